Context: an optimization exercise on an open-source flow, tuned for small area. The choices shown serve that exercise and are no tape-out recipe. Where RTL was checked, it was by simulation tests only, not by an equivalence proof against the original. Runs are listed by start time; runs that overlapped did not see each other's results, and the first one shown may already differ from the original design. Some runs may be left out. An edit can pass the tests and still lose a function that they never use. Only the layout flow was run in runs 2 and 4; the RTL was not checked for function there.

==> flow/design.v <==
module gru_fp_sequencer #(
  parameter int INPUTDIMEN = 4,
  parameter int CELLNUM    = 4,
  parameter int DATABIT    = 16,
  parameter int WDEPTH     = 16,
  parameter int TIMEOUT    = 1023,
  localparam int BW = INPUTDIMEN*CELLNUM*DATABIT,
  localparam int XW = INPUTDIMEN*DATABIT,
  localparam int AW = $clog2(WDEPTH)
) (
  input  logic              clk,
  input  logic              rst_n,
  input  logic              start,
  input  logic              reload,
  input  logic              abort,
  input  logic [7:0]        num_steps,
  output logic [AW-1:0]     w_addr,
  input  logic [6*DATABIT-1:0] w_q,
  output logic [BW-1:0]     wxr,
  output logic [BW-1:0]     wxz,
  output logic [BW-1:0]     wxh,
  output logic [BW-1:0]     whr,
  output logic [BW-1:0]     whz,
  output logic [BW-1:0]     whh,
  output logic              xt_req,
  input  logic              xt_valid,
  input  logic [XW-1:0]     xt_in,
  output logic [XW-1:0]     xt_out,
  output logic              hl_start,
  input  logic              hl_done,
  output logic              ave_start,
  output logic [7:0]        ave_t,
  output logic              head_start,
  input  logic              head_done,
  output logic              busy,
  output logic              done,
  output logic              error,
  output logic              weights_valid
);
  localparam int TW = $clog2(TIMEOUT+1);
  typedef enum logic [3:0] {
    S_IDLE, S_LOAD, S_FETCH, S_RUN, S_WAIT_HL,
    S_AVG, S_HEAD, S_WAIT_HEAD, S_DONE
  } state_t;
  state_t          r_state;
  state_t          w_next;
  logic [AW:0]     r_lcnt;
  logic [TW-1:0]   r_wd;
  logic [7:0]      r_idx;
  logic [7:0]      r_steps;
  logic            r_err;
  logic            r_wvalid;
  logic [XW-1:0]   r_xt;
  logic [BW-1:0]   r_wxr, r_wxz, r_wxh;
  logic [BW-1:0]   r_whr, r_whz, r_whh;
  logic            w_tmo;
  logic            w_hit;
  logic            w_last;
  logic            w_cap;
  logic            w_wait;
  logic            w_accept;
  assign w_hit    = (r_wd == TW'(TIMEOUT-1));
  assign w_last   = (r_lcnt == (AW+1)'(WDEPTH));
  assign w_cap    = (r_state == S_LOAD) && !abort
                    && (r_lcnt != '0);
  assign w_wait   = (r_state == S_FETCH)
                    || (r_state == S_WAIT_HL)
                    || (r_state == S_WAIT_HEAD);
  assign w_accept = (r_state == S_IDLE) && start && !abort;
  always_comb begin
    w_next = r_state;
    w_tmo  = 1'b0;
    unique case (r_state)
      S_IDLE:
        if (w_accept && num_steps != '0)
          w_next = (reload || !r_wvalid) ? S_LOAD : S_FETCH;
      S_LOAD:
        if (w_last) w_next = S_FETCH;
      S_FETCH:
        if (xt_valid) w_next = S_RUN;
        else if (w_hit) begin
          w_next = S_IDLE;
          w_tmo  = 1'b1;
        end
      S_RUN:
        w_next = S_WAIT_HL;
      S_WAIT_HL:
        if (hl_done) w_next = S_AVG;
        else if (w_hit) begin
          w_next = S_IDLE;
          w_tmo  = 1'b1;
        end
      S_AVG:
        w_next = (r_idx == r_steps) ? S_HEAD : S_FETCH;
      S_HEAD:
        w_next = S_WAIT_HEAD;
      S_WAIT_HEAD:
        if (head_done) w_next = S_DONE;
        else if (w_hit) begin
          w_next = S_IDLE;
          w_tmo  = 1'b1;
        end
      S_DONE:
        w_next = S_IDLE;
      default:
        w_next = S_IDLE;
    endcase
    if (abort) begin
      w_next = S_IDLE;
      w_tmo  = 1'b0;
    end
  end
  always_ff @(posedge clk or negedge rst_n) begin
    if (!rst_n) begin
      r_state  <= S_IDLE;
      r_lcnt   <= '0;
      r_wd     <= '0;
      r_idx    <= '0;
      r_steps  <= '0;
      r_err    <= 1'b0;
      r_wvalid <= 1'b0;
      r_xt     <= '0;
      r_wxr    <= '0;
      r_wxz    <= '0;
      r_wxh    <= '0;
      r_whr    <= '0;
      r_whz    <= '0;
      r_whh    <= '0;
    end else begin
      r_state <= w_next;
      if (w_next != r_state) r_wd <= '0;
      else if (w_wait)       r_wd <= r_wd + 1'b1;
      if (r_state == S_LOAD && w_next == S_LOAD)
        r_lcnt <= r_lcnt + 1'b1;
      else
        r_lcnt <= '0;
      if (w_cap) begin
        r_whh <= {r_whh[BW-DATABIT-1:0], w_q[0*DATABIT +: DATABIT]};
        r_whz <= {r_whz[BW-DATABIT-1:0], w_q[1*DATABIT +: DATABIT]};
        r_whr <= {r_whr[BW-DATABIT-1:0], w_q[2*DATABIT +: DATABIT]};
        r_wxh <= {r_wxh[BW-DATABIT-1:0], w_q[3*DATABIT +: DATABIT]};
        r_wxz <= {r_wxz[BW-DATABIT-1:0], w_q[4*DATABIT +: DATABIT]};
        r_wxr <= {r_wxr[BW-DATABIT-1:0], w_q[5*DATABIT +: DATABIT]};
      end
      if (r_state == S_IDLE && w_next == S_LOAD)
        r_wvalid <= 1'b0;
      else if (w_cap && w_last)
        r_wvalid <= 1'b1;
      if (w_accept) begin
        r_err   <= (num_steps == '0);
        r_steps <= num_steps;
        r_idx   <= '0;
      end else if (w_tmo) begin
        r_err <= 1'b1;
      end
      if (r_state == S_RUN && !abort)
        r_idx <= r_idx + 1'b1;
      if (r_state == S_FETCH && xt_valid && !abort)
        r_xt <= xt_in;
    end
  end
  assign w_addr = (r_state == S_LOAD && !r_lcnt[AW])
                  ? r_lcnt[AW-1:0] : '0;
  assign wxr           = r_wxr;
  assign wxz           = r_wxz;
  assign wxh           = r_wxh;
  assign whr           = r_whr;
  assign whz           = r_whz;
  assign whh           = r_whh;
  assign xt_req        = (r_state == S_FETCH);
  assign xt_out        = r_xt;
  assign hl_start      = (r_state == S_RUN) && !abort;
  assign ave_start     = (r_state == S_AVG) && !abort;
  assign ave_t         = r_idx;
  assign head_start    = (r_state == S_HEAD) && !abort;
  assign done          = (r_state == S_DONE) && !abort;
  assign busy          = (r_state != S_IDLE);
  assign error         = r_err;
  assign weights_valid = r_wvalid;
endmodule
==> flow/run.sh <==
#!/bin/bash
# synth_recipe.tcl (not shown) runs the flow's synth.tcl, then flattens the netlist and writes it again
# the make line also repeats each setting of config.mk as NAME=value (left out here)
make -C /OpenROAD-flow-scripts/flow DESIGN_CONFIG=/design/flow/config.mk WORK_HOME=/design/flow/orfs CLKGATE_MAP_FILE= SYNTH_SCRIPT=/design/flow/synth_recipe.tcl finish
==> flow/config.mk <==
export PLATFORM = sky130hd
export DESIGN_NAME = gru_fp_sequencer
export DESIGN_NICKNAME = gru_fp_sequencer
export VERILOG_FILES = /design/flow/design.v
export SDC_FILE = /design/flow/constraint.sdc
export NUM_CORES = 4
export LEC_CHECK = 0
export CAP_MARGIN = 20
export CORE_AREA = 10 10 650 650
export DIE_AREA = 0 0 660 660
export SLEW_MARGIN = 20
==> flow/constraint.sdc <==
create_clock -name core_clock -period 5.0 [get_ports {clk}]
set_input_delay 1.0000 -clock core_clock [delete_from_list [all_inputs] [get_ports {clk}]]
set_output_delay 1.0000 -clock core_clock [all_outputs]
set_load 0.01 [all_outputs]
==> impl_metrics.ini, run 1 <==
[layout]
syn_to_final_growth_pct = 51.4
final_cells = 11113
nets = 5695
final_area_um2 = 93100
drive_above_1_share_pct = 34.3
nFillCells = 42468

[cts]
clkTransAtPathRegs_ns = 0.06
cts-htree-levels = 4
ctsResizeCount = 0
cts_buffers = 191
insertion_delay_ns = 0.89
hold_buffers = 0
postCtsSetupBuffers = 0
cts_sinks = 1637
cts_buffer_depth = 4
root_buffer = clkbuf_16
cts_tree = built

[floorplanning]
die_x_um = 660
die_area_um2 = 436000
start_util_pct = 15.1
core_um2 = 407000
ios = 1796
die_h_um = 660
rows = 234

[grt]
grt-ovfl-total = 0
antenna_found_initial = 56
grtUsageTotal_pct = 12.0
grt_pass1_vias = 42146
grt_max_degree = 141
grt_pass1_wl_um = 372000

[place]
post-place-cells = 10749
gp_congestion = 0.901
dp_hpwl_um = 227000
post_dp_cell_area_um2 = 86300
numPortBuffers = 1795

[critical_path]
cp.arrival_ns = 3.29
cpLargestDelayFamily = simple AND/OR/NAND/NOR gates
start_kind = register
crit_path_max_fanout = 18
critPathMaxStageDelay_ns = 0.88
crit_path_top_delay_cell = clkdlybuf4s50_1
cp_data_required_time_ns = 4.00
path_class = register to output pin
crit_chain = nor2_2 > nand3_1 > nor2_1 > and2_1 > clkdlybuf4s50_1
timing.critical_path.buf_inv = 1
endpoint_kind = output pin

[route]
firstDrtPassIters = 5
vias = 39875
avgViaCountPerCell = 3.59
drtIter0Drc = 2386
ant_nets = 0
wire_per_inst_um = 25.1
route.detailed.drc = 0
detail_route.wirelength_um = 278000

[timing]
finalSetupViolCount = 0
rsz0062_at_grt = false
max_freq_ghz = 0.233
finalCritPeriodShare_pct = 85.7
finalCriticalPeriod_ns = 4.29
hold_slack_ns = 0.0827
maxSlewHeadroom_pct = 30.8
worstMarginPinSlew_ns = 1.04
drv_slew = 0
fin_skew_ns = 0.0567
tns_ns = 0
hold_viol = 0

[synthesis]
syn_nets = 3787
yosysTopAreaCell = dfrtp_1
synth.top_cell.area_share_pct = 66.6
netlist_area_um2 = 61500
synthMuxAreaShare_pct = 29.5
async_flop_share_pct = 100
synthFlopType = dfrtp_1
synth_comb_area_leader = multiplexers
synth_edf_count = 0
yosysMostFrequentCell = dfrtp_1
synthCells = 3606
synth_area_leaders = dfrtp_1, mux2_2, mux2_1
syn_avg_cell_area_um2 = 17.0
yosys_warnings = 1
synthXorXnorAreaFrac_pct = 0.313
ys_types = 53
synthTopCellsByCount = dfrtp_1, mux2_2, buf_4, mux2_1, buf_2
ys_ff_latch = 1637
synth_compound_area_share_pct = 0.427
yosys.area_share.simple_pct = 0.981
synthAdderAreaFrac_pct = 0.102
ys_seq_area_share_pct = 66.6

[run]
maxCapViolations = 0

[hold_path]
hold_class = input port to async pin

[run_status]
outcome = finished clean
cell type report:
class	count	area, um^2	share of cell area, %
Antenna cell	20	50.0	0.0538
Clock buffer	262	5470	5.88
Clock inverter	82	1270	1.37
Inverter	9	33.8	0.0363
Multi-Input combinational cell	1774	19300	20.7
Sequential cell	1637	41000	44.0
Tap cell	5428	6790	7.30
Timing Repair Buffer	1901	19200	20.6
metal layers:
metal	wire [um]	global-route usage, %
met1	105000	13.7
met2	143000	21.6
met3	21300	3.41
met4	9530	3.91
met5	10	0
cells in the final DEF (no fill, tap or decap), drive strengths merged, types with 3 or more instances in the layout:
| master | synthesis | routed |
|---|---|---|
| and2 | 4 | 4 |
| buf | 177 | 107 |
| nand2b | 3 | 3 |
| clkbuf | 9 | 262 |
| or4 | 3 | 3 |
| nor3 | 23 | 23 |
| nor2 | 14 | 14 |
| clkinv | 0 | 37 |
| inv | 9 | 23 |
| diode | 0 | 20 |
| nor4b | 3 | 3 |
| clkinvlp | 0 | 5 |
| nor3b | 3 | 3 |
| xor2 | 16 | 16 |
| bufinv | 0 | 26 |
| xnor2 | 6 | 6 |
| ha | 5 | 5 |
| mux2i | 3 | 3 |
| clkdlybuf4s50 | 0 | 1794 |
| nand3 | 14 | 14 |
| nand2 | 14 | 14 |
| o21ai | 11 | 11 |
| nor4 | 5 | 5 |
| a2111oi | 3 | 3 |
| nand4 | 7 | 7 |
| mux2 | 1609 | 1609 |
| a21oi | 3 | 3 |
| dfrtp | 1637 | 1637 |
final timing paths:
kind	from	end	slack, ns	cells after the start
setup / recovery	r_state[2]	w_addr[2]	0.71	5
hold / removal	rst_n	r_wxz[254]	0.08	1
setup reg to reg	r_state[2]	r_whh[151]	1.70	6
hold reg to reg	r_whr[250]	r_whr[250]	0.49	1
max in group asynchronous	rst_n	r_whr[176]	3.25	2
min in group core_clock	r_whr[250]	r_whr[250]	0.49	1
kinds of logic after synthesis:
family / after synthesis
AOI/OAI and AO/OA: 31
muxes: 1612
adders and majority gates: 5
DFF: 1637
and+or+nand+nor: 104
buffers and inverters: 195
xor gates and xnor gates: 22
sequential cells by signal, summed over array words and instances, names as in the netlist:
name and cells:
r_wxr 256, r_whh 256, r_steps 8, r_err 1
r_lcnt 5, r_whz 256, r_idx 8, r_wxz 256
r_whr 256, r_xt 64, r_wxh 256, r_wvalid 1
r_wd 10, r_state 4
stage by stage:
stage               util [%]  worst slack, ns
global route            22.8            0.489
detailed placement      21.2            0.757
CTS                     22.8            0.624
floorplan                  -             2.11
finish                  22.9            0.715
global placement        21.2            0.746
worst register-to-register path: stages (launching register included):
cell     delay (ns)
dfrtp_1        0.58
nor2_2         0.28
nand3_1        0.29
nor3_4         0.62
buf_12         0.30
buf_12         0.46
mux2_2         0.62
Power of run 1 is not shown: the default activity estimate is doubtful for this run.
==> inputs of run 2 (changes only) <==
--- a/flow/design.v
+++ b/flow/design.v
@@ -40,2 +40,3 @@
   localparam int TW = $clog2(TIMEOUT+1);
+  localparam int CW = (TW > AW+1) ? TW : AW+1;
   typedef enum logic [3:0] {
@@ -46,4 +47,3 @@
   state_t          w_next;
-  logic [AW:0]     r_lcnt;
-  logic [TW-1:0]   r_wd;
+  logic [CW-1:0]   r_cnt;
   logic [7:0]      r_idx;
@@ -55,16 +55,10 @@
   logic [BW-1:0]   r_whr, r_whz, r_whh;
-  logic            w_tmo;
-  logic            w_hit;
-  logic            w_last;
-  logic            w_cap;
-  logic            w_wait;
-  logic            w_accept;
-  assign w_hit    = (r_wd == TW'(TIMEOUT-1));
-  assign w_last   = (r_lcnt == (AW+1)'(WDEPTH));
-  assign w_cap    = (r_state == S_LOAD) && !abort
-                    && (r_lcnt != '0);
-  assign w_wait   = (r_state == S_FETCH)
-                    || (r_state == S_WAIT_HL)
+  logic w_load, w_wait, w_hit, w_last, w_accept, w_go, w_tmo;
+  assign w_load   = (r_state == S_LOAD);
+  assign w_wait   = (r_state == S_FETCH) || (r_state == S_WAIT_HL)
                     || (r_state == S_WAIT_HEAD);
+  assign w_hit    = &r_cnt[CW-1:1];
+  assign w_last   = r_cnt[AW];
   assign w_accept = (r_state == S_IDLE) && start && !abort;
+  assign w_go     = w_accept && (num_steps != '0);
   always_comb begin
@@ -74,4 +68,3 @@
       S_IDLE:
-        if (w_accept && num_steps != '0)
-          w_next = (reload || !r_wvalid) ? S_LOAD : S_FETCH;
+        if (w_go) w_next = (reload || !r_wvalid) ? S_LOAD : S_FETCH;
       S_LOAD:
@@ -115,50 +108,35 @@
       r_state  <= S_IDLE;
-      r_lcnt   <= '0;
-      r_wd     <= '0;
       r_idx    <= '0;
-      r_steps  <= '0;
       r_err    <= 1'b0;
       r_wvalid <= 1'b0;
-      r_xt     <= '0;
-      r_wxr    <= '0;
-      r_wxz    <= '0;
-      r_wxh    <= '0;
-      r_whr    <= '0;
-      r_whz    <= '0;
-      r_whh    <= '0;
     end else begin
       r_state <= w_next;
-      if (w_next != r_state) r_wd <= '0;
-      else if (w_wait)       r_wd <= r_wd + 1'b1;
-      if (r_state == S_LOAD && w_next == S_LOAD)
-        r_lcnt <= r_lcnt + 1'b1;
-      else
-        r_lcnt <= '0;
-      if (w_cap) begin
-        r_whh <= {r_whh[BW-DATABIT-1:0], w_q[0*DATABIT +: DATABIT]};
-        r_whz <= {r_whz[BW-DATABIT-1:0], w_q[1*DATABIT +: DATABIT]};
-        r_whr <= {r_whr[BW-DATABIT-1:0], w_q[2*DATABIT +: DATABIT]};
-        r_wxh <= {r_wxh[BW-DATABIT-1:0], w_q[3*DATABIT +: DATABIT]};
-        r_wxz <= {r_wxz[BW-DATABIT-1:0], w_q[4*DATABIT +: DATABIT]};
-        r_wxr <= {r_wxr[BW-DATABIT-1:0], w_q[5*DATABIT +: DATABIT]};
-      end
-      if (r_state == S_IDLE && w_next == S_LOAD)
+      if (w_go && reload)
         r_wvalid <= 1'b0;
-      else if (w_cap && w_last)
+      else if (w_load && w_last && !abort)
         r_wvalid <= 1'b1;
       if (w_accept) begin
-        r_err   <= (num_steps == '0);
-        r_steps <= num_steps;
-        r_idx   <= '0;
-      end else if (w_tmo) begin
-        r_err <= 1'b1;
+        r_err <= (num_steps == '0);
+        r_idx <= '0;
+      end else begin
+        if (w_tmo) r_err <= 1'b1;
+        if (r_state == S_RUN && !abort) r_idx <= r_idx + 1'b1;
       end
-      if (r_state == S_RUN && !abort)
-        r_idx <= r_idx + 1'b1;
-      if (r_state == S_FETCH && xt_valid && !abort)
-        r_xt <= xt_in;
     end
   end
-  assign w_addr = (r_state == S_LOAD && !r_lcnt[AW])
-                  ? r_lcnt[AW-1:0] : '0;
+  always_ff @(posedge clk) begin
+    if (w_wait || (w_load && !w_last)) r_cnt <= r_cnt + 1'b1;
+    else                               r_cnt <= '0;
+    if (w_accept) r_steps <= num_steps;
+    if (r_state == S_FETCH && xt_valid && !abort) r_xt <= xt_in;
+    if (!r_wvalid) begin
+      r_whh <= {r_whh[BW-DATABIT-1:0], w_q[0*DATABIT +: DATABIT]};
+      r_whz <= {r_whz[BW-DATABIT-1:0], w_q[1*DATABIT +: DATABIT]};
+      r_whr <= {r_whr[BW-DATABIT-1:0], w_q[2*DATABIT +: DATABIT]};
+      r_wxh <= {r_wxh[BW-DATABIT-1:0], w_q[3*DATABIT +: DATABIT]};
+      r_wxz <= {r_wxz[BW-DATABIT-1:0], w_q[4*DATABIT +: DATABIT]};
+      r_wxr <= {r_wxr[BW-DATABIT-1:0], w_q[5*DATABIT +: DATABIT]};
+    end
+  end
+  assign w_addr        = (w_load && !r_cnt[AW]) ? r_cnt[AW-1:0] : '0;
   assign wxr           = r_wxr;
==> flow/flow/run.sh (new file) <==
#!/bin/bash
set -euo pipefail
cd "$(dirname "$0")/.."
export BUFFER_PORTS_ARGS="-buffer_cell sky130_fd_sc_hd__buf_1"
export PLACE_PINS_ARGS="-min_distance 1 -min_distance_in_tracks"
export CTS_ARGS="-sink_clustering_enable -repair_clock_nets -dont_use_dummy_load -buf_list {sky130_fd_sc_hd__clkbuf_4 sky130_fd_sc_hd__clkbuf_8}"
bash standard.sh finish > flow_make.log 2>&1
==> flow/standard.sh (new file) <==
#!/bin/bash
# synth_recipe.tcl (not shown) runs the flow's synth.tcl, then flattens the netlist and writes it again
# the make line also repeats each setting of config.mk as NAME=value (left out here)
make -C /OpenROAD-flow-scripts/flow DESIGN_CONFIG=/design/flow/config.mk WORK_HOME=/design/flow/orfs CLKGATE_MAP_FILE= SYNTH_SCRIPT=/design/flow/synth_recipe.tcl "${@:-finish}"
--- a/flow/config.mk
+++ b/flow/config.mk
@@ -8,4 +8,4 @@
 export CAP_MARGIN = 20
-export CORE_AREA = 10 10 650 650
-export DIE_AREA = 0 0 660 660
+export CORE_AREA = 5 5 315 315
+export DIE_AREA = 0 0 320 320
 export SLEW_MARGIN = 20
removed: flow/run.sh
==> run 2 against run 1 <==
Effect of this change: sequential cell count is 5 lower; critical endpoint is now w_addr[0]; non-clock buffer count shrank 87; routed wire length down 39%; hold slack gained 0.11 ns; final area is 33% lower; register-to-register slack improved by 0.81 ns; critical path depth unchanged; still clean on timing, DRC and antenna; area after synthesis is 19% lower.
==> impl_metrics.ini, run 2 <==
[run_status]
outcome = finished clean

[floorplanning]
rows = 113
ios = 1796
die_x_um = 320
start_util_pct = 52.3
die_area_um2 = 102000
core_um2 = 95200
die_h_um = 320

[cts]
cts_buffer_depth = 4
root_buffer = clkbuf_8
hold_buffers = 0
cts_sinks = 1632
cts_tree = built
cts-htree-levels = 5
clkTransAtPathRegs_ns = 0.05
postCtsSetupBuffers = 0
ctsResizeCount = 0
insertion_delay_ns = 0.91
cts_buffers = 275

[synthesis]
ys_types = 43
syn_nets = 1959
netlist_area_um2 = 49800
synth_edf_count = 1608
syn_avg_cell_area_um2 = 27.9
synthCells = 1781
synth.top_cell.area_share_pct = 97.0
yosys_warnings = 1
async_flop_share_pct = 0.858
yosysMostFrequentCell = edfxtp_1
synthTopCellsByCount = edfxtp_1, nor2_1, dfrtp_1, xnor2_1
ys_ff_latch = 1632
yosysTopAreaCell = edfxtp_1
synth_area_leaders = edfxtp_1, dfrtp_1, dfxtp_1
synthFlopType = edfxtp_1
ys_seq_area_share_pct = 98.1

[timing]
tns_ns = 0
finalCriticalPeriod_ns = 3.97
drv_slew = 0
worst_slack_ns = 1.03
worstMarginPinSlew_ns = 1.01
hold_viol = 0
rsz0062_at_grt = false
finalSetupViolCount = 0
max_freq_ghz = 0.252
fin_skew_ns = 0.0651
maxSlewHeadroom_pct = 32.7
finalCritPeriodShare_pct = 79.4

[grt]
antenna_found_initial = 18
grt_pass1_vias = 28621
grt_max_degree = 226
grtUsageTotal_pct = 32.2
grt_pass1_wl_um = 226000
grt-ovfl-total = 0

[place]
dp_slack_ns = 1.78
post_dp_cell_area_um2 = 58300
numPortBuffers = 1795
post-place-cells = 4850
gp_congestion = 1.02
dp_hpwl_um = 129000

[layout]
nFillCells = 6759
final_common_cell = buf_1
nets = 4042
final_cell_mix = buf_1, edfxtp_1, clkbuf_8
drive_above_1_share_pct = 7.90
syn_to_final_growth_pct = 24.9
final_area_um2 = 62200
final_cells = 5143

[route]
route.detailed.drc = 0
detail_route.wirelength_um = 169000
wl_met3_um = 20800
ant_nets = 0
firstDrtPassIters = 5
avgViaCountPerCell = 5.47
wire_per_inst_um = 32.9
vias = 28119
wl_met1_um = 49800
dr_wl_met2_um = 73900
drtIter0Drc = 2681
topRoutingLayerUsed = met5

[critical_path]
cp_data_required_time_ns = 4.00
endpoint_kind = output pin
cp.arrival_ns = 2.97
crit_path_max_fanout = 14
path_class = register to output pin
start_kind = register
critPathMaxStageDelay_ns = 0.60
crit_path_top_delay_cell = nor3_1
crit_chain = nand2b_1 > or2_2 > nor3_1 > and2_1 > buf_1

[hold_path]
hold_class = input port to async pin

[run]
maxCapViolations = 0
[run 2: worst paths after layout]
kind	startpoint	cells after the start	to	slack [ns]
max	r_state[1]	5	w_addr[0]	1.03
min in group core_clock	w_q[57]	1	r_wxh[9]	0.26
min reg2reg	r_whz[117]	0	r_whz[133]	0.39
max in group asynchronous	rst_n	1	r_wvalid	4.24
max reg2reg	r_wvalid	4	r_whz[83]	2.51
min	rst_n	1	r_idx[7]	0.19
[run 2: logic make-up after synthesis]
logic type | synth area share, %
compound gates | 0.329
flops | 98.1
simple gates | 0.955
fa+ha+maj | 0.0503
xor+xnor | 0.422
buf+inv | 0.126
[run 2: layout make-up]
| class | count | area, um^2 | share of cell area, % |
|---|---|---|---|
| Antenna cell | 16 | 40.0 | 0.0644 |
| Clock buffer | 275 | 3780 | 6.09 |
| Tap cell | 1265 | 1580 | 2.55 |
| Timing Repair Buffer | 1814 | 7020 | 11.3 |
| Inverter | 5 | 22.5 | 0.0362 |
| Multi-Input combinational cell | 136 | 880 | 1.41 |
| Sequential cell | 1632 | 48800 | 78.6 |
[run 2: worst max-delay path, delay by kind of cell, from the launching register on]
family,cells,cell delay [ns]
buffers and inverters,1,0.18
DFF,1,0.52
and+or+nand+nor,4,1.45
[run 2: metal layers]
metal / up-vias / global-route usage, %
met1: 13618 / 32.0
li1: 11265 / -
met4: 10 / 37.9
met5: - / 0.741
met3: 916 / 15.5
met2: 2310 / 45.3
[run 2: metrics by stage]
stage,hold slack [ns],util (%)
floorplan,0.460,-
global placement,0.428,61.3
detailed placement,0.431,61.3
CTS,0.130,65.2
global route,0.200,65.3
finish,0.192,65.3
Power of run 2 is not shown: the default activity estimate is doubtful for this run.
==> inputs of run 3 (changes only) <==
--- a/flow/design.v
+++ b/flow/design.v
@@ -52,2 +52,3 @@
   logic            r_wvalid;
+  logic            r_inload;
   logic [XW-1:0]   r_xt;
@@ -55,2 +56,5 @@
   logic [BW-1:0]   r_whr, r_whz, r_whh;
+  logic [BW-1:0] w_hold, w_shift;
+  assign w_hold  = {BW{r_wvalid}};
+  assign w_shift = {BW{r_inload}};
   logic w_load, w_wait, w_hit, w_last, w_accept, w_go, w_tmo;
@@ -111,4 +115,6 @@
       r_wvalid <= 1'b0;
+      r_inload <= 1'b0;
     end else begin
-      r_state <= w_next;
+      r_state  <= w_next;
+      r_inload <= (w_next == S_LOAD);
       if (w_go && reload)
@@ -131,10 +137,8 @@
     if (r_state == S_FETCH && xt_valid && !abort) r_xt <= xt_in;
-    if (!r_wvalid) begin
-      r_whh <= {r_whh[BW-DATABIT-1:0], w_q[0*DATABIT +: DATABIT]};
-      r_whz <= {r_whz[BW-DATABIT-1:0], w_q[1*DATABIT +: DATABIT]};
-      r_whr <= {r_whr[BW-DATABIT-1:0], w_q[2*DATABIT +: DATABIT]};
-      r_wxh <= {r_wxh[BW-DATABIT-1:0], w_q[3*DATABIT +: DATABIT]};
-      r_wxz <= {r_wxz[BW-DATABIT-1:0], w_q[4*DATABIT +: DATABIT]};
-      r_wxr <= {r_wxr[BW-DATABIT-1:0], w_q[5*DATABIT +: DATABIT]};
-    end
+    r_whh <= w_hold & r_whh | w_shift & {r_whh[BW-DATABIT-1:0], w_q[0*DATABIT +: DATABIT]};
+    r_whz <= w_hold & r_whz | w_shift & {r_whz[BW-DATABIT-1:0], w_q[1*DATABIT +: DATABIT]};
+    r_whr <= w_hold & r_whr | w_shift & {r_whr[BW-DATABIT-1:0], w_q[2*DATABIT +: DATABIT]};
+    r_wxh <= w_hold & r_wxh | w_shift & {r_wxh[BW-DATABIT-1:0], w_q[3*DATABIT +: DATABIT]};
+    r_wxz <= w_hold & r_wxz | w_shift & {r_wxz[BW-DATABIT-1:0], w_q[4*DATABIT +: DATABIT]};
+    r_wxr <= w_hold & r_wxr | w_shift & {r_wxr[BW-DATABIT-1:0], w_q[5*DATABIT +: DATABIT]};
   end
==> flow/flow/run.sh (replaced) <==
#!/bin/bash
set -euo pipefail
cd "$(dirname "$0")/.."
export BUFFER_PORTS_ARGS="-buffer_cell sky130_fd_sc_hd__buf_1"
export PLACE_PINS_ARGS="-min_distance 1 -min_distance_in_tracks"
export CTS_ARGS="-sink_clustering_enable -repair_clock_nets -dont_use_dummy_load -buf_list sky130_fd_sc_hd__clkbuf_4 -sink_clustering_size 10 -sink_clustering_max_diameter 50"
bash standard.sh finish > flow_make.log 2>&1
==> run 3 against run 2 <==
Effect of this change: utilization down 3.3 points; hold slack worse by 0.084 ns; worst setup slack worse by 0.089 ns; routed wire length up 26%; clock skew up 0.035 ns; synthesized cell count up 110%; count of clock-buffer cells in the layout down 88; final area down 5.0%; critical path type unchanged; critical endpoint is now w_addr[2]; highest routed layer unchanged.
==> impl_metrics.ini, run 3 <==
[run_status]
outcome = finished clean

[synthesis]
synthTopCellsByCount = dfxtp_1, a22o_1, clkbuf_1, buf_2, edfxtp_1
yosysTopAreaCell = dfxtp_1
ys_seq_area_share_pct = 67.9
ys_ff_latch = 1633
yosysMostFrequentCell = dfxtp_1
synth.top_cell.area_share_pct = 62.7
synthFlopType = dfxtp_1
async_flop_share_pct = 0.919
syn_avg_cell_area_um2 = 13.5
yosys_warnings = 1
synth_area_leaders = dfxtp_1, a22o_1, edfxtp_1
netlist_area_um2 = 49300
synth_edf_count = 72
ys_types = 48
synthCells = 3654
syn_nets = 3832

[route]
firstDrtPassIters = 6
detail_route.wirelength_um = 214000
ant_nets = 0
vias = 41250
drtIter0Drc = 4271
route.detailed.drc = 0
wire_per_inst_um = 31.8
avgViaCountPerCell = 6.14

[layout]
nets = 5585
syn_to_final_growth_pct = 19.6
multi_input_area_um2 = 14300
drive_above_1_share_pct = 4.11
nFillCells = 7989
final_cell_mix = buf_1, dfxtp_1, a22o_1
final_common_cell = buf_1
regArea_um2 = 33500

[critical_path]
start_kind = register
reg2reg_from = r_state[0]
path_class = register to output pin
cp_data_required_time_ns = 4.00
ff2ff_path_depth = 4
cp.arrival_ns = 3.06
crit_path_max_fanout = 16
cpLargestDelayFamily = simple AND/OR/NAND/NOR gates
endpoint_kind = output pin
r2r_slack_ns = 2.26
crit_chain = or2b_1 > nor4_2 > and2_1 > buf_1
crit_path_top_delay_cell = dfrtp_1
critPathMaxStageDelay_ns = 0.69
r2r-end = r_xt[29]
timing.critical_path.buf_inv = 1

[grt]
grt_pass1_vias = 38055
grt_max_degree = 261
grt-ovfl-total = 0
antenna_found_initial = 48
grtUsageTotal_pct = 39.3
grt_pass1_wl_um = 293000

[cts]
root_buffer = clkbuf_4
insertion_delay_ns = 1.14
postCtsSetupBuffers = 0
clkTransAtPathRegs_ns = 0.10
cts-htree-levels = 4
cts_buffer_depth = 3
cts_sinks = 1633
cts_tree = built
cts_buffers = 187

[timing]
worst_slack_ns = 0.941
tns_ns = 0
rsz0062_at_grt = false
finalCritPeriodShare_pct = 81.2
hold_viol = 0
maxSlewHeadroom_pct = 18.9
finalSetupViolCount = 0
drv_slew = 0
fin_skew_ns = 0.101
finalCriticalPeriod_ns = 4.06
worstMarginPinSlew_ns = 1.22
max_freq_ghz = 0.246

[hold_path]
min-delay-start = xt_in[45]
hold_class = input port to register
hold_depth = 1
hold_end = r_xt[45]

[floorplanning]
die_x_um = 320
ios = 1796
die_area_um2 = 102000
rows = 113
start_util_pct = 51.9
core_um2 = 95200
die_h_um = 320

[place]
numPortBuffers = 1795
gp_congestion = 1.07
dp_hpwl_um = 158000
dp_slack_ns = 1.69

[run]
maxCapViolations = 0
## run 3: changes by cell type in the layout (fill, tap and decap cells not counted), sizes merged, moves of 3 or more
cell / change
xnor2: -5
a211oi: -3
buf: +5
and3b: +3
nor2: -7
diode: +34
clkbuf: -88
dlygate4sd3: +94
a22o: +1537
dfxtp: +1536
o21ai: +3
edfxtp: -1536
## run 3: layer usage
metal / track usage (%) / wire [um]
met4: 38.6 / 26000
met1: 41.9 / 72600
met2: 55.7 / 89500
met5: 0.694 / 92
met3: 19.4 / 25500
## run 3: kinds of logic (layout without fill, tap and decap cells)
group           Yosys count  in the layout  synth area share, %
compound gates         1563           1563                 27.6
xor+xnor                 21             21                0.373
fa+ha+maj                 2              2               0.0507
buf+inv                 353           2104                 3.09
flops                  1633           1633                 67.9
mux                       1              1               0.0228
other cells               0             50                    0
simple gates             81             81                0.953
## run 3: repair_timing
item / 4_1_cts / 5_1_grt
hold buffers: 94 / 0
resized for setup: 0 / 0
endpoints found under the hold margin: 108 / 0
## run 3: per-stage QoR
step | cell area, um^2 | hold WS (ns) | util (%) | instances
floorplan | 49300 | 0.433 | - | 3654
global placement | 56600 | 0.451 | 59.4 | 6389
detailed placement | 56600 | 0.457 | 59.4 | 6389
CTS | 58900 | 0.000540 | 61.9 | 6670
global route | 59000 | 0.0122 | 62.0 | 6703
finish | 59000 | 0.109 | 62.0 | 6720
## run 3: final cells by class
class	count	area share, %
Multi-Input combinational cell	1668	24.3
Sequential cell	1633	56.7
Antenna cell	50	0.212
Clock buffer	187	2.38
Timing Repair Buffer	1913	13.7
Inverter	4	0.0254
Tap cell	1265	2.68
## run 3: worst max-delay path by stage
stage / start / end / slack [ns] / depth (start not counted)
final: r_state[0] / w_addr[2] / 0.94 / 4
after global routing: r_state[0] / w_addr[2] / 0.74 / 4
after CTS: r_state[0] / w_addr[2] / 0.55 / 4
after detailed placement: abort / hl_start / 1.69 / 4
after global placement: abort / hl_start / 1.67 / 4
after floorplan: r_state[1] / r_xt[0] / 1.91 / 4
Power of run 3 is not shown: the default activity estimate is doubtful for this run.
==> inputs of run 4 (changes only) <==
--- a/flow/design.v
+++ b/flow/design.v
@@ -52,3 +52,2 @@
   logic            r_wvalid;
-  logic            r_inload;
   logic [XW-1:0]   r_xt;
@@ -56,5 +55,2 @@
   logic [BW-1:0]   r_whr, r_whz, r_whh;
-  logic [BW-1:0] w_hold, w_shift;
-  assign w_hold  = {BW{r_wvalid}};
-  assign w_shift = {BW{r_inload}};
   logic w_load, w_wait, w_hit, w_last, w_accept, w_go, w_tmo;
@@ -115,6 +111,4 @@
       r_wvalid <= 1'b0;
-      r_inload <= 1'b0;
     end else begin
       r_state  <= w_next;
-      r_inload <= (w_next == S_LOAD);
       if (w_go && reload)
@@ -137,8 +131,17 @@
     if (r_state == S_FETCH && xt_valid && !abort) r_xt <= xt_in;
-    r_whh <= w_hold & r_whh | w_shift & {r_whh[BW-DATABIT-1:0], w_q[0*DATABIT +: DATABIT]};
-    r_whz <= w_hold & r_whz | w_shift & {r_whz[BW-DATABIT-1:0], w_q[1*DATABIT +: DATABIT]};
-    r_whr <= w_hold & r_whr | w_shift & {r_whr[BW-DATABIT-1:0], w_q[2*DATABIT +: DATABIT]};
-    r_wxh <= w_hold & r_wxh | w_shift & {r_wxh[BW-DATABIT-1:0], w_q[3*DATABIT +: DATABIT]};
-    r_wxz <= w_hold & r_wxz | w_shift & {r_wxz[BW-DATABIT-1:0], w_q[4*DATABIT +: DATABIT]};
-    r_wxr <= w_hold & r_wxr | w_shift & {r_wxr[BW-DATABIT-1:0], w_q[5*DATABIT +: DATABIT]};
+  end
+  logic [BW-1:0] w_hold, w_wr;
+  for (genvar k = 0; k < WDEPTH; k++) begin : g_entry
+    assign w_wr[BW-1-DATABIT*k -: DATABIT] =
+      {DATABIT{w_load && (r_cnt[AW:0] == (AW+1)'(k+1))}};
+    assign w_hold[BW-1-DATABIT*k -: DATABIT] =
+      {DATABIT{r_wvalid || (r_cnt[AW:0] > (AW+1)'(k+1))}};
+  end
+  always_ff @(posedge clk) begin
+    r_whh <= r_whh & w_hold | {WDEPTH{w_q[0*DATABIT +: DATABIT]}} & w_wr;
+    r_whz <= r_whz & w_hold | {WDEPTH{w_q[1*DATABIT +: DATABIT]}} & w_wr;
+    r_whr <= r_whr & w_hold | {WDEPTH{w_q[2*DATABIT +: DATABIT]}} & w_wr;
+    r_wxh <= r_wxh & w_hold | {WDEPTH{w_q[3*DATABIT +: DATABIT]}} & w_wr;
+    r_wxz <= r_wxz & w_hold | {WDEPTH{w_q[4*DATABIT +: DATABIT]}} & w_wr;
+    r_wxr <= r_wxr & w_hold | {WDEPTH{w_q[5*DATABIT +: DATABIT]}} & w_wr;
   end
==> run 4 against run 3 <==
Effect of this change: final area increased by 1.2%; routed wire length up 21%; fmax down 3.7%; critical endpoint is now w_addr[3].
==> impl_metrics.ini, run 4 <==
[synthesis]
yosysTopAreaCell = dfxtp_1
yosysMostFrequentCell = dfxtp_1
yosys_warnings = 1
synthTopCellsByCount = dfxtp_1, a22o_1, clkbuf_1, buf_2, buf_1
synthFlopType = dfxtp_1
ys_types = 48
synth_area_leaders = dfxtp_1, a22o_1, edfxtp_1
ys_ff_latch = 1632
syn_avg_cell_area_um2 = 12.9
synthCells = 3893
netlist_area_um2 = 50300
async_flop_share_pct = 0.858
syn_nets = 4074
synth_edf_count = 72
ys_seq_area_share_pct = 66.5
synth.top_cell.area_share_pct = 61.5

[layout]
syn_to_final_growth_pct = 18.7
nFillCells = 8026
final_cell_mix = buf_1, dfxtp_1, a22o_1
nets = 5691
multi_input_area_um2 = 14900
drive_above_1_share_pct = 6.15
final_common_cell = buf_1
regArea_um2 = 33500

[cts]
cts_buffer_depth = 3
cts_buffers = 183
hold_buffers = 65
clkTransAtPathRegs_ns = 0.11
cts_tree = built
cts-htree-levels = 4
ctsResizeCount = 0
insertion_delay_ns = 1.16
cts_sinks = 1632
root_buffer = clkbuf_4
postCtsSetupBuffers = 0

[hold_path]
hold_end = r_steps[6]
hold_class = input port to register
min-delay-start = num_steps[6]
hold_depth = 1

[critical_path]
reg2reg_from = r_cnt[2]
start_kind = register
cp_data_required_time_ns = 4.00
cpLargestDelayFamily = simple AND/OR/NAND/NOR gates
ff2ff_path_depth = 4
timing.critical_path.buf_inv = 2
r2r_slack_ns = 1.59
path_class = register to output pin
crit_chain = nor4b_4 > nand3_2 > inv_1 > buf_1
crit_path_top_delay_cell = dfrtp_1
r2r-end = r_wxr[44]
endpoint_kind = output pin
critPathMaxStageDelay_ns = 0.62
crit_path_max_fanout = 18
cp.arrival_ns = 3.21

[route]
route.detailed.drc = 0
wire_per_inst_um = 38.1
firstDrtPassIters = 5
ant_nets = 0
vias = 44863
avgViaCountPerCell = 6.61
detail_route.wirelength_um = 258000
drtIter0Drc = 5524

[timing]
maxSlewHeadroom_pct = 18.2
tns_ns = 0
rsz0062_at_grt = false
finalCritPeriodShare_pct = 84.3
finalCriticalPeriod_ns = 4.21
fin_skew_ns = 0.0847
hold_viol = 0
drv_slew = 0
finalSetupViolCount = 0
max_freq_ghz = 0.237
worstMarginPinSlew_ns = 1.23

[floorplanning]
core_um2 = 95200
ios = 1796
die_area_um2 = 102000
die_x_um = 320
die_h_um = 320
start_util_pct = 52.9
rows = 113

[grt]
antenna_found_initial = 6
grt_pass1_vias = 40113
grt_pass1_wl_um = 346000
grt_max_degree = 97
grtUsageTotal_pct = 47.5
grt-ovfl-total = 0

[place]
dp_hpwl_um = 169000
gp_congestion = 0.981
numPortBuffers = 1795

[run]
maxCapViolations = 0

[run_status]
outcome = finished clean
[run 4: changes by cell type in the layout (fill, tap and decap cells not counted), moves of 5 or more]
cell	delta
buf_4	+80
diode_2	-35
dlygate4sd3_1	-29
nor2_1	+20
buf_1	-15
clkbuf_2	+11
and2_1	-9
nand2_1	+8
o21ai_4	+8
buf_12	-7
nor4_1	+7
nand2_4	+6
nor2_4	+6
and3_1	+5
[run 4: cell type report]
class                           count  share of cell area (%)
Sequential cell                  1632                    56.0
Multi-Input combinational cell   1722                    24.9
Timing Repair Buffer             1963                    14.0
Tap cell                         1265                    2.65
Clock buffer                      183                    2.30
Antenna cell                       15                  0.0629
Inverter                            8                  0.0503
[run 4: stage by stage]
stage	area (um^2)	utilization (%)	instances	worst slack, ns	hold WS [ns]
2_1_floorplan	50300	-	3893	1.18	0.472
3_3_place_gp	57600	60.5	6519	1.74	0.454
3_5_place_dp	57600	60.5	6521	1.68	0.452
4_1_cts	59600	62.7	6769	0.860	0.00469
5_1_grt	59700	62.8	6783	0.550	0.0303
6_report	59700	62.8	6788	0.786	0.0989
[run 4: worst max path at each step]
stage | start | end | slack, ns | cells past startpoint
CTS | r_state[1] | w_addr[2] | 0.86 | 5
finish | r_state[2] | w_addr[3] | 0.79 | 4
detailed placement | r_cnt[2] | r_wxr[44] | 1.68 | 4
floorplan | abort | r_xt[0] | 1.18 | 2
global placement | abort | hl_start | 1.74 | 4
global route | r_state[2] | w_addr[3] | 0.55 | 4
[run 4: logic make-up after synthesis]
kind of cell             synth area share, %
XOR/XNOR                               0.400
buffers and inverters                   4.43
adder cells (fa/ha/maj)                0.124
flip-flops                              66.5
AO/OA/AOI/OAI                           27.1
AND/OR/NAND/NOR                         1.41
[run 4: routing by layer]
metal | part of all wire [%] | track usage, % | up-vias
met5 | 0.32 | 6.39 | -
met4 | 12 | 42.5 | 22
met3 | 15 | 24.8 | 1136
met2 | 39 | 63.2 | 3874
met1 | 34 | 54.4 | 21937
li1 | - | - | 17894
Power of run 4 is not shown: the default activity estimate is doubtful for this run.
==> inputs of run 5 (changes only) <==
--- a/flow/design.v
+++ b/flow/design.v
@@ -52,2 +52,3 @@
   logic            r_wvalid;
+  logic            r_inload;
   logic [XW-1:0]   r_xt;
@@ -55,2 +56,5 @@
   logic [BW-1:0]   r_whr, r_whz, r_whh;
+  logic [BW-1:0] w_hold, w_shift;
+  assign w_hold  = {BW{r_wvalid}};
+  assign w_shift = {BW{r_inload}};
   logic w_load, w_wait, w_hit, w_last, w_accept, w_go, w_tmo;
@@ -111,4 +115,6 @@
       r_wvalid <= 1'b0;
+      r_inload <= 1'b0;
     end else begin
       r_state  <= w_next;
+      r_inload <= (w_next == S_LOAD);
       if (w_go && reload)
@@ -131,17 +137,8 @@
     if (r_state == S_FETCH && xt_valid && !abort) r_xt <= xt_in;
-  end
-  logic [BW-1:0] w_hold, w_wr;
-  for (genvar k = 0; k < WDEPTH; k++) begin : g_entry
-    assign w_wr[BW-1-DATABIT*k -: DATABIT] =
-      {DATABIT{w_load && (r_cnt[AW:0] == (AW+1)'(k+1))}};
-    assign w_hold[BW-1-DATABIT*k -: DATABIT] =
-      {DATABIT{r_wvalid || (r_cnt[AW:0] > (AW+1)'(k+1))}};
-  end
-  always_ff @(posedge clk) begin
-    r_whh <= r_whh & w_hold | {WDEPTH{w_q[0*DATABIT +: DATABIT]}} & w_wr;
-    r_whz <= r_whz & w_hold | {WDEPTH{w_q[1*DATABIT +: DATABIT]}} & w_wr;
-    r_whr <= r_whr & w_hold | {WDEPTH{w_q[2*DATABIT +: DATABIT]}} & w_wr;
-    r_wxh <= r_wxh & w_hold | {WDEPTH{w_q[3*DATABIT +: DATABIT]}} & w_wr;
-    r_wxz <= r_wxz & w_hold | {WDEPTH{w_q[4*DATABIT +: DATABIT]}} & w_wr;
-    r_wxr <= r_wxr & w_hold | {WDEPTH{w_q[5*DATABIT +: DATABIT]}} & w_wr;
+    r_whh <= w_hold & r_whh | w_shift & {r_whh[BW-DATABIT-1:0], w_q[0*DATABIT +: DATABIT]};
+    r_whz <= w_hold & r_whz | w_shift & {r_whz[BW-DATABIT-1:0], w_q[1*DATABIT +: DATABIT]};
+    r_whr <= w_hold & r_whr | w_shift & {r_whr[BW-DATABIT-1:0], w_q[2*DATABIT +: DATABIT]};
+    r_wxh <= w_hold & r_wxh | w_shift & {r_wxh[BW-DATABIT-1:0], w_q[3*DATABIT +: DATABIT]};
+    r_wxz <= w_hold & r_wxz | w_shift & {r_wxz[BW-DATABIT-1:0], w_q[4*DATABIT +: DATABIT]};
+    r_wxr <= w_hold & r_wxr | w_shift & {r_wxr[BW-DATABIT-1:0], w_q[5*DATABIT +: DATABIT]};
   end
==> flow/flow/run.sh (replaced) <==
#!/bin/bash
set -euo pipefail
cd "$(dirname "$0")/.."
export BUFFER_PORTS_ARGS="-buffer_cell sky130_fd_sc_hd__buf_1"
export PLACE_PINS_ARGS="-min_distance 1 -min_distance_in_tracks"
export CTS_ARGS="-sink_clustering_enable -repair_clock_nets -dont_use_dummy_load -buf_list sky130_fd_sc_hd__clkbuf_8 -sink_clustering_buffer sky130_fd_sc_hd__clkbuf_4 -sink_clustering_size 10 -sink_clustering_max_diameter 50"
bash standard.sh finish > flow_make.log 2>&1
==> run 5 against run 4 <==
Effect of this change: utilization down 1.6 points; sequential share of layout area is 1.5 points higher; register-to-register slack improved by 0.59 ns; still clean.
==> impl_metrics.ini, run 5 <==
[synthesis]
synth_comb_area_leader = compound AO/OA/AOI/OAI gates
yosysTopAreaCell = dfxtp_1
yosysMostFrequentCell = dfxtp_1
ys_types = 48
yosys_warnings = 1
async_flop_share_pct = 0.919
synth.top_cell.area_share_pct = 62.7
synthTopCellsByCount = dfxtp_1, a22o_1, clkbuf_1, buf_2, edfxtp_1
ys_seq_area_share_pct = 67.9
synth_area_leaders = dfxtp_1, a22o_1, edfxtp_1
synth_compound_area_share_pct = 27.6
synthXorXnorAreaFrac_pct = 0.373
syn_nets = 3832
synth_edf_count = 72
synthCells = 3654
ys_ff_latch = 1633
synthMuxAreaShare_pct = 0.0228
synthFlopType = dfxtp_1
syn_avg_cell_area_um2 = 13.5
synthAdderAreaFrac_pct = 0.0507
netlist_area_um2 = 49300
yosys.area_share.simple_pct = 0.953

[floorplanning]
die_x_um = 320
die_h_um = 320
start_util_pct = 51.9
rows = 113
core_um2 = 95200
die_area_um2 = 102000
ios = 1796

[timing]
max_freq_ghz = 0.263
finalCriticalPeriod_ns = 3.80
worst_slack_ns = 1.20
hold_viol = 0
finalCritPeriodShare_pct = 76.1
maxSlewHeadroom_pct = 17.9
worstMarginPinSlew_ns = 1.23
finalSetupViolCount = 0
hold_slack_ns = 0.236
rsz0062_at_grt = false
drv_slew = 0
fin_skew_ns = 0.0719
tns_ns = 0

[place]
dp_hpwl_um = 158000
numPortBuffers = 1795
gp_congestion = 1.07
dp_slack_ns = 1.69

[layout]
final_common_cell = buf_1
nFillCells = 8101
drive_above_1_share_pct = 4.18
nets = 5491
final_cell_mix = buf_1, dfxtp_1, a22o_1
syn_to_final_growth_pct = 17.9

[cts]
postCtsSetupBuffers = 0
root_buffer = clkbuf_8
clkTransAtPathRegs_ns = 0.11
insertion_delay_ns = 0.86
cts_buffers = 187
cts_tree = built
ctsResizeCount = 0
cts_buffer_depth = 3
cts_sinks = 1633
cts-htree-levels = 4
hold_buffers = 0

[route]
firstDrtPassIters = 6
drtIter0Drc = 4444
wire_per_inst_um = 32.2
detail_route.wirelength_um = 213000
avgViaCountPerCell = 6.16
ant_nets = 0
route.detailed.drc = 0
vias = 40753

[grt]
antenna_found_initial = 61
grt_pass1_wl_um = 289000
grtUsageTotal_pct = 39.1
grt-ovfl-total = 0
grt_max_degree = 261
grt_pass1_vias = 37258

[run_status]
outcome = finished clean

[critical_path]
crit_path_max_fanout = 16
start_kind = register
endpoint_kind = output pin
path_class = register to output pin
crit_chain = or2b_1 > nor4_2 > and2_1 > buf_1
crit_path_top_delay_cell = dfrtp_1
cp.arrival_ns = 2.80
cp_data_required_time_ns = 4.00
critPathMaxStageDelay_ns = 0.68

[run]
maxCapViolations = 0

[hold_path]
hold_class = input port to async pin
## run 5: worst paths after layout
check | from | endpoint | slack [ns] | depth (start not counted)
max reg2reg | r_state[0] | r_xt[29] | 2.18 | 4
min reg2reg | r_whz[27] | r_whz[43] | 0.45 | 1
max | r_state[0] | w_addr[2] | 1.20 | 4
max in group asynchronous | rst_n | r_wvalid | 4.06 | 1
min | rst_n | r_inload | 0.24 | 1
min in group core_clock | xt_in[59] | r_xt[59] | 0.30 | 1
## run 5: cell families after synthesis
| family | after synthesis |
|---|---|
| AOI/OAI and AO/OA | 1563 |
| DFF | 1633 |
| buffers and inverters | 353 |
| xor gates and xnor gates | 21 |
| adders and majority gates | 2 |
| and+or+nand+nor | 81 |
| muxes | 1 |
## run 5: routing by layer
metal | up-vias | wire, um | track usage [%]
met5 | - | 411 | 1.85
met4 | 28 | 28000 | 41.2
met3 | 1042 | 27000 | 20.0
met2 | 2648 | 87200 | 54.0
met1 | 19527 | 70600 | 41.2
li1 | 17508 | - | -
## run 5: worst max-delay path, delay by kind of cell (launching register included)
family        cells  cell delay, ns
simple gates      3            1.11
buf+inv           1            0.17
flops             1            0.68
## run 5: area by class of cell
class                   instances  area (um^2)  area share [%]
flip-flops and latches       1633        33500            57.6
clock buffers                 187         1510            2.60
multi-input cells            1668        14300            24.6
inverters                       4         15.0          0.0258
well taps                    1265         1580            2.72
repair buffers               1819         7130            12.3
diodes                         44          110           0.189
## run 5: metrics by stage
step | cells | instance area [um^2] | util, %
final | 6620 | 58200 | 61.2
after global routing | 6607 | 58200 | 61.1
after CTS | 6576 | 58100 | 61.0
after detailed placement | 6389 | 56600 | 59.4
after global placement | 6389 | 56600 | 59.4
after floorplan | 3654 | 49300 | -
Power of run 5 is not shown: the default activity estimate is doubtful for this run.
==> inputs of run 6 (changes only) <==
==> flow/design.v (replaced) <==
module gru_fp_sequencer #(
  parameter int INPUTDIMEN = 4,
  parameter int CELLNUM    = 4,
  parameter int DATABIT    = 16,
  parameter int WDEPTH     = 16,
  parameter int TIMEOUT    = 1023,
  localparam int BW = INPUTDIMEN*CELLNUM*DATABIT,
  localparam int XW = INPUTDIMEN*DATABIT,
  localparam int AW = $clog2(WDEPTH)
) (
  input  logic              clk,
  input  logic              rst_n,
  input  logic              start,
  input  logic              reload,
  input  logic              abort,
  input  logic [7:0]        num_steps,
  output logic [AW-1:0]     w_addr,
  input  logic [6*DATABIT-1:0] w_q,
  output logic [BW-1:0]     wxr,
  output logic [BW-1:0]     wxz,
  output logic [BW-1:0]     wxh,
  output logic [BW-1:0]     whr,
  output logic [BW-1:0]     whz,
  output logic [BW-1:0]     whh,
  output logic              xt_req,
  input  logic              xt_valid,
  input  logic [XW-1:0]     xt_in,
  output logic [XW-1:0]     xt_out,
  output logic              hl_start,
  input  logic              hl_done,
  output logic              ave_start,
  output logic [7:0]        ave_t,
  output logic              head_start,
  input  logic              head_done,
  output logic              busy,
  output logic              done,
  output logic              error,
  output logic              weights_valid
);
  localparam int TW = $clog2(TIMEOUT+1);
  localparam int CW = (TW > AW+1) ? TW : AW+1;
  logic r_load, r_fetch, r_run, r_whl, r_avg, r_head, r_whead, r_done;
  logic [CW-1:0]   r_cnt;
  logic [7:0]      r_idx;
  logic [7:0]      r_steps;
  logic            r_err;
  logic            r_wvalid;
  logic [XW-1:0]   r_xt;
  logic [BW-1:0]   r_wxr, r_wxz, r_wxh;
  logic [BW-1:0]   r_whr, r_whz, r_whh;
  logic [BW-1:0] w_hold, w_shift;
  assign w_hold  = {BW{r_wvalid}};
  assign w_shift = {BW{r_load}};
  logic w_idle, w_wait, w_hit, w_last, w_accept, w_go, w_tmo, w_eq, w_ld;
  assign w_idle   = !(r_load || r_fetch || r_run || r_whl || r_avg || r_head
                      || r_whead || r_done);
  assign w_wait   = r_fetch || r_whl || r_whead;
  assign w_hit    = &r_cnt[CW-1:1];
  assign w_last   = r_cnt[AW];
  assign w_accept = w_idle && start && !abort;
  assign w_go     = w_accept && (num_steps != '0);
  assign w_ld     = reload || !r_wvalid;
  assign w_eq     = (r_idx == r_steps);
  assign w_tmo    = !abort && w_hit && ((r_fetch && !xt_valid)
                    || (r_whl && !hl_done) || (r_whead && !head_done));
  always_ff @(posedge clk or negedge rst_n) begin
    if (!rst_n) begin
      r_load   <= 1'b0;
      r_fetch  <= 1'b0;
      r_run    <= 1'b0;
      r_whl    <= 1'b0;
      r_avg    <= 1'b0;
      r_head   <= 1'b0;
      r_whead  <= 1'b0;
      r_done   <= 1'b0;
      r_idx    <= '0;
      r_err    <= 1'b0;
      r_wvalid <= 1'b0;
    end else begin
      r_load  <= !abort && (w_go && w_ld || r_load && !w_last);
      r_fetch <= !abort && (w_go && !w_ld || r_load && w_last
                 || r_fetch && !xt_valid && !w_hit || r_avg && !w_eq);
      r_run   <= !abort && r_fetch && xt_valid;
      r_whl   <= !abort && (r_run || r_whl && !hl_done && !w_hit);
      r_avg   <= !abort && r_whl && hl_done;
      r_head  <= !abort && r_avg && w_eq;
      r_whead <= !abort && (r_head || r_whead && !head_done && !w_hit);
      r_done  <= !abort && r_whead && head_done;
      if (w_go && reload)
        r_wvalid <= 1'b0;
      else if (r_load && w_last && !abort)
        r_wvalid <= 1'b1;
      if (w_accept) begin
        r_err <= (num_steps == '0);
        r_idx <= '0;
      end else begin
        if (w_tmo) r_err <= 1'b1;
        if (r_run && !abort) r_idx <= r_idx + 1'b1;
      end
    end
  end
  always_ff @(posedge clk) begin
    if (w_wait || (r_load && !w_last)) r_cnt <= r_cnt + 1'b1;
    else                               r_cnt <= '0;
    if (w_accept) r_steps <= num_steps;
    if (r_fetch && xt_valid && !abort) r_xt <= xt_in;
    r_whh <= w_hold & r_whh | w_shift & {r_whh[BW-DATABIT-1:0], w_q[0*DATABIT +: DATABIT]};
    r_whz <= w_hold & r_whz | w_shift & {r_whz[BW-DATABIT-1:0], w_q[1*DATABIT +: DATABIT]};
    r_whr <= w_hold & r_whr | w_shift & {r_whr[BW-DATABIT-1:0], w_q[2*DATABIT +: DATABIT]};
    r_wxh <= w_hold & r_wxh | w_shift & {r_wxh[BW-DATABIT-1:0], w_q[3*DATABIT +: DATABIT]};
    r_wxz <= w_hold & r_wxz | w_shift & {r_wxz[BW-DATABIT-1:0], w_q[4*DATABIT +: DATABIT]};
    r_wxr <= w_hold & r_wxr | w_shift & {r_wxr[BW-DATABIT-1:0], w_q[5*DATABIT +: DATABIT]};
  end
  assign w_addr        = r_load ? r_cnt[AW-1:0] : '0;
  assign wxr           = r_wxr;
  assign wxz           = r_wxz;
  assign wxh           = r_wxh;
  assign whr           = r_whr;
  assign whz           = r_whz;
  assign whh           = r_whh;
  assign xt_req        = r_fetch;
  assign xt_out        = r_xt;
  assign hl_start      = r_run && !abort;
  assign ave_start     = r_avg && !abort;
  assign ave_t         = r_idx;
  assign head_start    = r_head && !abort;
  assign done          = r_done && !abort;
  assign busy          = !w_idle;
  assign error         = r_err;
  assign weights_valid = r_wvalid;
endmodule
==> run 6 against run 5 <==
Effect of this change: cell count fell by 0.41%; utilization down 0.20 points; non-clock buffer count increased by 1; critical path depth is 1 lower; critical path type unchanged; critical endpoint is now busy; largest cell class unchanged.
==> impl_metrics.ini, run 6 <==
[floorplanning]
die_x_um = 320
rows = 113
die_h_um = 320
core_um2 = 95200
start_util_pct = 51.5
ios = 1796
die_area_um2 = 102000

[cts]
cts_sinks = 1636
ctsResizeCount = 0
cts_buffer_depth = 3
hold_buffers = 0
cts_tree = built
root_buffer = clkbuf_8
clkTransAtPathRegs_ns = 0.10
postCtsSetupBuffers = 0
insertion_delay_ns = 0.87
cts_buffers = 184
cts-htree-levels = 4

[grt]
grt_pass1_vias = 35999
grt_pass1_wl_um = 275000
grt-ovfl-total = 0
grtUsageTotal_pct = 36.9
grt_max_degree = 260
antenna_found_initial = 44

[route]
wl_met1_um = 68400
vias = 39675
ant_nets = 0
wire_per_inst_um = 30.7
topRoutingLayerUsed = met5
avgViaCountPerCell = 6.02
detail_route.wirelength_um = 202000
drtIter0Drc = 4037
wl_met3_um = 23600
firstDrtPassIters = 8
dr_wl_met2_um = 82200
route.detailed.drc = 0

[synthesis]
synthCells = 3634
syn_nets = 3812
synthXorXnorAreaFrac_pct = 0.375
ys_ff_latch = 1636
synthAdderAreaFrac_pct = 0.0510
async_flop_share_pct = 1.10
synth_edf_count = 72
synth.top_cell.area_share_pct = 63.1
synthMuxAreaShare_pct = 0.0204
yosysTopAreaCell = dfxtp_1
synth_comb_area_leader = compound AO/OA/AOI/OAI gates
yosysMostFrequentCell = dfxtp_1
synthFlopType = dfxtp_1
yosys_warnings = 1
ys_types = 36
yosys.area_share.simple_pct = 0.737
netlist_area_um2 = 49000
synth_area_leaders = dfxtp_1, a22o_1, edfxtp_1
synthTopCellsByCount = dfxtp_1, a22o_1, clkbuf_1, edfxtp_1, buf_1
syn_avg_cell_area_um2 = 13.5
ys_seq_area_share_pct = 68.4
synth_compound_area_share_pct = 27.7

[timing]
max_freq_ghz = 0.284
worstMarginPinSlew_ns = 1.25
finalCriticalPeriod_ns = 3.52
finalCritPeriodShare_pct = 70.3
rsz0062_at_grt = false
finalSetupViolCount = 0
fin_skew_ns = 0.0650
drv_slew = 0
tns_ns = 0
maxSlewHeadroom_pct = 16.6
hold_viol = 0

[critical_path]
crit_path_max_fanout = 74
cp.arrival_ns = 2.52
endpoint_kind = output pin
cp_data_required_time_ns = 4.00
path_class = register to output pin
start_kind = register

[run]
maxCapViolations = 0

[layout]
final_common_cell = buf_1
nets = 5471
final_core_util_pct = 60.9
final_cell_mix = buf_1, dfxtp_1, a22o_1
syn_to_final_growth_pct = 18.2
drive_above_1_share_pct = 4.06

[place]
dp_hpwl_um = 151000
gp_congestion = 1.05
numPortBuffers = 1795

[run_status]
outcome = finished clean

[hold_path]
hold_class = input port to async pin
run 6: cell count changes after synthesis, sizes merged, moves of 4 or more:
cell    change
xor2        +4
and3b       -4
xnor2       -4
buf       -128
o21ai       -5
clkbuf    +126
and3        +4
and2        -4
run 6: path summary, 6_finish.rpt:
check / depth (start not counted) / slack (ns) / from / endpoint
max in group asynchronous: 1 / 4.49 / rst_n / r_load
min reg2reg: 1 / 0.46 / r_whh[1] / r_whh[17]
max: 3 / 1.48 / r_load / busy
max reg2reg: 3 / 2.23 / r_load / r_wxh[40]
min: 1 / 0.1 / rst_n / r_whead
min in group core_clock: 1 / 0.29 / xt_in[43] / r_xt[43]
run 6: layout make-up:
class / instances / area (um^2)
sequential: 1636 / 33600
fill: 8235 / 37200
inverter: 6 / 22.5
clock buffer: 184 / 1490
tap: 1265 / 1580
antenna: 37 / 92.6
timing repair buffer: 1820 / 7090
multi-input combinational: 1645 / 14100
run 6: kinds of logic (layout without fill, tap and decap cells):
group,Yosys count,after routing
compound gates,1552,1552
fa+ha+maj,2,2
flops,1636,1636
simple gates,69,69
buf+inv,353,2010
mux,1,1
xor+xnor,21,21
other cells,0,37
run 6: critical path, cell delays in order (launching register included):
cell     delay (ns)
dfrtp_4        1.00
nor2_1         0.11
nand2_1        0.10
buf_1          0.47
run 6: through the flow:
step / cell area (um^2) / hold WS, ns / worst slack [ns] / cells
after floorplan: 49000 / 0.437 / 1.71 / 3634
after global placement: 56400 / 0.456 / 1.45 / 6372
after detailed placement: 56400 / 0.455 / 1.81 / 6372
after CTS: 57900 / 0.230 / 1.58 / 6556
after global routing: 58000 / 0.105 / 1.37 / 6587
final: 58000 / 0.0964 / 1.48 / 6593
run 6: per-layer routing:
| metal | global-route usage [%] | vias to the layer above |
|---|---|---|
| li1 | - | 17442 |
| met1 | 39.0 | 18964 |
| met2 | 51.0 | 2321 |
| met3 | 16.9 | 932 |
| met4 | 41.5 | 16 |
| met5 | 1.53 | - |
Power of run 6 is not shown: the default activity estimate is doubtful for this run.
==> inputs of run 7 (changes only) <==
--- a/flow/config.mk
+++ b/flow/config.mk
@@ -8,4 +8,4 @@
 export CAP_MARGIN = 20
-export CORE_AREA = 5 5 315 315
-export DIE_AREA = 0 0 320 320
+export CORE_AREA = 5 5 305 305
+export DIE_AREA = 0 0 310 310
 export SLEW_MARGIN = 20
==> run 7 against run 6 <==
Effect of this change: highest routed layer unchanged; global-route usage up 1.6 points; fmax down 1.0%; register-to-register slack improved by 0.23 ns; count of clock-buffer cells in the layout shrank 3; hold slack gained 0.0040 ns; critical path type unchanged; sequential share of layout area grew 0.15 points; cell count down 1.5%; area after synthesis did not move; clock skew decreased by 0.0033 ns; first-iteration DRC count increased by 14%; worst setup slack got worse by 0.036 ns; via count increased by 0.93%.
==> impl_metrics.ini, run 7 <==
[run_status]
outcome = finished clean

[critical_path]
reg2reg_from = r_wvalid
cpLargestDelayFamily = flip-flops
crit_chain = buf_12 > nor2_1 > nand2_1 > buf_1
start_kind = register
endpoint_kind = output pin
crit_path_max_fanout = 51
critPathMaxStageDelay_ns = 0.83
ff2ff_path_depth = 3
timing.critical_path.buf_inv = 2
path_class = register to output pin
cp.arrival_ns = 2.55
r2r_slack_ns = 2.46
cp_data_required_time_ns = 4.00
crit_path_top_delay_cell = dfrtp_4
r2r-end = r_whz[2]

[cts]
root_buffer = clkbuf_8
clkTransAtPathRegs_ns = 0.11
cts_buffers = 181
ctsResizeCount = 0
cts_sinks = 1636
hold_buffers = 0
postCtsSetupBuffers = 0
insertion_delay_ns = 0.86
cts-htree-levels = 4
cts_buffer_depth = 3
cts_tree = built

[synthesis]
synth_edf_count = 72
async_flop_share_pct = 1.10
ys_ff_latch = 1636
yosys_warnings = 1
yosysMostFrequentCell = dfxtp_1
ys_seq_area_share_pct = 68.4
synthCells = 3634
syn_avg_cell_area_um2 = 13.5
synthTopCellsByCount = dfxtp_1, a22o_1, clkbuf_1, edfxtp_1, buf_1
yosysTopAreaCell = dfxtp_1
netlist_area_um2 = 49000
synth_area_leaders = dfxtp_1, a22o_1, edfxtp_1
ys_types = 36
synth.top_cell.area_share_pct = 63.1
syn_nets = 3812
synthFlopType = dfxtp_1

[floorplanning]
rows = 110
die_area_um2 = 96100
die_x_um = 310
ios = 1796
die_h_um = 310
start_util_pct = 54.7
core_um2 = 89700

[grt]
grtUsageTotal_pct = 38.6
grt_pass1_vias = 35631
antenna_found_initial = 35
grt_max_degree = 256
grt_pass1_wl_um = 269000
grt-ovfl-total = 0

[layout]
nets = 5469
syn_to_final_growth_pct = 17.9
regArea_um2 = 33600
final_cell_mix = buf_1, dfxtp_1, a22o_1
nFillCells = 7621
final_common_cell = buf_1
multi_input_area_um2 = 14100
final_core_util_pct = 64.5
drive_above_1_share_pct = 4.01

[route]
drtIter0Drc = 4594
wire_per_inst_um = 30.6
firstDrtPassIters = 6
detail_route.wirelength_um = 199000
ant_nets = 0
avgViaCountPerCell = 6.17
route.detailed.drc = 0
vias = 40043

[place]
gp_congestion = 1.09
dp_hpwl_um = 150000
numPortBuffers = 1795

[timing]
finalCritPeriodShare_pct = 71.1
finalCriticalPeriod_ns = 3.55
finalSetupViolCount = 0
tns_ns = 0
drv_slew = 0
max_freq_ghz = 0.281
worstMarginPinSlew_ns = 1.12
hold_viol = 0
rsz0062_at_grt = false
fin_skew_ns = 0.0618
maxSlewHeadroom_pct = 25.5

[hold_path]
hold_class = input port to async pin

[run]
maxCapViolations = 0
-- run 7: cell counts after synthesis --
No cell type changed its count.
-- run 7: worst max-delay path by stage --
stage	from	endpoint	slack, ns	cells past startpoint
floorplan	abort	r_xt[0]	1.71	3
global placement	abort	hl_start	1.97	4
detailed placement	abort	hl_start	2.02	4
CTS	r_load	busy	1.33	3
global route	r_load	busy	1.26	4
finish	r_load	busy	1.45	4
-- run 7: cell families (layout without fill, tap and decap cells) --
family | Yosys count | in the layout | share of synthesized area [%]
flops | 1636 | 1636 | 68.4
buf+inv | 353 | 2008 | 2.73
xor+xnor | 21 | 21 | 0.375
fa+ha+maj | 2 | 2 | 0.0510
simple gates | 69 | 69 | 0.737
other cells | 0 | 28 | 0
mux | 1 | 1 | 0.0204
compound gates | 1552 | 1552 | 27.7
-- run 7: per-stage QoR --
| step | worst slack, ns | instance area [um^2] | hold WS [ns] | cells |
|---|---|---|---|---|
| after floorplan | 1.71 | 49000 | 0.437 | 3634 |
| after global placement | 1.97 | 56300 | 0.452 | 6283 |
| after detailed placement | 2.02 | 56300 | 0.453 | 6283 |
| after CTS | 1.33 | 57700 | 0.241 | 6464 |
| after global routing | 1.26 | 57800 | 0.0769 | 6483 |
| final | 1.45 | 57800 | 0.100 | 6493 |
-- run 7: final cells by class --
class	count	area share, %
Multi-Input combinational cell	1645	24.5
Antenna cell	28	0.121
Tap cell	1176	2.54
Timing Repair Buffer	1821	12.3
Sequential cell	1636	58.0
Clock buffer	181	2.53
Inverter	6	0.0389
-- run 7: routing by layer --
layer	vias up	global-route usage [%]	share of wire, %
met2	2516	53.1	41
met4	18	39.6	13
met3	991	20.3	13
li1	17417	-	-
met1	19101	40.7	34
met5	-	2.62	0.14
Power of run 7 is not shown: the default activity estimate is doubtful for this run.
==> inputs of run 8 (changes only) <==
--- a/flow/config.mk
+++ b/flow/config.mk
@@ -8,4 +8,5 @@
 export CAP_MARGIN = 20
-export CORE_AREA = 5 5 305 305
-export DIE_AREA = 0 0 310 310
+export CORE_AREA = 5 5 315 315
+export DIE_AREA = 0 0 320 320
+export PLACE_DENSITY = 0.8
 export SLEW_MARGIN = 20
==> run 8 against run 7 <==
Effect of this change: global-route usage fell by 2.1 points; final area rose by 0.18%; fmax rose by 7.6%; worst setup slack improved by 0.25 ns; clock skew rose by 0.050 ns; routed wire length barely moved; cell count rose by 1.3%; sequential cell count did not move; sequential share of layout area fell by 0.10 points; synthesized cell count did not move; largest cell class unchanged; hold slack improved by 0.20 ns.
==> impl_metrics.ini, run 8 <==
[run_status]
outcome = finished clean

[route]
detail_route.wirelength_um = 199000
route.detailed.drc = 0
avgViaCountPerCell = 6.13
ant_nets = 0
wire_per_inst_um = 30.2
vias = 40319
firstDrtPassIters = 6
drtIter0Drc = 4375

[synthesis]
ys_ff_latch = 1636
synthTopCellsByCount = dfxtp_1, a22o_1, clkbuf_1, edfxtp_1, buf_1
yosys_warnings = 1
netlist_area_um2 = 49000
syn_nets = 3812
synth_edf_count = 72
syn_avg_cell_area_um2 = 13.5
ys_types = 36
synthFlopType = dfxtp_1
yosysMostFrequentCell = dfxtp_1
async_flop_share_pct = 1.10
ys_seq_area_share_pct = 68.4
synth.top_cell.area_share_pct = 63.1
synthCells = 3634
synth_area_leaders = dfxtp_1, a22o_1, edfxtp_1
yosysTopAreaCell = dfxtp_1

[layout]
multi_input_area_um2 = 14100
nFillCells = 7902
final_cells = 6579
final_cell_mix = buf_1, dfxtp_1, a22o_1
drive_above_1_share_pct = 4.04
regArea_um2 = 33600
nets = 5473
syn_to_final_growth_pct = 18.1
final_common_cell = buf_1

[cts]
hold_buffers = 0
root_buffer = clkbuf_8
postCtsSetupBuffers = 0
ctsResizeCount = 0
clkTransAtPathRegs_ns = 0.10
cts_buffer_depth = 3
cts-htree-levels = 4
insertion_delay_ns = 0.86
cts_buffers = 184
cts_tree = built
cts_sinks = 1636

[floorplanning]
rows = 113
die_area_um2 = 102000
ios = 1796
die_h_um = 320
start_util_pct = 51.5
die_x_um = 320
core_um2 = 95200

[timing]
maxSlewHeadroom_pct = 27.1
tns_ns = 0
finalCritPeriodShare_pct = 66.0
fin_skew_ns = 0.112
hold_viol = 0
rsz0062_at_grt = false
drv_slew = 0
worstMarginPinSlew_ns = 1.09
finalCriticalPeriod_ns = 3.30
hold_slack_ns = 0.298
max_freq_ghz = 0.303
finalSetupViolCount = 0

[hold_path]
min-delay-start = xt_in[42]
hold_end = r_xt[42]
hold_depth = 1
hold_class = input port to register

[critical_path]
crit_path_max_fanout = 10
cp.arrival_ns = 2.30
endpoint_kind = output pin
r2r_slack_ns = 2.10
start_kind = input port
reg2reg_from = r_load
cp_data_required_time_ns = 4.00
r2r-end = r_wxz[50]
ff2ff_path_depth = 3
path_class = input port to output pin

[place]
dp_hpwl_um = 147000
post-place-cells = 6372
numPortBuffers = 1795
gp_congestion = 1.05

[grt]
grt_pass1_wl_um = 274000
grtUsageTotal_pct = 36.5
antenna_found_initial = 28
grt-ovfl-total = 0
grt_max_degree = 243
grt_pass1_vias = 36477

[run]
maxCapViolations = 0
==> run 8: changes by cell type in the layout (fill, tap and decap cells not counted), sizes merged <==
| cell | before | now |
|---|---|---|
| dlygate4sd3 | 0 | 1 |
| buf | 1820 | 1821 |
| diode | 28 | 21 |
| clkbuf | 182 | 184 |
==> run 8: logic make-up after synthesis <==
family          count (synthesis)  synth area share (%)
buf+inv                       353                  2.73
xor+xnor                       21                 0.375
mux                             1                0.0204
flops                        1636                  68.4
fa+ha+maj                       2                0.0510
simple gates                   69                 0.737
compound gates               1552                  27.7
==> run 8: area by class of cell <==
| type | instances | area share, % |
|---|---|---|
| Antenna cell | 21 | 0.0907 |
| Clock buffer | 184 | 2.57 |
| Inverter | 6 | 0.0389 |
| Multi-Input combinational cell | 1645 | 24.4 |
| Sequential cell | 1636 | 57.9 |
| Tap cell | 1265 | 2.73 |
| Timing Repair Buffer | 1822 | 12.2 |
==> run 8: metal layers <==
layer	routed length [um]	vias up	track usage, %	share of wire [%]
met4	23700	16	35.5	12
met3	24700	1003	17.7	12
met5	238	-	1.90	0.12
met1	68200	19228	39.8	34
li1	-	17403	-	-
met2	81700	2669	50.8	41
==> run 8: critical path, cell delays in order <==
cell and delay (ns):
buf_1 0.26, nor2b_1 0.73, buf_1 0.31
==> run 8: worst max-delay path by stage <==
| stage | start | to | cells past startpoint |
|---|---|---|---|
| 2_1_floorplan | abort | r_xt[0] | 3 |
| 3_3_place_gp | abort | hl_start | 3 |
| 3_5_place_dp | abort | hl_start | 3 |
| 4_1_cts | r_load | w_addr[0] | 2 |
| 5_1_grt | r_load | w_addr[1] | 2 |
| 6_report | abort | hl_start | 3 |
==> run 8: through the flow <==
step	instance area [um^2]	util, %	worst slack [ns]
final	57900	60.9	1.70
after global routing	57900	60.9	1.56
after CTS	57900	60.8	1.63
after detailed placement	56400	59.3	1.80
after global placement	56400	59.3	1.84
after floorplan	49000	-	1.71
Power of run 8 is not shown: the default activity estimate is doubtful for this run.
==> inputs of run 9 (changes only) <==
--- a/flow/config.mk
+++ b/flow/config.mk
@@ -7,3 +7,3 @@
 export LEC_CHECK = 0
-export CAP_MARGIN = 20
+export CAP_MARGIN = 0
 export CORE_AREA = 5 5 315 315
@@ -11,2 +11,2 @@
 export PLACE_DENSITY = 0.8
-export SLEW_MARGIN = 20
+export SLEW_MARGIN = 0
==> run 9 against run 8 <==
Effect of this change: synthesized cell count unchanged; highest routed layer unchanged; largest cell class unchanged; worst setup slack improved by 0.0022 ns; final area about the same; still clean on timing, DRC and antenna; hold slack got worse by 0.0093 ns; global-route usage unchanged; critical path depth decreased by 1; cell count about the same; routed wire length increased by 0.23%; sequential cell count unchanged; first-iteration DRC count decreased by 1.5%; die area unchanged.
==> impl_metrics.ini, run 9 <==
[synthesis]
synth.top_cell.area_share_pct = 63.1
synth_area_leaders = dfxtp_1, a22o_1, edfxtp_1
synthFlopType = dfxtp_1
yosysTopAreaCell = dfxtp_1
ys_types = 36
synthMuxAreaShare_pct = 0.0204
yosysMostFrequentCell = dfxtp_1
synthAdderAreaFrac_pct = 0.0510
synth_edf_count = 72
syn_avg_cell_area_um2 = 13.5
synthXorXnorAreaFrac_pct = 0.375
yosys_warnings = 1
yosys.area_share.simple_pct = 0.737
netlist_area_um2 = 49000
ys_seq_area_share_pct = 68.4
synthTopCellsByCount = dfxtp_1, a22o_1, clkbuf_1, edfxtp_1, buf_1
async_flop_share_pct = 1.10
ys_ff_latch = 1636
synthCells = 3634
synth_comb_area_leader = compound AO/OA/AOI/OAI gates
syn_nets = 3812
synth_compound_area_share_pct = 27.7

[cts]
hold_buffers = 0
cts-htree-levels = 4
cts_tree = built
root_buffer = clkbuf_8
postCtsSetupBuffers = 0
insertion_delay_ns = 0.86
clkTransAtPathRegs_ns = 0.11
ctsResizeCount = 0
cts_buffers = 184
cts_sinks = 1636
cts_buffer_depth = 3

[layout]
drive_above_1_share_pct = 4.03
final_common_cell = buf_1
syn_to_final_growth_pct = 18.1
final_area_um2 = 57900
nets = 5471
final_cells = 6576
final_cell_mix = buf_1, dfxtp_1, a22o_1

[route]
detail_route.wirelength_um = 199000
ant_nets = 0
firstDrtPassIters = 8
wire_per_inst_um = 30.3
route.detailed.drc = 0
vias = 40382
avgViaCountPerCell = 6.14
drtIter0Drc = 4310

[grt]
grt_pass1_vias = 36477
grt_max_degree = 243
grt-ovfl-total = 0
grtUsageTotal_pct = 36.5
antenna_found_initial = 28
grt_pass1_wl_um = 274000

[timing]
maxSlewHeadroom_pct = 19.5
worstMarginPinSlew_ns = 1.21
hold_viol = 0
finalCritPeriodShare_pct = 66.0
hold_slack_ns = 0.288
finalSetupViolCount = 0
max_freq_ghz = 0.303
drv_slew = 0
finalCriticalPeriod_ns = 3.30
tns_ns = 0
fin_skew_ns = 0.109
rsz0062_at_grt = false

[hold_path]
hold_class = input port to async pin

[floorplanning]
ios = 1796
die_h_um = 320
start_util_pct = 51.5
die_x_um = 320
die_area_um2 = 102000
rows = 113
core_um2 = 95200

[critical_path]
path_class = register to output pin
start_kind = register
timing.critical_path.buf_inv = 1
crit_path_top_delay_cell = dfrtp_4
endpoint_kind = output pin
cp.arrival_ns = 2.30
cpLargestDelayFamily = flip-flops
cp_data_required_time_ns = 4.00
critPathMaxStageDelay_ns = 0.95
r2r_slack_ns = 2.06
crit_path_max_fanout = 66
crit_chain = and2_1 > buf_1

[run]
maxCapViolations = 0

[place]
post_dp_cell_area_um2 = 56400
post-place-cells = 6372
gp_congestion = 1.05
numPortBuffers = 1795
dp_hpwl_um = 147000

[run_status]
outcome = finished clean
==> run 9: cells by family after synthesis <==
| family | Yosys count |
|---|---|
| adders and majority gates | 2 |
| buffers and inverters | 353 |
| muxes | 1 |
| xor gates and xnor gates | 21 |
| and+or+nand+nor | 69 |
| DFF | 1636 |
| AOI/OAI and AO/OA | 1552 |
==> run 9: layout make-up <==
| cell class | instances | area (um^2) |
|---|---|---|
| diodes | 20 | 50.0 |
| clock buffers | 184 | 1490 |
| fillers | 7907 | 37200 |
| inverters | 6 | 22.5 |
| multi-input cells | 1645 | 14100 |
| flip-flops and latches | 1636 | 33600 |
| well taps | 1265 | 1580 |
| repair buffers | 1820 | 7060 |
==> run 9: worst paths after layout <==
| kind | cells past startpoint | from | endpoint |
|---|---|---|---|
| max in group asynchronous | 1 | rst_n | r_wvalid |
| max reg2reg | 3 | r_load | r_wxr[102] |
| min reg2reg | 1 | r_wxh[140] | r_wxh[156] |
| min | 1 | rst_n | r_head |
| max | 2 | r_load | w_addr[0] |
| min in group core_clock | 1 | xt_in[34] | r_xt[34] |
==> run 9: stage by stage <==
| step | setup WS, ns | util [%] |
|---|---|---|
| finish | 1.70 | 60.9 |
| global placement | 1.84 | 59.3 |
| CTS | 1.63 | 60.8 |
| global route | 1.56 | 60.9 |
| floorplan | 1.71 | - |
| detailed placement | 1.80 | 59.3 |
==> run 9: worst reg2reg max path, delay by kind of cell, from the launching register on <==
| family | cells | cell delay, ns |
|---|---|---|
| flops | 1 | 0.95 |
| compound gates | 1 | 0.31 |
| buf+inv | 2 | 1.63 |
==> run 9: routing by layer <==
layer | part of all wire [%] | track usage (%)
met1 | 35 | 39.8
met2 | 41 | 50.8
met3 | 12 | 17.7
met4 | 12 | 35.5
met5 | 0.12 | 1.90
Power of run 9 is not shown: the default activity estimate is doubtful for this run.
==> inputs of run 10 (changes only) <==
==> flow/flow/run.sh (replaced) <==
#!/bin/bash
set -euo pipefail
cd "$(dirname "$0")/.."
export BUFFER_PORTS_ARGS="-buffer_cell sky130_fd_sc_hd__buf_1"
export PLACE_PINS_ARGS="-min_distance 1 -min_distance_in_tracks"
export CTS_ARGS="-sink_clustering_enable -repair_clock_nets -dont_use_dummy_load -buf_list sky130_fd_sc_hd__clkbuf_8 -sink_clustering_buffer sky130_fd_sc_hd__clkbuf_8 -sink_clustering_size 18 -sink_clustering_max_diameter 80"
bash standard.sh finish > flow_make.log 2>&1
--- a/flow/config.mk
+++ b/flow/config.mk
@@ -7,3 +7,3 @@
 export LEC_CHECK = 0
-export CAP_MARGIN = 0
+export CAP_MARGIN = 20
 export CORE_AREA = 5 5 315 315
@@ -11,2 +11,2 @@
 export PLACE_DENSITY = 0.8
-export SLEW_MARGIN = 0
+export SLEW_MARGIN = 20
==> run 10 against run 9 <==
Effect of this change: utilization down 0.080 points; synthesized cell count did not move; worst setup slack improved by 0.013 ns; sequential cell count did not move; area after synthesis unchanged; critical path depth is 1 higher; sequential share of layout area grew 0.077 points; count of clock-buffer cells in the layout shrank 83; cell count shrank 1.2%; global-route usage is 0.50 points lower; die area unchanged; critical path type is now input port to output pin.
==> impl_metrics.ini, run 10 <==
[cts]
cts_buffers = 101
clkTransAtPathRegs_ns = 0.10
root_buffer = clkbuf_8
cts_sinks = 1636
insertion_delay_ns = 0.82
postCtsSetupBuffers = 0
ctsResizeCount = 0
cts-htree-levels = 3
hold_buffers = 0
cts_tree = built
cts_buffer_depth = 3

[synthesis]
synth_compound_area_share_pct = 27.7
synth_comb_area_leader = compound AO/OA/AOI/OAI gates
synth_edf_count = 72
synthCells = 3634
ys_seq_area_share_pct = 68.4
yosys_warnings = 1
synthTopCellsByCount = dfxtp_1, a22o_1, clkbuf_1, edfxtp_1, buf_1
async_flop_share_pct = 1.10
yosysMostFrequentCell = dfxtp_1
yosys.area_share.simple_pct = 0.737
ys_types = 36
synth.top_cell.area_share_pct = 63.1
synth_area_leaders = dfxtp_1, a22o_1, edfxtp_1
ys_ff_latch = 1636
syn_nets = 3812
syn_avg_cell_area_um2 = 13.5
yosysTopAreaCell = dfxtp_1
synthMuxAreaShare_pct = 0.0204
netlist_area_um2 = 49000
synthXorXnorAreaFrac_pct = 0.375
synthAdderAreaFrac_pct = 0.0510
synthFlopType = dfxtp_1

[critical_path]
crit_path_max_fanout = 10
endpoint_kind = output pin
cp_data_required_time_ns = 4.00
worstSetupStartpoint = abort
reg2reg_from = r_load
path_class = input port to output pin
cp.arrival_ns = 2.29
start_kind = input port

[layout]
drive_above_1_share_pct = 2.51
syn_to_final_growth_pct = 17.9
final_cell_mix = buf_1, dfxtp_1, a22o_1
nFillCells = 7891
final_common_cell = buf_1
nets = 5389

[floorplanning]
core_um2 = 95200
ios = 1796
start_util_pct = 51.5
die_h_um = 320
rows = 113
die_area_um2 = 102000
die_x_um = 320

[place]
dp_hpwl_um = 147000
numPortBuffers = 1795
dp_slack_ns = 1.80
gp_congestion = 1.05

[route]
wl_met1_um = 68400
topRoutingLayerUsed = met5
wl_met3_um = 23900
dr_wl_met2_um = 80800
detail_route.wirelength_um = 197000
firstDrtPassIters = 7
wire_per_inst_um = 30.3
route.detailed.drc = 0
ant_nets = 0
vias = 39717
avgViaCountPerCell = 6.11
drtIter0Drc = 4350

[grt]
grt_pass1_vias = 35599
grtUsageTotal_pct = 36.0
grt_pass1_wl_um = 271000
grt-ovfl-total = 0
grt_max_degree = 243
antenna_found_initial = 25

[run_status]
outcome = finished clean

[timing]
worstMarginPinSlew_ns = 1.19
maxSlewHeadroom_pct = 20.6
tns_ns = 0
max_freq_ghz = 0.304
finalCritPeriodShare_pct = 65.7
finalSetupViolCount = 0
worst_slack_ns = 1.71
hold_viol = 0
drv_slew = 0
finalCriticalPeriod_ns = 3.29
rsz0062_at_grt = false
fin_skew_ns = 0.108

[hold_path]
hold_class = input port to async pin

[run]
maxCapViolations = 0
[run 10: cell counts after synthesis]
No cell type changed its count.
[run 10: critical path: stages]
cell and delay, ns:
buf_1 0.25, nor2b_1 0.72, buf_1 0.31
[run 10: cells by family (layout without fill, tap and decap cells)]
kind of cell	after synthesis	after routing
AOI/OAI and AO/OA	1552	1552
adders and majority gates	2	2
and+or+nand+nor	69	69
buffers and inverters	353	1928
DFF	1636	1636
xor gates and xnor gates	21	21
muxes	1	1
other	0	24
[run 10: final cells by class]
cell class | count | area [um^2] | area share (%)
Sequential cell | 1636 | 33600 | 58.0
Tap cell | 1265 | 1580 | 2.74
Antenna cell | 24 | 60.1 | 0.104
Timing Repair Buffer | 1821 | 7070 | 12.2
Inverter | 6 | 22.5 | 0.0389
Clock buffer | 101 | 1390 | 2.40
Multi-Input combinational cell | 1645 | 14100 | 24.5
[run 10: through the flow]
step	util, %	instances	instance area (um^2)	hold slack, ns
6_report	60.8	6498	57800	0.0863
5_1_grt	60.8	6489	57800	0.0345
4_1_cts	60.7	6473	57800	0.285
3_5_place_dp	59.3	6372	56400	0.455
3_3_place_gp	59.3	6372	56400	0.453
2_1_floorplan	-	3634	49000	0.437
[run 10: path summary, 6_finish.rpt]
path,end,slack (ns),cells past startpoint
max in group asynchronous,r_load,4.46,2
worst min-delay path,r_idx[4],0.09,1
worst min register to register,r_whr[100],0.44,1
min in group core_clock,r_whz[15],0.38,2
worst max-delay path,hl_start,1.71,3
worst max register to register,r_wxz[255],2.10,3
[run 10: routing by layer]
| layer | vias to the layer above | track usage (%) |
|---|---|---|
| met5 | - | 1.06 |
| met4 | 4 | 34.9 |
| met1 | 19088 | 39.6 |
| li1 | 17160 | - |
| met2 | 2490 | 50.3 |
| met3 | 975 | 16.8 |
Power of run 10 is not shown: the default activity estimate is doubtful for this run.
==> inputs of run 11 (changes only) <==
--- a/flow/config.mk
+++ b/flow/config.mk
@@ -7,3 +7,3 @@
 export LEC_CHECK = 0
-export CAP_MARGIN = 20
+export CAP_MARGIN = 0
 export CORE_AREA = 5 5 315 315
@@ -11,2 +11,2 @@
 export PLACE_DENSITY = 0.8
-export SLEW_MARGIN = 20
+export SLEW_MARGIN = 0
==> run 11 against run 10 <==
Effect of this change: routed wire length decreased by 0.17%; first-iteration DRC count shrank 6.1%; utilization is essentially flat; fmax is 0.30% lower; still clean; cell count about the same.
==> impl_metrics.ini, run 11 <==
[run_status]
outcome = finished clean

[floorplanning]
start_util_pct = 51.5
die_x_um = 320
die_h_um = 320
rows = 113
die_area_um2 = 102000
ios = 1796
core_um2 = 95200

[synthesis]
syn_nets = 3812
synthFlopType = dfxtp_1
synth.top_cell.area_share_pct = 63.1
synthCells = 3634
syn_avg_cell_area_um2 = 13.5
ys_ff_latch = 1636
yosys_warnings = 1
yosysTopAreaCell = dfxtp_1
synth_edf_count = 72
ys_types = 36
ys_seq_area_share_pct = 68.4
yosysMostFrequentCell = dfxtp_1
synthTopCellsByCount = dfxtp_1, a22o_1, clkbuf_1, edfxtp_1, buf_1
netlist_area_um2 = 49000
synth_area_leaders = dfxtp_1, a22o_1, edfxtp_1
async_flop_share_pct = 1.10

[route]
drtIter0Drc = 4083
wire_per_inst_um = 30.3
detail_route.wirelength_um = 197000
route.detailed.drc = 0
avgViaCountPerCell = 6.09
ant_nets = 0
firstDrtPassIters = 6
vias = 39599

[critical_path]
cp_data_required_time_ns = 4.00
path_class = input port to output pin
ff2ff_path_depth = 3
cp.arrival_ns = 2.30
endpoint_kind = output pin
crit_path_max_fanout = 10
start_kind = input port

[timing]
finalSetupViolCount = 0
maxSlewHeadroom_pct = 23.2
tns_ns = 0
hold_viol = 0
max_freq_ghz = 0.303
drv_slew = 0
finalCriticalPeriod_ns = 3.30
rsz0062_at_grt = false
finalCritPeriodShare_pct = 65.9
worstMarginPinSlew_ns = 1.15
hold_slack_ns = 0.377
fin_skew_ns = 0.109

[cts]
insertion_delay_ns = 0.82
cts_sinks = 1636
postCtsSetupBuffers = 0
root_buffer = clkbuf_8
cts_buffer_depth = 3
cts_tree = built
clkTransAtPathRegs_ns = 0.10
cts-htree-levels = 3
ctsResizeCount = 0
cts_buffers = 101
hold_buffers = 0

[grt]
grtUsageTotal_pct = 36.0
grt_max_degree = 243
grt-ovfl-total = 0
antenna_found_initial = 25
grt_pass1_vias = 35599
grt_pass1_wl_um = 271000

[layout]
syn_to_final_growth_pct = 17.9
final_common_cell = buf_1
final_core_util_pct = 60.8
final_cell_mix = buf_1, dfxtp_1, a22o_1
drive_above_1_share_pct = 2.50
nets = 5388
final_cells = 6499

[place]
dp_hpwl_um = 147000
numPortBuffers = 1795
post-place-cells = 6372
gp_congestion = 1.05

[hold_path]
hold_class = input port to async pin

[run]
maxCapViolations = 0
==> run 11: changes by cell type in the layout (fill, tap and decap cells not counted), sizes merged <==
| cell | before | now |
|---|---|---|
| diode | 24 | 26 |
| buf | 1821 | 1820 |
==> run 11: logic make-up (layout without fill, tap and decap cells) <==
| family | count (synthesis) | after routing | synth area share, % |
|---|---|---|---|
| flops | 1636 | 1636 | 68.4 |
| fa+ha+maj | 2 | 2 | 0.0510 |
| simple gates | 69 | 69 | 0.737 |
| buf+inv | 353 | 1927 | 2.73 |
| other cells | 0 | 26 | 0 |
| compound gates | 1552 | 1552 | 27.7 |
| mux | 1 | 1 | 0.0204 |
| xor+xnor | 21 | 21 | 0.375 |
==> run 11: routing by layer <==
layer	share of wire (%)	up-vias	wire length, um	GRT usage (%)
met2	41	2427	80900	50.3
met3	12	938	23300	16.8
li1	-	17161	-	-
met4	12	4	24000	34.9
met5	0.013	-	26	1.06
met1	35	19069	68600	39.6
==> run 11: final cells by class <==
cell class	instances	area (um^2)
fillers	7895	37300
flip-flops and latches	1636	33600
multi-input cells	1645	14100
repair buffers	1820	7060
well taps	1265	1580
clock buffers	101	1390
diodes	26	65.1
inverters	6	22.5
==> run 11: worst max-delay path, stage by stage <==
cell,delay [ns]
buf_1,0.25
nor2b_1,0.73
buf_1,0.31
==> run 11: final timing paths <==
check / slack [ns] / end / startpoint
hold / removal: 0.38 / r_head / rst_n
setup reg to reg: 2.10 / r_wxz[255] / r_load
min in group core_clock: 0.38 / r_whz[11] / w_q[27]
setup / recovery: 1.70 / hl_start / abort
max in group asynchronous: 3.89 / r_load / rst_n
hold reg to reg: 0.44 / r_whz[238] / r_whz[222]
==> run 11: metrics by stage <==
stage	cell area, um^2	setup WS [ns]
5_1_grt	57800	1.62
3_5_place_dp	56400	1.80
4_1_cts	57800	1.73
3_3_place_gp	56400	1.84
2_1_floorplan	49000	1.71
6_report	57800	1.70
Power of run 11 is not shown: the default activity estimate is doubtful for this run.

[re-timing with driven ports]
How much do the figures lean on ideal ports? The routed layouts below were timed once more, with nothing changed but the port constraints. Step 1 sets driving cells, clkbuf_16 on the clock port and buf_2 on the other inputs (assumed; they add their load-dependent delay and slew). Step 2, shift: input delay + t, output delay - t, t = (earliest + latest rising clock arrival at the registers) / 2. This alone moves slack from input paths to output paths. a / b / c = ideal / step 1 / step 2; a / b = the first two.
run	t (ns)	setup WS [ns]	worst setup path after step 2	latest minus earliest clock arrival (ns)	worst register clock-pin slew, ns
run 1	0.948	0.715 / 0.621 / 0.681	input to output	0.081 / 0.080	0.07 / 0.07
run 2	0.936	1.029 / 0.964 / 1.617	input to output	0.069 / 0.069	0.06 / 0.06
run 3	1.159	0.941 / 0.873 / 1.628	input to output	0.120 / 0.120	0.11 / 0.11
run 4	1.180	0.786 / 0.718 / 1.580	input to output	0.090 / 0.091	0.12 / 0.12
run 5	0.910	1.195 / 1.121 / 1.456	input to output	0.090 / 0.090	0.12 / 0.12
run 6	0.905	1.484 / 1.413 / 1.806	input to output	0.072 / 0.072	0.12 / 0.12
run 7	0.897	1.447 / 1.379 / 1.937	input to output	0.067 / 0.067	0.12 / 0.12
run 8	0.881	1.699 / 1.643 / 1.664	input to output	0.130 / 0.129	0.12 / 0.12
run 9	0.883	1.701 / 1.630 / 1.670	input to output	0.132 / 0.132	0.12 / 0.12
run 10	0.832	1.714 / 1.680 / 1.680	input to output	0.110 / 0.109	0.12 / 0.12
run 11	0.834	1.704 / 1.670 / 1.670	input to output	0.111 / 0.111	0.12 / 0.12
After both steps setup and hold are still met in every run listed. For run 8, which loses most, drivers alone change the setup slack by -0.056 ns; drivers and shift together by -0.035 ns.
